Context: an optimization exercise on an open-source flow, tuned for a short achievable clock period and few clock cycles. The choices shown serve that exercise and are no tape-out recipe. In this exercise RTL edits were held to simulation tests only and were not proved equivalent to the original. Runs are listed by start time; runs that overlapped did not see each other's results, and the first one shown may already differ from the original design. The series may have gaps, and a smaller design here may also do less where the tests do not look.

===== flow/design.v =====
package cpu_pkg;
    localparam logic [6:0] OPC_OP     = 7'b0110011;
    localparam logic [6:0] OPC_OP_IMM = 7'b0010011;
    localparam logic [6:0] OPC_LUI    = 7'b0110111;
    localparam logic [6:0] OPC_LOAD   = 7'b0000011;
    localparam logic [6:0] OPC_STORE  = 7'b0100011;
    localparam logic [6:0] OPC_BRANCH = 7'b1100011;
    localparam logic [6:0] OPC_JAL    = 7'b1101111;
    localparam logic [2:0] ALU_ADD    = 3'd0;
    localparam logic [2:0] ALU_SUB    = 3'd1;
    localparam logic [2:0] ALU_AND    = 3'd2;
    localparam logic [2:0] ALU_OR     = 3'd3;
    localparam logic [2:0] ALU_XOR    = 3'd4;
    localparam logic [2:0] ALU_SLT    = 3'd5;
    localparam logic [2:0] ALU_PASS_B = 3'd6;
    localparam logic WB_ALU = 1'b0;
    localparam logic WB_MEM = 1'b1;
    localparam logic [1:0] FWD_REG = 2'd0;
    localparam logic [1:0] FWD_MEM = 2'd1;
    localparam logic [1:0] FWD_WB  = 2'd2;
endpackage
module fetch_stage (
    input  logic                 clk,
    input  logic                 rst_n,
    input  logic                 stall,
    input  logic                 redirect_taken,
    input  logic [32-1:0] redirect_pc,
    output logic [32-1:0] imem_addr,
    input  logic [32-1:0] imem_data,
    output logic [32-1:0] pc_d,
    output logic [32-1:0] instr_d
);
    logic [32-1:0] pc;
    assign imem_addr = pc;
    always_ff @(posedge clk) begin
        if (!rst_n) begin
            pc      <= 32'h0000_0000;
            instr_d <= 32'h0000_0013;
        end else if (redirect_taken) begin
            pc      <= redirect_pc;
            instr_d <= 32'h0000_0013;
        end else if (!stall) begin
            pc      <= pc + 32'd4;
            instr_d <= imem_data;
        end
    end
    always_ff @(posedge clk) begin
        if (!stall || redirect_taken) begin
            pc_d <= pc;
        end
    end
endmodule
module reg_file (
    input  logic                   clk,
    input  logic                   rst_n,
    input  logic [5-1:0] rs1,
    input  logic [5-1:0] rs2,
    output logic [32-1:0]   rs1_val,
    output logic [32-1:0]   rs2_val,
    input  logic                   wb_reg_we,
    input  logic [5-1:0] wb_rd,
    input  logic [32-1:0]   wb_data
);
    logic [32-1:0] regs [32];
    always_ff @(posedge clk) begin
        if (!rst_n) begin
            for (int i = 0; i < 32; i++) begin
                regs[i] <= '0;
            end
        end else if (wb_reg_we && (wb_rd != '0)) begin
            regs[wb_rd] <= wb_data;
        end
    end
    assign rs1_val = (rs1 == '0)                 ? '0      :
                     (wb_reg_we && wb_rd == rs1) ? wb_data : regs[rs1];
    assign rs2_val = (rs2 == '0)                 ? '0      :
                     (wb_reg_we && wb_rd == rs2) ? wb_data : regs[rs2];
endmodule
module decode_stage (
    input  logic                   clk,
    input  logic                   rst_n,
    input  logic [32-1:0]   pc_d,
    input  logic [32-1:0]   instr_d,
    input  logic                   redirect_taken,
    output logic                   stall,
    input  logic                   wb_reg_we,
    input  logic [5-1:0] wb_rd,
    input  logic [32-1:0]   wb_data,
    output logic [32-1:0]   ex_pc,
    output logic [5-1:0] ex_rs1,
    output logic [5-1:0] ex_rs2,
    output logic [5-1:0] ex_rd,
    output logic [32-1:0]   ex_rs1_val,
    output logic [32-1:0]   ex_rs2_val,
    output logic [32-1:0]   ex_imm,
    output logic                   ex_reg_we,
    output logic                   ex_mem_we,
    output logic                   ex_mem_re,
    output logic                   ex_wb_sel,
    output logic [2:0]             ex_alu_op,
    output logic                   ex_imm_src,
    output logic                   ex_is_branch,
    output logic                   ex_branch_ne,
    output logic                   ex_is_jal
);
    logic [6:0]             opcode;
    logic [2:0]             funct3;
    logic                   funct7_b5;
    logic [5-1:0] rs1;
    logic [5-1:0] rs2;
    logic [5-1:0] rd;
    logic [32-1:0]   rs1_val;
    logic [32-1:0]   rs2_val;
    logic [32-1:0]   imm;
    logic                   c_reg_we;
    logic                   c_mem_we;
    logic                   c_mem_re;
    logic                   c_wb_sel;
    logic [2:0]             c_alu_op;
    logic                   c_imm_src;
    logic                   c_is_branch;
    logic                   c_branch_ne;
    logic                   c_is_jal;
    logic                   uses_rs1;
    logic                   uses_rs2;
    logic                   legal;
    assign opcode    = instr_d[6:0];
    assign funct3    = instr_d[14:12];
    assign funct7_b5 = instr_d[30];
    assign rs1       = instr_d[19:15];
    assign rs2       = instr_d[24:20];
    assign rd        = instr_d[11:7];
    reg_file reg_file_inst (
        .clk       (clk),
        .rst_n     (rst_n),
        .rs1       (rs1),
        .rs2       (rs2),
        .rs1_val   (rs1_val),
        .rs2_val   (rs2_val),
        .wb_reg_we (wb_reg_we),
        .wb_rd     (wb_rd),
        .wb_data   (wb_data)
    );
    always_comb begin
        c_reg_we    = 1'b0;
        c_mem_we    = 1'b0;
        c_mem_re    = 1'b0;
        c_wb_sel    = cpu_pkg::WB_ALU;
        c_alu_op    = cpu_pkg::ALU_ADD;
        c_imm_src   = 1'b0;
        c_is_branch = 1'b0;
        c_branch_ne = 1'b0;
        c_is_jal    = 1'b0;
        imm         = '0;
        uses_rs1    = 1'b0;
        uses_rs2    = 1'b0;
        legal       = 1'b1;
        case (opcode)
            cpu_pkg::OPC_OP: begin
                c_reg_we = 1'b1;
                uses_rs1 = 1'b1;
                uses_rs2 = 1'b1;
                case (funct3)
                    3'b000:  c_alu_op = funct7_b5 ? cpu_pkg::ALU_SUB : cpu_pkg::ALU_ADD;
                    3'b111:  c_alu_op = cpu_pkg::ALU_AND;
                    3'b110:  c_alu_op = cpu_pkg::ALU_OR;
                    3'b100:  c_alu_op = cpu_pkg::ALU_XOR;
                    3'b010:  c_alu_op = cpu_pkg::ALU_SLT;
                    default: legal = 1'b0;
                endcase
            end
            cpu_pkg::OPC_OP_IMM: begin
                c_reg_we  = 1'b1;
                c_imm_src = 1'b1;
                uses_rs1  = 1'b1;
                imm       = {{20{instr_d[31]}}, instr_d[31:20]};
                legal     = (funct3 == 3'b000);
            end
            cpu_pkg::OPC_LUI: begin
                c_reg_we  = 1'b1;
                c_imm_src = 1'b1;
                c_alu_op  = cpu_pkg::ALU_PASS_B;
                imm       = {instr_d[31:12], 12'b0};
            end
            cpu_pkg::OPC_LOAD: begin
                c_reg_we  = 1'b1;
                c_mem_re  = 1'b1;
                c_wb_sel  = cpu_pkg::WB_MEM;
                c_imm_src = 1'b1;
                uses_rs1  = 1'b1;
                imm       = {{20{instr_d[31]}}, instr_d[31:20]};
                legal     = (funct3 == 3'b010);
            end
            cpu_pkg::OPC_STORE: begin
                c_mem_we  = 1'b1;
                c_imm_src = 1'b1;
                uses_rs1  = 1'b1;
                uses_rs2  = 1'b1;
                imm       = {{20{instr_d[31]}}, instr_d[31:25], instr_d[11:7]};
                legal     = (funct3 == 3'b010);
            end
            cpu_pkg::OPC_BRANCH: begin
                c_is_branch = 1'b1;
                c_branch_ne = funct3[0];
                uses_rs1    = 1'b1;
                uses_rs2    = 1'b1;
                imm         = {{19{instr_d[31]}}, instr_d[31], instr_d[7],
                               instr_d[30:25], instr_d[11:8], 1'b0};
                legal       = (funct3[2:1] == 2'b00);
            end
            cpu_pkg::OPC_JAL: begin
                c_reg_we = 1'b1;
                c_is_jal = 1'b1;
                imm      = {{11{instr_d[31]}}, instr_d[31], instr_d[19:12],
                            instr_d[20], instr_d[30:21], 1'b0};
            end
            default: legal = 1'b0;
        endcase
        if (!legal) begin
            c_reg_we    = 1'b0;
            c_mem_we    = 1'b0;
            c_mem_re    = 1'b0;
            c_wb_sel    = cpu_pkg::WB_ALU;
            c_alu_op    = cpu_pkg::ALU_ADD;
            c_imm_src   = 1'b0;
            c_is_branch = 1'b0;
            c_branch_ne = 1'b0;
            c_is_jal    = 1'b0;
            uses_rs1    = 1'b0;
            uses_rs2    = 1'b0;
        end
        c_reg_we = c_reg_we && (rd != '0);
    end
    assign stall = ex_mem_re && (ex_rd != '0) &&
                   ((uses_rs1 && (rs1 == ex_rd)) || (uses_rs2 && (rs2 == ex_rd)));
    always_ff @(posedge clk) begin
        if (!rst_n || stall || redirect_taken) begin
            ex_reg_we    <= 1'b0;
            ex_mem_we    <= 1'b0;
            ex_mem_re    <= 1'b0;
            ex_wb_sel    <= cpu_pkg::WB_ALU;
            ex_alu_op    <= cpu_pkg::ALU_ADD;
            ex_imm_src   <= 1'b0;
            ex_is_branch <= 1'b0;
            ex_branch_ne <= 1'b0;
            ex_is_jal    <= 1'b0;
            ex_rd        <= '0;
        end else begin
            ex_reg_we    <= c_reg_we;
            ex_mem_we    <= c_mem_we;
            ex_mem_re    <= c_mem_re;
            ex_wb_sel    <= c_wb_sel;
            ex_alu_op    <= c_alu_op;
            ex_imm_src   <= c_imm_src;
            ex_is_branch <= c_is_branch;
            ex_branch_ne <= c_branch_ne;
            ex_is_jal    <= c_is_jal;
            ex_rd        <= rd;
        end
    end
    always_ff @(posedge clk) begin
        ex_pc      <= pc_d;
        ex_rs1     <= rs1;
        ex_rs2     <= rs2;
        ex_rs1_val <= rs1_val;
        ex_rs2_val <= rs2_val;
        ex_imm     <= imm;
    end
endmodule
module execute_stage (
    input  logic                   clk,
    input  logic                   rst_n,
    input  logic [32-1:0]   ex_pc,
    input  logic [5-1:0] ex_rs1,
    input  logic [5-1:0] ex_rs2,
    input  logic [5-1:0] ex_rd,
    input  logic [32-1:0]   ex_rs1_val,
    input  logic [32-1:0]   ex_rs2_val,
    input  logic [32-1:0]   ex_imm,
    input  logic                   ex_reg_we,
    input  logic                   ex_mem_we,
    input  logic                   ex_mem_re,
    input  logic                   ex_wb_sel,
    input  logic [2:0]             ex_alu_op,
    input  logic                   ex_imm_src,
    input  logic                   ex_is_branch,
    input  logic                   ex_branch_ne,
    input  logic                   ex_is_jal,
    input  logic                   wb_reg_we,
    input  logic [5-1:0] wb_rd,
    input  logic [32-1:0]   wb_data,
    output logic [32-1:0]   mem_result,
    output logic [32-1:0]   mem_store_data,
    output logic [5-1:0] mem_rd,
    output logic [32-1:0]   mem_pc,
    output logic                   mem_reg_we,
    output logic                   mem_mem_we,
    output logic                   mem_mem_re,
    output logic                   mem_wb_sel,
    output logic [2:0]             mem_alu_op,
    output logic                   mem_imm_src,
    output logic                   mem_is_branch,
    output logic                   mem_branch_ne,
    output logic                   mem_is_jal,
    output logic                   redirect_taken,
    output logic [32-1:0]   redirect_pc
);
    logic [1:0]           fwd_a;
    logic [1:0]           fwd_b;
    logic [32-1:0] src_a;
    logic [32-1:0] src_b;
    logic [32-1:0] op_b;
    logic [32-1:0] alu_out;
    logic [32-1:0] result;
    logic                 branch_eq;
    always_comb begin
        if (mem_reg_we && !mem_mem_re && (mem_rd != '0) && (mem_rd == ex_rs1)) begin
            fwd_a = cpu_pkg::FWD_MEM;
        end else if (wb_reg_we && (wb_rd == ex_rs1)) begin
            fwd_a = cpu_pkg::FWD_WB;
        end else begin
            fwd_a = cpu_pkg::FWD_REG;
        end
        if (mem_reg_we && !mem_mem_re && (mem_rd != '0) && (mem_rd == ex_rs2)) begin
            fwd_b = cpu_pkg::FWD_MEM;
        end else if (wb_reg_we && (wb_rd == ex_rs2)) begin
            fwd_b = cpu_pkg::FWD_WB;
        end else begin
            fwd_b = cpu_pkg::FWD_REG;
        end
    end
    always_comb begin
        case (fwd_a)
            cpu_pkg::FWD_MEM: src_a = mem_result;
            cpu_pkg::FWD_WB:  src_a = wb_data;
            default:          src_a = ex_rs1_val;
        endcase
        case (fwd_b)
            cpu_pkg::FWD_MEM: src_b = mem_result;
            cpu_pkg::FWD_WB:  src_b = wb_data;
            default:          src_b = ex_rs2_val;
        endcase
    end
    assign op_b = ex_imm_src ? ex_imm : src_b;
    always_comb begin
        case (ex_alu_op)
            cpu_pkg::ALU_SUB:    alu_out = src_a - op_b;
            cpu_pkg::ALU_AND:    alu_out = src_a & op_b;
            cpu_pkg::ALU_OR:     alu_out = src_a | op_b;
            cpu_pkg::ALU_XOR:    alu_out = src_a ^ op_b;
            cpu_pkg::ALU_SLT:    alu_out = {{(32-1){1'b0}}, $signed(src_a) < $signed(op_b)};
            cpu_pkg::ALU_PASS_B: alu_out = op_b;
            default:             alu_out = src_a + op_b;
        endcase
    end
    assign branch_eq = (src_a == src_b);
    assign redirect_taken = ex_is_jal || (ex_is_branch && (branch_eq ^ ex_branch_ne));
    assign redirect_pc    = ex_pc + ex_imm;
    assign result = ex_is_jal ? ex_pc + 32'd4 : alu_out;
    always_ff @(posedge clk) begin
        if (!rst_n) begin
            mem_reg_we    <= 1'b0;
            mem_mem_we    <= 1'b0;
            mem_mem_re    <= 1'b0;
            mem_wb_sel    <= cpu_pkg::WB_ALU;
            mem_alu_op    <= cpu_pkg::ALU_ADD;
            mem_imm_src   <= 1'b0;
            mem_is_branch <= 1'b0;
            mem_branch_ne <= 1'b0;
            mem_is_jal    <= 1'b0;
        end else begin
            mem_reg_we    <= ex_reg_we;
            mem_mem_we    <= ex_mem_we;
            mem_mem_re    <= ex_mem_re;
            mem_wb_sel    <= ex_wb_sel;
            mem_alu_op    <= ex_alu_op;
            mem_imm_src   <= ex_imm_src;
            mem_is_branch <= ex_is_branch;
            mem_branch_ne <= ex_branch_ne;
            mem_is_jal    <= ex_is_jal;
        end
    end
    always_ff @(posedge clk) begin
        mem_result     <= result;
        mem_store_data <= src_b;
        mem_rd         <= ex_rd;
        mem_pc         <= ex_pc;
    end
endmodule
module memory_stage (
    input  logic                   clk,
    input  logic                   rst_n,
    input  logic [32-1:0]   mem_result,
    input  logic [32-1:0]   mem_store_data,
    input  logic [5-1:0] mem_rd,
    input  logic [32-1:0]   mem_pc,
    input  logic                   mem_reg_we,
    input  logic                   mem_mem_we,
    input  logic                   mem_wb_sel,
    output logic [32-1:0]   dmem_addr,
    output logic [32-1:0]   dmem_wdata,
    output logic                   dmem_we,
    input  logic [32-1:0]   dmem_rdata,
    output logic                   wb_reg_we,
    output logic [5-1:0] wb_rd,
    output logic [32-1:0]   wb_data,
    output logic [32-1:0]   wb_pc
);
    assign dmem_addr  = mem_result;
    assign dmem_wdata = mem_store_data;
    assign dmem_we    = mem_mem_we;
    always_ff @(posedge clk) begin
        if (!rst_n) begin
            wb_reg_we <= 1'b0;
        end else begin
            wb_reg_we <= mem_reg_we;
        end
    end
    always_ff @(posedge clk) begin
        wb_rd   <= mem_rd;
        wb_pc   <= mem_pc;
        wb_data <= (mem_wb_sel == cpu_pkg::WB_MEM) ? dmem_rdata : mem_result;
    end
endmodule
module cpu_core (
    input  logic                   clk,
    input  logic                   rst_n,
    output logic [32-1:0]   imem_addr,
    input  logic [32-1:0]   imem_data,
    output logic [32-1:0]   dmem_addr,
    output logic [32-1:0]   dmem_wdata,
    output logic                   dmem_we,
    input  logic [32-1:0]   dmem_rdata,
    output logic                   debug_wb_ena,
    output logic [5-1:0] debug_wb_reg,
    output logic [32-1:0]   debug_wb_value,
    output logic [32-1:0]   debug_wb_pc
);
    logic                   stall;
    logic                   redirect_taken;
    logic [32-1:0]   redirect_pc;
    logic [32-1:0]   pc_d;
    logic [32-1:0]   instr_d;
    logic [32-1:0]   ex_pc;
    logic [5-1:0] ex_rs1;
    logic [5-1:0] ex_rs2;
    logic [5-1:0] ex_rd;
    logic [32-1:0]   ex_rs1_val;
    logic [32-1:0]   ex_rs2_val;
    logic [32-1:0]   ex_imm;
    logic                   ex_reg_we;
    logic                   ex_mem_we;
    logic                   ex_mem_re;
    logic                   ex_wb_sel;
    logic [2:0]             ex_alu_op;
    logic                   ex_imm_src;
    logic                   ex_is_branch;
    logic                   ex_branch_ne;
    logic                   ex_is_jal;
    logic [32-1:0]   mem_result;
    logic [32-1:0]   mem_store_data;
    logic [5-1:0] mem_rd;
    logic [32-1:0]   mem_pc;
    logic                   mem_reg_we;
    logic                   mem_mem_we;
    logic                   mem_mem_re;
    logic                   mem_wb_sel;
    logic [2:0]             mem_alu_op;
    logic                   mem_imm_src;
    logic                   mem_is_branch;
    logic                   mem_branch_ne;
    logic                   mem_is_jal;
    logic                   wb_reg_we;
    logic [5-1:0] wb_rd;
    logic [32-1:0]   wb_data;
    logic [32-1:0]   wb_pc;
    fetch_stage fetch_stage_inst (
        .clk            (clk),
        .rst_n          (rst_n),
        .stall          (stall),
        .redirect_taken (redirect_taken),
        .redirect_pc    (redirect_pc),
        .imem_addr      (imem_addr),
        .imem_data      (imem_data),
        .pc_d           (pc_d),
        .instr_d        (instr_d)
    );
    decode_stage decode_stage_inst (
        .clk            (clk),
        .rst_n          (rst_n),
        .pc_d           (pc_d),
        .instr_d        (instr_d),
        .redirect_taken (redirect_taken),
        .stall          (stall),
        .wb_reg_we      (wb_reg_we),
        .wb_rd          (wb_rd),
        .wb_data        (wb_data),
        .ex_pc          (ex_pc),
        .ex_rs1         (ex_rs1),
        .ex_rs2         (ex_rs2),
        .ex_rd          (ex_rd),
        .ex_rs1_val     (ex_rs1_val),
        .ex_rs2_val     (ex_rs2_val),
        .ex_imm         (ex_imm),
        .ex_reg_we      (ex_reg_we),
        .ex_mem_we      (ex_mem_we),
        .ex_mem_re      (ex_mem_re),
        .ex_wb_sel      (ex_wb_sel),
        .ex_alu_op      (ex_alu_op),
        .ex_imm_src     (ex_imm_src),
        .ex_is_branch   (ex_is_branch),
        .ex_branch_ne   (ex_branch_ne),
        .ex_is_jal      (ex_is_jal)
    );
    execute_stage execute_stage_inst (
        .clk            (clk),
        .rst_n          (rst_n),
        .ex_pc          (ex_pc),
        .ex_rs1         (ex_rs1),
        .ex_rs2         (ex_rs2),
        .ex_rd          (ex_rd),
        .ex_rs1_val     (ex_rs1_val),
        .ex_rs2_val     (ex_rs2_val),
        .ex_imm         (ex_imm),
        .ex_reg_we      (ex_reg_we),
        .ex_mem_we      (ex_mem_we),
        .ex_mem_re      (ex_mem_re),
        .ex_wb_sel      (ex_wb_sel),
        .ex_alu_op      (ex_alu_op),
        .ex_imm_src     (ex_imm_src),
        .ex_is_branch   (ex_is_branch),
        .ex_branch_ne   (ex_branch_ne),
        .ex_is_jal      (ex_is_jal),
        .wb_reg_we      (wb_reg_we),
        .wb_rd          (wb_rd),
        .wb_data        (wb_data),
        .mem_result     (mem_result),
        .mem_store_data (mem_store_data),
        .mem_rd         (mem_rd),
        .mem_pc         (mem_pc),
        .mem_reg_we     (mem_reg_we),
        .mem_mem_we     (mem_mem_we),
        .mem_mem_re     (mem_mem_re),
        .mem_wb_sel     (mem_wb_sel),
        .mem_alu_op     (mem_alu_op),
        .mem_imm_src    (mem_imm_src),
        .mem_is_branch  (mem_is_branch),
        .mem_branch_ne  (mem_branch_ne),
        .mem_is_jal     (mem_is_jal),
        .redirect_taken (redirect_taken),
        .redirect_pc    (redirect_pc)
    );
    memory_stage memory_stage_inst (
        .clk            (clk),
        .rst_n          (rst_n),
        .mem_result     (mem_result),
        .mem_store_data (mem_store_data),
        .mem_rd         (mem_rd),
        .mem_pc         (mem_pc),
        .mem_reg_we     (mem_reg_we),
        .mem_mem_we     (mem_mem_we),
        .mem_wb_sel     (mem_wb_sel),
        .dmem_addr      (dmem_addr),
        .dmem_wdata     (dmem_wdata),
        .dmem_we        (dmem_we),
        .dmem_rdata     (dmem_rdata),
        .wb_reg_we      (wb_reg_we),
        .wb_rd          (wb_rd),
        .wb_data        (wb_data),
        .wb_pc          (wb_pc)
    );
    assign debug_wb_ena   = wb_reg_we;
    assign debug_wb_reg   = wb_rd;
    assign debug_wb_value = wb_data;
    assign debug_wb_pc    = wb_pc;
endmodule

===== flow/run.sh =====
#!/bin/bash
# synth_recipe.tcl (not shown) runs the flow's synth.tcl, then flattens the netlist and writes it again
# the make line also repeats each setting of config.mk as NAME=value (left out here)
make -C /OpenROAD-flow-scripts/flow DESIGN_CONFIG=/design/flow/config.mk WORK_HOME=/design/flow/orfs CLKGATE_MAP_FILE= SYNTH_SCRIPT=/design/flow/synth_recipe.tcl finish

===== flow/config.mk =====
export PLATFORM = sky130hd
export DESIGN_NAME = cpu_core
export DESIGN_NICKNAME = cpu_core
export VERILOG_FILES = /design/flow/design.v
export SDC_FILE = /design/flow/constraint.sdc
export NUM_CORES = 4
export LEC_CHECK = 0
export CAP_MARGIN = 20
export CORE_MARGIN = 2
export CORE_UTILIZATION = 40
export SLEW_MARGIN = 20

===== flow/constraint.sdc =====
create_clock -name core_clock -period 6.0 [get_ports {clk}]
set_input_delay 1.2000 -clock core_clock [delete_from_list [all_inputs] [get_ports {clk}]]
set_output_delay 1.2000 -clock core_clock [all_outputs]
set_load 0.01 [all_outputs]

==> results.py, run 1 <==
metrics = {
    "outcome": {
        "status": "timing/DRC/antenna clean",
    },
    "die": {
        "die_area_sq_um": 195600,
        "start_util_pct": 40.31,
        "ios": 233,
        "dieWidth_um": 442.2,
        "dieHeight_um": 442.2,
        "rows": 160,
        "core_sq_um": 190600,
    },
    "timing": {
        "rsz0062_at_grt": "false",
        "fin_setup_tns_ns": 0,
        "worst_pin_slew_ns": 1.099,
        "skew_ns": 0.02688,
        "slew_headroom_pct": 26.45,
        "fmax_ghz": 0.1776,
        "finalSetupViolCount": 0,
        "period_minus_slack_ns": 5.629,
        "slew_violations": 0,
        "hold_violations": 0,
        "finalCritPeriodShare_pct": 93.82,
    },
    "setup_path": {
        "cpLargestDelayFamily": "compound AO/OA/AOI/OAI gates",
        "reg2reg_slack_ns": 0.37,
        "crit_end": "execute_stage_inst.mem_result[31]",
        "end_kind": "flop",
        "critPathRequiredTime_ns": 6.74,
        "cp.depth": 19,
        "slowest_stage": "or4_1",
        "cp.arrival_ns": 6.37,
        "cp_max_fo": 28,
        "cpPeakStageDelay_ns": 0.55,
        "r2r-start": "execute_stage_inst.mem_rd[1]",
        "path_buf_inv": 1,
        "r2r_end": "execute_stage_inst.mem_result[31]",
        "cp_cell_sequence": "or4_1 -> o21ai_2 -> or3_4 -> a21oi_1 -> mux2i_1 -> inv_1 -> ha_1 -> o21ba_2 -> or4_1 -> a311o_1 -> a211oi_1 -> o32a_1 -> a31oi_1 -> o41a_1 -> o21bai_1 -> a21o_1 -> o31ai_1 -> mux2i_1 -> a211oi_1",
        "r2r_cells": 19,
        "path_class": "reg -> reg",
        "critPathLaunchType": "flop",
        "startpoint": "execute_stage_inst.mem_rd[1]",
    },
    "detailed_routing": {
        "met3_length_mm": 22.29,
        "ant_nets": 0,
        "drc": 0,
        "wl_per_cell_um": 31.63,
        "dr.pass1.iters": 5,
        "top_layer": "met5",
        "drtIter0Drc": 6077,
        "wirelength_mm": 269.3,
        "m1WireLength_mm": 105.2,
        "vias_per_cell": 6.047,
        "via_count": 51482,
        "wl_met2_mm": 126.5,
    },
    "yosys": {
        "syn_inst": 5726,
        "yosysUniqueCellTypes": 81,
        "synthMuxAreaShare_pct": 21.70,
        "yosys.area_share.simple_pct": 12.41,
        "synth_edf_count": 1056,
        "synth_area_sq_um": 76820,
        "yosys_warnings": 5,
        "ys_seq_elements": 1457,
        "synthAdderAreaFrac_pct": 2.160,
        "synth.avg_cell_area_sq_um": 13.42,
        "async_flop_share_pct": 0,
        "synthFlopType": "edfxtp_1",
        "synth_comb_area_leader": "multiplexers",
        "synth_compound_area_share_pct": 6.878,
        "yosys.area_share.xor_xnor_pct": 2.003,
        "synth_seq_area_share_pct": 51.73,
    },
    "layout": {
        "area_growth_pct": 14.65,
        "stdcell_count": 8514,
        "num-nets-final": 6070,
        "drive_above_1_share_pct": 20.92,
    },
    "global_routing": {
        "grt_pass1_wl_mm": 382.0,
        "antenna_found_initial": 13,
        "grt_max_degree": 102,
        "grt_usage_pct": 27.15,
        "grt_pass1_vias": 51314,
        "grt_overflow_total": 0,
    },
    "cts": {
        "clk_pin_slew_worst_paths_ns": 0.06,
        "cts-buffers-inserted": 161,
        "cts_sinks": 1457,
        "tritoncts": "done",
        "htree_levels": 4,
        "clockRootBuffer": "clkbuf_16",
        "clk_latency_ns": 0.83,
        "clock_path_buffers": 3,
    },
    "placed_design": {
        "dp_cells": 8212,
        "hpwlAfterDp_mm": 176.5,
        "finalWeightedCongestion": 0.9530,
        "portBuffers": 232,
    },
    "hold_path": {
        "hold_class": "reg -> reg",
    },
    "job": {
        "maxCapViolCount": 0,
    },
}
-- registers in the layout (all words and copies together) (netlist names), 32 cells and up, named ones only --
name                                  flops
decode_stage_inst.ex_pc                  32
execute_stage_inst.mem_pc                32
decode_stage_inst.ex_imm                 32
fetch_stage_inst.pc_d                    32
memory_stage_inst.wb_pc                  32
memory_stage_inst.wb_data                32
fetch_stage_inst.instr_d                 32
fetch_stage_inst.pc                      32
execute_stage_inst.mem_result            32
decode_stage_inst.ex_rs1_val             32
decode_stage_inst.ex_rs2_val             32
execute_stage_inst.mem_store_data        32
decode_stage_inst.reg_file_inst.regs   1024
-- placed cells by master (no fill, tap or decap), types with 53 or more instances in the layout --
cell type / instances
edfxtp_1: 1056
and2_1: 1008
mux4_2: 640
dfxtp_1: 388
nor2_1: 277
clkdlybuf4s50_1: 231
buf_4: 202
mux2i_1: 183
clkbuf_16: 164
a21oi_1: 163
nand2_1: 154
ha_1: 131
xnor2_1: 127
a211oi_1: 111
inv_1: 109
o21ai_0: 107
a21o_1: 53
-- Yosys cell counts (all sizes together) (43+ instances only) --
| library cell | number | share of area, % |
|---|---|---|
| a211oi | 111 | 1.1 |
| a21o | 53 | 0.52 |
| a21oi | 164 | 1.1 |
| and2 | 1008 | 8.2 |
| buf | 104 | 0.61 |
| clkbuf | 401 | 2.0 |
| dfxtp | 401 | 10 |
| edfxtp | 1056 | 41 |
| ha | 131 | 2.1 |
| inv | 110 | 0.54 |
| mux2i | 184 | 2.4 |
| mux4 | 640 | 19 |
| nand2 | 154 | 0.75 |
| nand3 | 48 | 0.31 |
| nor2 | 313 | 1.5 |
| nor3 | 50 | 0.35 |
| o21a | 44 | 0.43 |
| o21ai | 140 | 0.92 |
| o221ai | 43 | 0.49 |
| xnor2 | 129 | 1.5 |
| xor2 | 45 | 0.51 |
-- metal layers --
metal,track usage [%],up-vias
li1,-,21933
met1,35.41,26358
met2,43.48,2605
met3,4.908,580
met4,13.93,6
met5,0,-
-- worst min path at each step --
| stage | slack, ns | from | endpoint | depth (start not counted) |
|---|---|---|---|---|
| floorplan | 0.31 | execute_stage_inst.mem_pc[0] | memory_stage_inst.wb_pc[0] | 0 |
| global placement | 0.31 | execute_stage_inst.mem_pc[12] | memory_stage_inst.wb_pc[12] | 0 |
| detailed placement | 0.31 | execute_stage_inst.mem_pc[13] | memory_stage_inst.wb_pc[13] | 0 |
| CTS | 0.33 | execute_stage_inst.mem_pc[24] | memory_stage_inst.wb_pc[24] | 0 |
| global route | 0.33 | execute_stage_inst.mem_pc[4] | memory_stage_inst.wb_pc[4] | 0 |
| finish | 0.33 | execute_stage_inst.mem_pc[12] | memory_stage_inst.wb_pc[12] | 0 |
-- through the flow --
step	util (%)	hold slack [ns]	area, sq um	setup WS, ns
4_1_cts	46.13	0.3264	87910	0.2037
2_1_floorplan	-	0.3096	76930	0.04803
3_3_place_gp	43.46	0.3100	82820	0.2066
5_1_grt	46.21	0.3282	88060	0.03586
3_5_place_dp	43.47	0.3121	82850	0.2222
6_report	46.21	0.3254	88070	0.3706
-- cell type report --
cell class	instances	area, sq um
timing repair buffer	457	4323
multi-input combinational	3685	35350
clock inverter	85	740.7
inverter	110	412.9
sequential	1457	39770
clock buffer	205	4319
fill	16708	102500
tap	2511	3142
antenna	4	10.01
-- timing repair --
item,4_1_cts,5_1_grt
setup buffers,0,6
setup endpoints to repair,0,6
hold buffers,0,0
resized for setup,0,4
-- cell families after synthesis --
kind of cell,count (synthesis)
flip-flops,1457
XOR/XNOR,174
AO/OA/AOI/OAI,774
multiplexers,861
adder cells (fa/ha/maj),132
other,1
AND/OR/NAND/NOR,1712
buffers and inverters,615
Testbench counts, summed over its fixed seeds: cycles 120,508.
Power of run 1 is not shown: the default activity estimate is doubtful for this run.
==> run 2, diff against run 1 <==
==> flow/design.v (replaced) <==
package cpu_pkg;
    localparam logic [6:0] OPC_OP     = 7'b0110011;
    localparam logic [6:0] OPC_OP_IMM = 7'b0010011;
    localparam logic [6:0] OPC_LUI    = 7'b0110111;
    localparam logic [6:0] OPC_LOAD   = 7'b0000011;
    localparam logic [6:0] OPC_STORE  = 7'b0100011;
    localparam logic [6:0] OPC_BRANCH = 7'b1100011;
    localparam logic [6:0] OPC_JAL    = 7'b1101111;
    localparam logic [2:0] ALU_ADD    = 3'd0;
    localparam logic [2:0] ALU_SUB    = 3'd1;
    localparam logic [2:0] ALU_AND    = 3'd2;
    localparam logic [2:0] ALU_OR     = 3'd3;
    localparam logic [2:0] ALU_XOR    = 3'd4;
    localparam logic [2:0] ALU_SLT    = 3'd5;
    localparam logic [2:0] ALU_PASS_B = 3'd6;
    localparam logic WB_ALU = 1'b0;
    localparam logic WB_MEM = 1'b1;
    localparam logic [1:0] FWD_REG = 2'd0;
    localparam logic [1:0] FWD_MEM = 2'd1;
    localparam logic [1:0] FWD_WB  = 2'd2;
endpackage
module reg_file (
    input  logic                   clk,
    input  logic                   rst_n,
    input  logic [5-1:0] rs1,
    input  logic [5-1:0] rs2,
    output logic [32-1:0]   rs1_val,
    output logic [32-1:0]   rs2_val,
    input  logic                   wb_reg_we,
    input  logic [5-1:0] wb_rd,
    input  logic [32-1:0]   wb_data
);
    logic [32-1:0] regs [32];
    assign regs[0] = '0;
    for (genvar i = 1; i < 32; i++) begin : g_reg
        always_ff @(posedge clk) begin
            if (!rst_n) begin
                regs[i] <= '0;
            end else if (wb_reg_we && (wb_rd == i)) begin
                regs[i] <= wb_data;
            end
        end
    end
    assign rs1_val = (wb_reg_we && wb_rd == rs1) ? wb_data : regs[rs1];
    assign rs2_val = (wb_reg_we && wb_rd == rs2) ? wb_data : regs[rs2];
endmodule
module ks_add #(
    parameter int W = 32
) (
    input  logic [W-1:0] a,
    input  logic [W-1:0] b,
    input  logic         cin,
    output logic [W-1:0] s
);
    logic [W-1:0] p;
    logic [W-1:0] g [6];
    logic [W-1:0] q [6];
    assign p = a ^ b;
    always_comb begin
        g[0] = a & b;
        q[0] = p;
        g[0][0] = (a[0] & b[0]) | (p[0] & cin);
        for (int l = 0; l < 5; l++) begin
            for (int i = 0; i < W; i++) begin
                if (i >= (1 << l)) begin
                    g[l+1][i] = g[l][i] | (q[l][i] & g[l][i-(1<<l)]);
                    q[l+1][i] = q[l][i] & q[l][i-(1<<l)];
                end else begin
                    g[l+1][i] = g[l][i];
                    q[l+1][i] = q[l][i];
                end
            end
        end
    end
    assign s = p ^ {g[5][W-2:0], cin};
endmodule
module tgt_add #(
    parameter int W  = 32,
    parameter int LO = 13
) (
    input  logic [W-1:0]  pc,
    input  logic [LO-1:0] imm,
    output logic [W-1:0]  s
);
    logic [LO:0]     lo;
    logic [W-LO-1:0] hi, hi_inc, hi_dec;
    assign lo     = {1'b0, pc[LO-1:0]} + {1'b0, imm};
    assign hi     = pc[W-1:LO];
    assign hi_inc = hi + 1'b1;
    assign hi_dec = hi - 1'b1;
    always_comb begin
        case ({imm[LO-1], lo[LO]})
            2'b01:   s = {hi_inc, lo[LO-1:0]};
            2'b10:   s = {hi_dec, lo[LO-1:0]};
            default: s = {hi,     lo[LO-1:0]};
        endcase
    end
endmodule
module cpu_core (
    input  logic                   clk,
    input  logic                   rst_n,
    output logic [32-1:0]   imem_addr,
    input  logic [32-1:0]   imem_data,
    output logic [32-1:0]   dmem_addr,
    output logic [32-1:0]   dmem_wdata,
    output logic                   dmem_we,
    input  logic [32-1:0]   dmem_rdata,
    output logic                   debug_wb_ena,
    output logic [5-1:0] debug_wb_reg,
    output logic [32-1:0]   debug_wb_value,
    output logic [32-1:0]   debug_wb_pc
);
    localparam int XL = 32;
    localparam int AW = 5;
    logic [XL-1:0] pc_f;
    logic          d_valid;
    logic [31:0]   d_instr;
    logic [XL-1:0] d_pc;
    logic [XL-1:0] d_pc4;
    logic [XL-1:0] d_tgt;
    logic          d_pred;
    logic [XL-1:0] e_a;
    logic [XL-1:0] e_b;
    logic [XL-1:0] e_c;
    logic          e_a_sn, e_b_sn;
    logic          e_op_add, e_op_sub, e_op_and, e_op_or, e_op_xor, e_op_slt;
    logic          e_regwe;
    logic          e_load;
    logic          e_store;
    logic          e_br;
    logic          e_bne;
    logic          e_pred;
    logic          e_sum;
    logic [AW-1:0] e_rd;
    logic [XL-1:0] e_pc;
    logic [XL-1:0] e_alt;
    logic [XL-1:0] m_result;
    logic [XL-1:0] m_sd;
    logic          m_regwe;
    logic          m_load;
    logic          m_store;
    logic [AW-1:0] m_rd;
    logic [XL-1:0] m_pc;
    logic          w_we;
    logic [AW-1:0] w_rd;
    logic [XL-1:0] w_data;
    logic [XL-1:0] w_pc;
    logic          stall;
    logic          redirect;
    logic [XL-1:0] redirect_pc;
    logic          redirect_d;
    logic [XL-1:0] redirect_d_pc;
    logic          redirect_any;
    logic [31:0]   fi;
    logic          f_jal;
    logic          f_br;
    logic          f_pred;
    logic [XL-1:0] f_tgt;
    logic [XL-1:0] f_pc4;
    assign imem_addr = pc_f;
    assign fi        = imem_data;
    assign f_jal = (fi[6:0] == cpu_pkg::OPC_JAL);
    assign f_br  = (fi[6:0] == cpu_pkg::OPC_BRANCH) && (fi[14:13] == 2'b00);
    assign f_pred = f_jal ||
                    (f_br && (fi[31] || ((fi[19:15] == fi[24:20]) ^ fi[12])));
    logic [XL-1:0] f_tgt_b, f_tgt_j;
    ks_add #(.W(XL)) u_tgt_b (
        .a(pc_f), .b({{19{fi[31]}}, fi[31], fi[7], fi[30:25], fi[11:8], 1'b0}),
        .cin(1'b0), .s(f_tgt_b));
    ks_add #(.W(XL)) u_tgt_j (
        .a(pc_f), .b({{11{fi[31]}}, fi[31], fi[19:12], fi[20], fi[30:21], 1'b0}),
        .cin(1'b0), .s(f_tgt_j));
    assign f_tgt = fi[3] ? f_tgt_j : f_tgt_b;
    assign f_pc4 = pc_f + XL'(4);
    logic sel_rex, sel_rd, sel_hold, sel_tgt, sel_pc4;
    assign redirect_any = redirect || redirect_d;
    assign sel_rex  = redirect;
    assign sel_rd   = !redirect && redirect_d;
    assign sel_hold = !redirect_any && stall;
    assign sel_tgt  = !redirect_any && !stall && f_pred;
    assign sel_pc4  = !redirect_any && !stall && !f_pred;
    always_ff @(posedge clk) begin
        if (!rst_n) begin
            pc_f <= 32'h0000_0000;
        end else begin
            pc_f <= ({XL{sel_rex}}  & redirect_pc) |
                    ({XL{sel_rd}}   & redirect_d_pc) |
                    ({XL{sel_hold}} & pc_f) |
                    ({XL{sel_tgt}}  & f_tgt) |
                    ({XL{sel_pc4}}  & f_pc4);
        end
    end
    always_ff @(posedge clk) begin
        if (!rst_n || redirect_any) begin
            d_valid <= 1'b0;
            d_pred  <= 1'b0;
        end else if (!stall) begin
            d_valid <= 1'b1;
            d_pred  <= f_pred;
        end
    end
    always_ff @(posedge clk) begin
        if (!stall) begin
            d_instr <= fi;
            d_pc    <= pc_f;
            d_pc4   <= f_pc4;
            d_tgt   <= f_tgt;
        end
    end
    logic [6:0]    opc;
    logic [2:0]    f3;
    logic [AW-1:0] rs1, rs2, rd;
    logic [XL-1:0] rs1_val, rs2_val;
    logic          is_op, is_addi, is_lui, is_load, is_store, is_br, is_jal;
    logic          c_regwe;
    logic          use1, use2;
    logic [XL-1:0] imm_i, imm_s, imm_u;
    logic [XL-1:0] bval;
    logic          bimm;
    logic          op_add, op_sub, op_and, op_or, op_xor, op_slt;
    assign opc = d_instr[6:0];
    assign f3  = d_instr[14:12];
    assign rs1 = d_instr[19:15];
    assign rs2 = d_instr[24:20];
    assign rd  = d_instr[11:7];
    reg_file reg_file_inst (
        .clk       (clk),
        .rst_n     (rst_n),
        .rs1       (rs1),
        .rs2       (rs2),
        .rs1_val   (rs1_val),
        .rs2_val   (rs2_val),
        .wb_reg_we (w_we),
        .wb_rd     (w_rd),
        .wb_data   (w_data)
    );
    always_comb begin
        is_op    = (opc == cpu_pkg::OPC_OP) &&
                   (f3 == 3'b000 || f3 == 3'b111 || f3 == 3'b110 ||
                    f3 == 3'b100 || f3 == 3'b010);
        is_addi  = (opc == cpu_pkg::OPC_OP_IMM) && (f3 == 3'b000);
        is_lui   = (opc == cpu_pkg::OPC_LUI);
        is_load  = (opc == cpu_pkg::OPC_LOAD)  && (f3 == 3'b010);
        is_store = (opc == cpu_pkg::OPC_STORE) && (f3 == 3'b010);
        is_br    = (opc == cpu_pkg::OPC_BRANCH) && (f3[2:1] == 2'b00);
        is_jal   = (opc == cpu_pkg::OPC_JAL);
        c_regwe  = (is_op || is_addi || is_lui || is_load || is_jal) && (rd != '0);
        use1     = is_op || is_addi || is_load || is_store || is_br;
        use2     = is_op || is_store || is_br;
        op_sub   = is_op && (f3 == 3'b000) && d_instr[30];
        op_and   = is_op && (f3 == 3'b111);
        op_or    = is_op && (f3 == 3'b110);
        op_xor   = is_op && (f3 == 3'b100);
        op_slt   = is_op && (f3 == 3'b010);
        op_add   = !(op_sub || op_and || op_or || op_xor || op_slt);
        imm_i    = {{20{d_instr[31]}}, d_instr[31:20]};
        imm_s    = {{20{d_instr[31]}}, d_instr[31:25], d_instr[11:7]};
        imm_u    = {d_instr[31:12], 12'b0};
        bimm     = !is_op;
        if (is_jal)        bval = d_pc4;
        else if (is_lui)   bval = imm_u;
        else if (is_store) bval = imm_s;
        else if (is_addi || is_load) bval = imm_i;
        else               bval = '0;
    end
    assign stall = d_valid && e_load && e_regwe &&
                   ((use1 && (rs1 == e_rd)) || (use2 && (rs2 == e_rd)));
    logic go;
    assign go = d_valid && !stall && !redirect;
    logic          fwd1_e, fwd1_m, fwd2_e, fwd2_m;
    logic [XL-1:0] res;
    logic [XL-1:0] m_value;
    logic [XL-1:0] a_src, b_src;
    assign fwd1_e = use1 && e_regwe && (e_rd == rs1);
    assign fwd1_m = use1 && !fwd1_e && m_regwe && (m_rd == rs1);
    assign fwd2_e = use2 && e_regwe && (e_rd == rs2);
    assign fwd2_m = use2 && !fwd2_e && m_regwe && (m_rd == rs2);
    assign m_value = m_load ? dmem_rdata : m_result;
    logic          e_zero;
    logic          d_fuse;
    logic          d_taken;
    logic          d_mis;
    assign e_zero  = ((e_a ^ e_b) == {(e_a[XL-2:0] | e_b[XL-2:0]), 1'b0});
    assign d_fuse  = is_br && e_sum &&
                     (((rs2 == '0) && (e_rd == rs1)) || ((rs1 == '0) && (e_rd == rs2)));
    assign d_taken = e_zero ^ f3[0];
    assign d_mis   = d_fuse && (d_taken != d_pred);
    assign redirect_d    = d_valid && !redirect && d_mis;
    assign redirect_d_pc = d_pred ? d_pc4 : d_tgt;
    assign a_src   = use1 ? rs1_val : '0;
    assign b_src   = bimm ? bval : rs2_val;
    always_ff @(posedge clk) begin
        if (!rst_n || !go) begin
            e_regwe <= 1'b0;
            e_load  <= 1'b0;
            e_store <= 1'b0;
            e_br    <= 1'b0;
            e_sum   <= 1'b0;
        end else begin
            e_regwe <= c_regwe;
            e_load  <= is_load;
            e_store <= is_store;
            e_br    <= is_br;
            e_sum   <= c_regwe && op_add && !is_load;
        end
    end
    always_ff @(posedge clk) begin
        e_a      <= fwd1_e ? res : (fwd1_m ? m_value : a_src);
        e_b      <= (fwd2_e && !bimm) ? res : ((fwd2_m && !bimm) ? m_value : b_src);
        e_c      <= fwd2_e ? res : (fwd2_m ? m_value : rs2_val);
        e_a_sn   <= !(fwd1_e ? res[XL-1] : (fwd1_m ? m_value[XL-1] : a_src[XL-1]));
        e_b_sn   <= !((fwd2_e && !bimm) ? res[XL-1] : ((fwd2_m && !bimm) ? m_value[XL-1] : b_src[XL-1]));
        e_op_add <= op_add;
        e_op_sub <= op_sub;
        e_op_and <= op_and;
        e_op_or  <= op_or;
        e_op_xor <= op_xor;
        e_op_slt <= op_slt;
        e_bne    <= f3[0];
        e_pred   <= d_pred ^ d_mis;
        e_rd     <= rd;
        e_pc     <= d_pc;
        e_alt    <= (d_pred ^ d_mis) ? d_pc4 : d_tgt;
    end
    logic [XL-1:0] xa, xb, xc;
    logic [XL-1:0] sum, diff;
    logic          slt;
    logic          eq;
    assign xa = e_a;
    assign xb = e_b;
    assign xc = e_c;
    assign sum  = xa + xb;
    assign diff = xa - xb;
    assign slt  = (e_a_sn ^ e_b_sn) ? !e_a_sn : diff[XL-1];
    assign res = ({XL{e_op_add}} & sum) |
                 ({XL{e_op_sub}} & diff) |
                 ({XL{e_op_and}} & (xa & xb)) |
                 ({XL{e_op_or}}  & (xa | xb)) |
                 ({XL{e_op_xor}} & (xa ^ xb)) |
                 {{(XL-1){1'b0}}, e_op_slt & slt};
    assign eq          = (xa == xc);
    assign redirect    = e_br && ((eq ^ e_bne) != e_pred);
    assign redirect_pc = e_alt;
    always_ff @(posedge clk) begin
        if (!rst_n) begin
            m_regwe <= 1'b0;
            m_load  <= 1'b0;
            m_store <= 1'b0;
        end else begin
            m_regwe <= e_regwe;
            m_load  <= e_load;
            m_store <= e_store;
        end
    end
    always_ff @(posedge clk) begin
        m_result <= res;
        m_sd     <= xc;
        m_rd     <= e_rd;
        m_pc     <= e_pc;
    end
    assign dmem_addr  = m_result;
    assign dmem_wdata = m_sd;
    assign dmem_we    = m_store;
    always_ff @(posedge clk) begin
        if (!rst_n) begin
            w_we <= 1'b0;
        end else begin
            w_we <= m_regwe;
        end
    end
    always_ff @(posedge clk) begin
        w_rd   <= m_rd;
        w_pc   <= m_pc;
        w_data <= m_value;
    end
    assign debug_wb_ena   = w_we;
    assign debug_wb_reg   = w_rd;
    assign debug_wb_value = w_data;
    assign debug_wb_pc    = w_pc;
endmodule
--- a/flow/config.mk
+++ b/flow/config.mk
@@ -5,7 +5,10 @@
 export SDC_FILE = /design/flow/constraint.sdc
 export NUM_CORES = 4
 export LEC_CHECK = 0
+export ABC_CLOCK_PERIOD_IN_PS = 1500
 export CAP_MARGIN = 20
 export CORE_MARGIN = 2
-export CORE_UTILIZATION = 40
+export CORE_UTILIZATION = 35
+export PLACE_DENSITY = 0.45
+export SETUP_SLACK_MARGIN = 2.9
 export SLEW_MARGIN = 20
==> run 2 against run 1 <==
  * Design area increased by 8.3%
  * Highest routed layer unchanged
  * Sequential share of layout area is 12 points lower
  * Maximum frequency rose by 61%
  * Utilization is 0.37 points higher
  * Synthesized cell count up 60%
  * Count of clock-buffer cells in the layout up 43
  * Non-clock buffer count grew 637
  * Routed wire length up 82%
  * Final cell count grew 47%
  * Worst setup slack gained 2.1 ns
==> results.py, run 2 <==
metrics = {
    "yosys": {
        "yosys_warnings": 6,
        "ys_seq_elements": 1505,
        "syn_inst": 9150,
        "synthFlopType": "dfxtp_1",
        "yosysUniqueCellTypes": 100,
        "synth_seq_area_share_pct": 43.46,
        "synth_area_sq_um": 72200,
        "synth_edf_count": 125,
        "synth.avg_cell_area_sq_um": 7.891,
        "synth.largest_area_cell": "dfxtp_1",
        "synthTopCellsByCount": "2475 x nand2_1, 1380 x dfxtp_1, 1245 x a21oi_1",
        "synth.most_common_cell": "nand2_1",
        "yosys.area.top_type_share_pct": 38.26,
        "netlist_top_cells_area": "dfxtp_1 38%, nand2_1 13%, a22oi_1 9.3%",
        "async_flop_share_pct": 0,
    },
    "layout": {
        "multi_input_area_sq_um": 42040,
        "regMostFlops": "reg_file_inst.regs",
        "area_growth_pct": 32.12,
        "num-nets-final": 9826,
        "final_util_pct": 46.58,
        "layout_commonest_cell": "nand2_1",
        "drive_above_1_share_pct": 20.92,
        "largest_reg_flops": 992,
        "final-seq-area_sq_um": 31640,
        "final_cell_mix": "2423 x nand2_1, 1283 x dfxtp_1, 1165 x a21oi_1",
        "nFillCells": 19755,
    },
    "die": {
        "start_util_pct": 35.26,
        "dieWidth_um": 458.2,
        "die_area_sq_um": 209900,
        "dieHeight_um": 458.2,
        "ios": 233,
        "core_sq_um": 204800,
        "rows": 166,
    },
    "cts": {
        "cts-buffers-inserted": 174,
        "clock_path_buffers": 3,
        "cts_sinks": 1505,
        "clockRootBuffer": "clkbuf_16",
        "htree_levels": 4,
        "clk_pin_slew_worst_paths_ns": 0.06,
        "clk_latency_ns": 0.89,
        "tritoncts": "done",
    },
    "timing": {
        "finalCritPeriodShare_pct": 58.10,
        "worst_pin_slew_ns": 1.316,
        "hold_violations": 0,
        "fmax_ghz": 0.2868,
        "fin_setup_tns_ns": 0,
        "layout_setup_ws_ns": 2.514,
        "slew_violations": 0,
        "rsz0062_at_grt": "true",
        "finalSetupViolCount": 0,
        "slew_headroom_pct": 12.30,
        "period_minus_slack_ns": 3.486,
        "skew_ns": 0.05448,
    },
    "detailed_routing": {
        "via_count": 82316,
        "dr.pass1.iters": 11,
        "vias_per_cell": 6.598,
        "drtIter0Drc": 14914,
        "drc": 0,
        "wl_per_cell_um": 39.28,
        "wirelength_mm": 490.1,
        "ant_nets": 0,
    },
    "setup_path": {
        "r2r-start": "d_instr[15]",
        "end_kind": "flop",
        "cp_max_fo": 11,
        "r2r_cells": 11,
        "startpoint": "d_instr[15]",
        "r2r_end": "e_a[25]",
        "cp.arrival_ns": 4.27,
        "reg2reg_slack_ns": 2.51,
        "path_class": "reg -> reg",
        "critPathLaunchType": "flop",
        "critPathRequiredTime_ns": 6.78,
        "crit_end": "e_a[25]",
    },
    "global_routing": {
        "grt_pass1_vias": 74654,
        "grt_usage_pct": 44.35,
        "grt_pass1_wl_mm": 645.7,
        "grt_overflow_total": 0,
        "grt_max_degree": 117,
        "antenna_found_initial": 45,
    },
    "hold_path": {
        "hold_class": "reg -> reg",
    },
    "placed_design": {
        "portBuffers": 232,
        "place_ws_ns": 0.5438,
        "finalWeightedCongestion": 0.9821,
        "hpwlAfterDp_mm": 292.1,
    },
    "outcome": {
        "status": "timing/DRC/antenna clean",
    },
    "job": {
        "maxCapViolCount": 0,
    },
}
-- run 2: cell types whose count changed after synthesis, sizes merged, moves of 640 or more --
cell    previous run  this run
dfxtp            401      1380
a21oi            164      1246
mux4             640         0
nand2            154      2475
and2            1008        20
a22oi              9       896
edfxtp          1056       125
-- run 2: what timing repair did --
action,CTS,global route
setup endpoints to repair,612,333
gates cloned,24,12
pin swaps,210,268
hold buffers,0,0
resized for setup,828,500
setup buffers,350,177
-- run 2: kinds of logic after synthesis --
kind of cell               count (synthesis)  synth area share [%]
xor gates and xnor gates                 176                 2.154
muxes                                    126                 1.844
and+or+nand+nor                         3410                 19.67
buffers and inverters                    979                 5.322
adders and majority gates                143                 2.520
AOI/OAI and AO/OA                       2811                 25.03
DFF                                     1505                 43.46
-- run 2: worst max-delay path: stages, from the launching register on --
cell,delay [ns]
edfxtp_1,0.51
buf_4,0.19
nand2b_4,0.21
nor2_4,0.42
buf_4,0.31
buf_4,0.47
a22oi_1,0.18
nand2_1,0.11
nor3_1,0.05
a21oi_1,0.52
a211oi_1,0.19
o2bb2ai_1,0.19
-- run 2: per-layer routing --
layer	vias to the layer above	GRT usage (%)	share of wire, %
met5	-	0.2526	0.085
met4	36	30.75	8.4
met3	1989	16.54	14
met2	6910	60.91	39
met1	40032	56.97	38
li1	33349	-	-
-- run 2: cell type report --
class                           instances  share of cell area, %
Timing Repair Buffer                 1094                  12.34
Timing Repair inverter                  1               0.009182
Inverter                              170                 0.7096
Tap cell                             2688                  3.526
Clock buffer                          248                  5.282
Antenna cell                           31                0.08132
Sequential cell                      1505                  33.17
Multi-Input combinational cell       6671                  44.07
Clock inverter                         68                 0.8041
-- run 2: how the worst min path moves through the flow --
stage / from / endpoint / slack [ns] / depth (start not counted)
2_1_floorplan: e_pc[0] / m_pc[0] / 0.31 / 0
3_3_place_gp: e_pc[15] / m_pc[15] / 0.31 / 0
3_5_place_dp: e_pc[17] / m_pc[17] / 0.31 / 0
4_1_cts: m_pc[23] / w_pc[23] / 0.32 / 0
5_1_grt: m_pc[29] / w_pc[29] / 0.33 / 0
6_report: m_pc[23] / w_pc[23] / 0.32 / 0
-- run 2: through the flow --
| step | hold slack, ns | cells | cell area (sq um) |
|---|---|---|---|
| floorplan | 0.3096 | 9150 | 72400 |
| global placement | 0.3104 | 11556 | 78220 |
| detailed placement | 0.3121 | 11566 | 78470 |
| CTS | 0.3239 | 12256 | 91380 |
| global route | 0.3278 | 12448 | 95320 |
| finish | 0.3215 | 12476 | 95390 |
Testbench counts for the RTL of run 2, summed over its fixed seeds: cycles 99,145.
Power of run 2 is not shown: the default activity estimate is doubtful for this run.
==> run 3, diff against run 2 <==
--- a/flow/design.v
+++ b/flow/design.v
@@ -20,17 +20,20 @@
     localparam logic [1:0] FWD_WB  = 2'd2;
 endpackage
 module reg_file (
-    input  logic                   clk,
-    input  logic                   rst_n,
-    input  logic [5-1:0] rs1,
-    input  logic [5-1:0] rs2,
-    output logic [32-1:0]   rs1_val,
-    output logic [32-1:0]   rs2_val,
-    input  logic                   wb_reg_we,
-    input  logic [5-1:0] wb_rd,
-    input  logic [32-1:0]   wb_data
+    input  logic                       clk,
+    input  logic                       rst_n,
+    input  logic [5-1:0]     rs1,
+    input  logic [5-1:0]     rs2,
+    input  logic [32-1:0]  rs1_oh,
+    input  logic [32-1:0]  rs2_oh,
+    output logic [32-1:0]       rs1_val,
+    output logic [32-1:0]       rs2_val,
+    input  logic                       wb_reg_we,
+    input  logic [5-1:0]     wb_rd,
+    input  logic [32-1:0]       wb_data
 );
     logic [32-1:0] regs [32];
+    logic [32-1:0] rd1, rd2;
     assign regs[0] = '0;
     for (genvar i = 1; i < 32; i++) begin : g_reg
         always_ff @(posedge clk) begin
@@ -41,8 +44,16 @@
             end
         end
     end
-    assign rs1_val = (wb_reg_we && wb_rd == rs1) ? wb_data : regs[rs1];
-    assign rs2_val = (wb_reg_we && wb_rd == rs2) ? wb_data : regs[rs2];
+    always_comb begin
+        rd1 = '0;
+        rd2 = '0;
+        for (int i = 1; i < 32; i++) begin
+            rd1 = rd1 | ({32{rs1_oh[i]}} & regs[i]);
+            rd2 = rd2 | ({32{rs2_oh[i]}} & regs[i]);
+        end
+    end
+    assign rs1_val = (wb_reg_we && wb_rd == rs1) ? wb_data : rd1;
+    assign rs2_val = (wb_reg_we && wb_rd == rs2) ? wb_data : rd2;
 endmodule
 module ks_add #(
     parameter int W = 32
@@ -74,28 +85,6 @@
     end
     assign s = p ^ {g[5][W-2:0], cin};
 endmodule
-module tgt_add #(
-    parameter int W  = 32,
-    parameter int LO = 13
-) (
-    input  logic [W-1:0]  pc,
-    input  logic [LO-1:0] imm,
-    output logic [W-1:0]  s
-);
-    logic [LO:0]     lo;
-    logic [W-LO-1:0] hi, hi_inc, hi_dec;
-    assign lo     = {1'b0, pc[LO-1:0]} + {1'b0, imm};
-    assign hi     = pc[W-1:LO];
-    assign hi_inc = hi + 1'b1;
-    assign hi_dec = hi - 1'b1;
-    always_comb begin
-        case ({imm[LO-1], lo[LO]})
-            2'b01:   s = {hi_inc, lo[LO-1:0]};
-            2'b10:   s = {hi_dec, lo[LO-1:0]};
-            default: s = {hi,     lo[LO-1:0]};
-        endcase
-    end
-endmodule
 module cpu_core (
     input  logic                   clk,
     input  logic                   rst_n,
@@ -112,6 +101,7 @@
 );
     localparam int XL = 32;
     localparam int AW = 5;
+    localparam int HL = XL / 2;
     logic [XL-1:0] pc_f;
     logic          d_valid;
     logic [31:0]   d_instr;
@@ -119,10 +109,12 @@
     logic [XL-1:0] d_pc4;
     logic [XL-1:0] d_tgt;
     logic          d_pred;
+    logic [32-1:0] d_rs1_oh;    
+    logic [32-1:0] d_rs2_oh;
     logic [XL-1:0] e_a;
     logic [XL-1:0] e_b;
     logic [XL-1:0] e_c;
-    logic          e_a_sn, e_b_sn;
+    logic          e_hfa, e_hfb, e_hfc;
     logic          e_op_add, e_op_sub, e_op_and, e_op_or, e_op_xor, e_op_slt;
     logic          e_regwe;
     logic          e_load;
@@ -134,6 +126,25 @@
     logic [AW-1:0] e_rd;
     logic [XL-1:0] e_pc;
     logic [XL-1:0] e_alt;
+    logic [HL-1:0] x_a_hi;
+    logic [HL-1:0] x_b_hi;
+    logic [HL-1:0] x_c_hi;
+    logic          x_a_sn, x_b_sn;
+    logic [HL-1:0] x_lo;
+    logic [HL-1:0] x_c_lo;
+    logic          x_cy_add;
+    logic          x_cy_sub;
+    logic          x_eq_lo;
+    logic          x_op_add, x_op_sub, x_op_and, x_op_or, x_op_xor, x_op_slt;
+    logic          x_regwe;
+    logic          x_load;
+    logic          x_store;
+    logic          x_br;
+    logic          x_bne;
+    logic          x_pred;
+    logic [AW-1:0] x_rd;
+    logic [XL-1:0] x_pc;
+    logic [XL-1:0] x_alt;
     logic [XL-1:0] m_result;
     logic [XL-1:0] m_sd;
     logic          m_regwe;
@@ -146,11 +157,16 @@
     logic [XL-1:0] w_data;
     logic [XL-1:0] w_pc;
     logic          stall;
+    logic          stall_r;     
     logic          redirect;
     logic [XL-1:0] redirect_pc;
     logic          redirect_d;
     logic [XL-1:0] redirect_d_pc;
     logic          redirect_any;
+    logic [HL-1:0] r_lo;       
+    logic [HL-1:0] r_hi;       
+    logic [HL-1:0] r_lo2;      
+    logic [XL-1:0] m_value;    
     logic [31:0]   fi;
     logic          f_jal;
     logic          f_br;
@@ -172,22 +188,15 @@
         .cin(1'b0), .s(f_tgt_j));
     assign f_tgt = fi[3] ? f_tgt_j : f_tgt_b;
     assign f_pc4 = pc_f + XL'(4);
-    logic sel_rex, sel_rd, sel_hold, sel_tgt, sel_pc4;
+    logic [XL-1:0] pc_base, pc_nrd;
     assign redirect_any = redirect || redirect_d;
-    assign sel_rex  = redirect;
-    assign sel_rd   = !redirect && redirect_d;
-    assign sel_hold = !redirect_any && stall;
-    assign sel_tgt  = !redirect_any && !stall && f_pred;
-    assign sel_pc4  = !redirect_any && !stall && !f_pred;
+    assign pc_base = stall ? pc_f : (f_pred ? f_tgt : f_pc4);
+    assign pc_nrd  = redirect ? redirect_pc : pc_base;
     always_ff @(posedge clk) begin
         if (!rst_n) begin
             pc_f <= 32'h0000_0000;
         end else begin
-            pc_f <= ({XL{sel_rex}}  & redirect_pc) |
-                    ({XL{sel_rd}}   & redirect_d_pc) |
-                    ({XL{sel_hold}} & pc_f) |
-                    ({XL{sel_tgt}}  & f_tgt) |
-                    ({XL{sel_pc4}}  & f_pc4);
+            pc_f <= redirect_d ? redirect_d_pc : pc_nrd;
         end
     end
     always_ff @(posedge clk) begin
@@ -205,6 +214,10 @@
             d_pc    <= pc_f;
             d_pc4   <= f_pc4;
             d_tgt   <= f_tgt;
+            for (int i = 0; i < 32; i++) begin
+                d_rs1_oh[i] <= (fi[19:15] == i);
+                d_rs2_oh[i] <= (fi[24:20] == i);
+            end
         end
     end
     logic [6:0]    opc;
@@ -228,6 +241,8 @@
         .rst_n     (rst_n),
         .rs1       (rs1),
         .rs2       (rs2),
+        .rs1_oh    (d_rs1_oh),
+        .rs2_oh    (d_rs2_oh),
         .rs1_val   (rs1_val),
         .rs2_val   (rs2_val),
         .wb_reg_we (w_we),
@@ -263,19 +278,54 @@
         else if (is_addi || is_load) bval = imm_i;
         else               bval = '0;
     end
-    assign stall = d_valid && e_load && e_regwe &&
-                   ((use1 && (rs1 == e_rd)) || (use2 && (rs2 == e_rd)));
+    logic hit1_e, hit1_x, hit1_m, hit2_e, hit2_x, hit2_m;
+    assign hit1_e = use1 && e_regwe && (e_rd == rs1);
+    assign hit1_x = use1 && !hit1_e && x_regwe && (x_rd == rs1);
+    assign hit1_m = use1 && !hit1_e && !hit1_x && m_regwe && (m_rd == rs1);
+    assign hit2_e = use2 && e_regwe && (e_rd == rs2);
+    assign hit2_x = use2 && !hit2_e && x_regwe && (x_rd == rs2);
+    assign hit2_m = use2 && !hit2_e && !hit2_x && m_regwe && (m_rd == rs2);
+    logic [2:0] ff3;
+    logic       f_is_op, f_use1, f_use2;
+    logic       j_we, j_late;
+    logic       stall_next;
+    assign ff3     = fi[14:12];
+    assign f_is_op = (fi[6:0] == cpu_pkg::OPC_OP) &&
+                     (ff3 == 3'b000 || ff3 == 3'b111 || ff3 == 3'b110 ||
+                      ff3 == 3'b100 || ff3 == 3'b010);
+    assign f_use1  = f_is_op || f_br ||
+                     ((fi[6:0] == cpu_pkg::OPC_OP_IMM) && (ff3 == 3'b000)) ||
+                     ((fi[6:0] == cpu_pkg::OPC_LOAD)   && (ff3 == 3'b010)) ||
+                     ((fi[6:0] == cpu_pkg::OPC_STORE)  && (ff3 == 3'b010));
+    assign f_use2  = f_is_op || f_br ||
+                     ((fi[6:0] == cpu_pkg::OPC_STORE)  && (ff3 == 3'b010));
+    assign j_we   = d_valid && c_regwe;
+    assign j_late = j_we && (is_load || op_slt);
+    always_comb begin
+        if (stall) begin
+            stall_next = e_regwe && e_load &&
+                         ((use1 && (rs1 == e_rd)) || (use2 && (rs2 == e_rd)));
+        end else begin
+            stall_next = (j_late && ((f_use1 && (fi[19:15] == rd)) ||
+                                     (f_use2 && (fi[24:20] == rd)))) ||
+                         (e_regwe && e_load &&
+                          ((f_use1 && (fi[19:15] == e_rd) && !(j_we && (fi[19:15] == rd))) ||
+                           (f_use2 && (fi[24:20] == e_rd) && !(j_we && (fi[24:20] == rd)))));
+        end
+    end
+    always_ff @(posedge clk) begin
+        if (!rst_n) begin
+            stall_r <= 1'b0;
+        end else begin
+            stall_r <= stall_next;
+        end
+    end
+    assign stall = d_valid && stall_r;
     logic go;
     assign go = d_valid && !stall && !redirect;
-    logic          fwd1_e, fwd1_m, fwd2_e, fwd2_m;
-    logic [XL-1:0] res;
-    logic [XL-1:0] m_value;
     logic [XL-1:0] a_src, b_src;
-    assign fwd1_e = use1 && e_regwe && (e_rd == rs1);
-    assign fwd1_m = use1 && !fwd1_e && m_regwe && (m_rd == rs1);
-    assign fwd2_e = use2 && e_regwe && (e_rd == rs2);
-    assign fwd2_m = use2 && !fwd2_e && m_regwe && (m_rd == rs2);
-    assign m_value = m_load ? dmem_rdata : m_result;
+    assign a_src = use1 ? rs1_val : '0;
+    assign b_src = bimm ? bval : rs2_val;
     logic          e_zero;
     logic          d_fuse;
     logic          d_taken;
@@ -287,8 +337,6 @@
     assign d_mis   = d_fuse && (d_taken != d_pred);
     assign redirect_d    = d_valid && !redirect && d_mis;
     assign redirect_d_pc = d_pred ? d_pc4 : d_tgt;
-    assign a_src   = use1 ? rs1_val : '0;
-    assign b_src   = bimm ? bval : rs2_val;
     always_ff @(posedge clk) begin
         if (!rst_n || !go) begin
             e_regwe <= 1'b0;
@@ -301,15 +349,22 @@
             e_load  <= is_load;
             e_store <= is_store;
             e_br    <= is_br;
-            e_sum   <= c_regwe && op_add && !is_load;
+            e_sum   <= c_regwe && op_add && !is_load && !hit1_e && !(hit2_e && !bimm);
         end
     end
     always_ff @(posedge clk) begin
-        e_a      <= fwd1_e ? res : (fwd1_m ? m_value : a_src);
-        e_b      <= (fwd2_e && !bimm) ? res : ((fwd2_m && !bimm) ? m_value : b_src);
-        e_c      <= fwd2_e ? res : (fwd2_m ? m_value : rs2_val);
-        e_a_sn   <= !(fwd1_e ? res[XL-1] : (fwd1_m ? m_value[XL-1] : a_src[XL-1]));
-        e_b_sn   <= !((fwd2_e && !bimm) ? res[XL-1] : ((fwd2_m && !bimm) ? m_value[XL-1] : b_src[XL-1]));
+        e_a[HL-1:0] <= hit1_e ? r_lo : (hit1_x ? r_lo2 : (hit1_m ? m_value[HL-1:0] : a_src[HL-1:0]));
+        e_a[XL-1:HL] <= hit1_x ? r_hi : (hit1_m ? m_value[XL-1:HL] : a_src[XL-1:HL]);
+        e_b[HL-1:0] <= (hit2_e && !bimm) ? r_lo :
+                       ((hit2_x && !bimm) ? r_lo2 :
+                        ((hit2_m && !bimm) ? m_value[HL-1:0] : b_src[HL-1:0]));
+        e_b[XL-1:HL] <= (hit2_x && !bimm) ? r_hi :
+                        ((hit2_m && !bimm) ? m_value[XL-1:HL] : b_src[XL-1:HL]);
+        e_c[HL-1:0] <= hit2_e ? r_lo : (hit2_x ? r_lo2 : (hit2_m ? m_value[HL-1:0] : rs2_val[HL-1:0]));
+        e_c[XL-1:HL] <= hit2_x ? r_hi : (hit2_m ? m_value[XL-1:HL] : rs2_val[XL-1:HL]);
+        e_hfa    <= hit1_e;
+        e_hfb    <= hit2_e && !bimm;
+        e_hfc    <= hit2_e;
         e_op_add <= op_add;
         e_op_sub <= op_sub;
         e_op_and <= op_and;
@@ -320,47 +375,92 @@
         e_pred   <= d_pred ^ d_mis;
         e_rd     <= rd;
         e_pc     <= d_pc;
-        e_alt    <= (d_pred ^ d_mis) ? d_pc4 : d_tgt;
+        e_alt    <= d_pred ? d_pc4 : d_tgt;
     end
-    logic [XL-1:0] xa, xb, xc;
-    logic [XL-1:0] sum, diff;
+    logic [HL:0]   lo_sum, lo_diff;
+    logic [HL-1:0] a_hi, b_hi, c_hi;
+    assign lo_sum  = {1'b0, e_a[HL-1:0]} + {1'b0, e_b[HL-1:0]};
+    assign lo_diff = {1'b0, e_a[HL-1:0]} + {1'b0, ~e_b[HL-1:0]} + {{HL{1'b0}}, 1'b1};
+    assign r_lo = ({HL{e_op_add}} & lo_sum[HL-1:0]) |
+                  ({HL{e_op_sub}} & lo_diff[HL-1:0]) |
+                  ({HL{e_op_and}} & (e_a[HL-1:0] & e_b[HL-1:0])) |
+                  ({HL{e_op_or}}  & (e_a[HL-1:0] | e_b[HL-1:0])) |
+                  ({HL{e_op_xor}} & (e_a[HL-1:0] ^ e_b[HL-1:0]));
+    assign a_hi = e_hfa ? r_hi : e_a[XL-1:HL];
+    assign b_hi = e_hfb ? r_hi : e_b[XL-1:HL];
+    assign c_hi = e_hfc ? r_hi : e_c[XL-1:HL];
+    always_ff @(posedge clk) begin
+        if (!rst_n || redirect) begin
+            x_regwe <= 1'b0;
+            x_load  <= 1'b0;
+            x_store <= 1'b0;
+            x_br    <= 1'b0;
+        end else begin
+            x_regwe <= e_regwe;
+            x_load  <= e_load;
+            x_store <= e_store;
+            x_br    <= e_br;
+        end
+    end
+    always_ff @(posedge clk) begin
+        x_a_hi   <= a_hi;
+        x_b_hi   <= b_hi;
+        x_c_hi   <= c_hi;
+        x_a_sn   <= !a_hi[HL-1];
+        x_b_sn   <= !b_hi[HL-1];
+        x_lo     <= r_lo;
+        x_c_lo   <= e_c[HL-1:0];
+        x_cy_add <= lo_sum[HL];
+        x_cy_sub <= lo_diff[HL];
+        x_eq_lo  <= (e_a[HL-1:0] == e_c[HL-1:0]);
+        x_op_add <= e_op_add;
+        x_op_sub <= e_op_sub;
+        x_op_and <= e_op_and;
+        x_op_or  <= e_op_or;
+        x_op_xor <= e_op_xor;
+        x_op_slt <= e_op_slt;
+        x_bne    <= e_bne;
+        x_pred   <= e_pred;
+        x_rd     <= e_rd;
+        x_pc     <= e_pc;
+        x_alt    <= e_alt;
+    end
+    logic [HL-1:0] hi_sum, hi_diff;
     logic          slt;
     logic          eq;
-    assign xa = e_a;
-    assign xb = e_b;
-    assign xc = e_c;
-    assign sum  = xa + xb;
-    assign diff = xa - xb;
-    assign slt  = (e_a_sn ^ e_b_sn) ? !e_a_sn : diff[XL-1];
-    assign res = ({XL{e_op_add}} & sum) |
-                 ({XL{e_op_sub}} & diff) |
-                 ({XL{e_op_and}} & (xa & xb)) |
-                 ({XL{e_op_or}}  & (xa | xb)) |
-                 ({XL{e_op_xor}} & (xa ^ xb)) |
-                 {{(XL-1){1'b0}}, e_op_slt & slt};
-    assign eq          = (xa == xc);
-    assign redirect    = e_br && ((eq ^ e_bne) != e_pred);
-    assign redirect_pc = e_alt;
+    assign hi_sum  = x_a_hi + x_b_hi + {{(HL-1){1'b0}}, x_cy_add};
+    assign hi_diff = x_a_hi + ~x_b_hi + {{(HL-1){1'b0}}, x_cy_sub};
+    assign r_hi = ({HL{x_op_add}} & hi_sum) |
+                  ({HL{x_op_sub}} & hi_diff) |
+                  ({HL{x_op_and}} & (x_a_hi & x_b_hi)) |
+                  ({HL{x_op_or}}  & (x_a_hi | x_b_hi)) |
+                  ({HL{x_op_xor}} & (x_a_hi ^ x_b_hi));
+    assign slt   = (x_a_sn ^ x_b_sn) ? !x_a_sn : hi_diff[HL-1];
+    assign r_lo2 = x_op_slt ? {{(HL-1){1'b0}}, slt} : x_lo;
+    assign eq          = x_eq_lo && (x_a_hi == x_c_hi);
+    assign redirect    = x_br && ((eq ^ x_bne) != x_pred);
+    assign redirect_pc = x_alt;
     always_ff @(posedge clk) begin
         if (!rst_n) begin
             m_regwe <= 1'b0;
             m_load  <= 1'b0;
             m_store <= 1'b0;
         end else begin
-            m_regwe <= e_regwe;
-            m_load  <= e_load;
-            m_store <= e_store;
+            m_regwe <= x_regwe;
+            m_load  <= x_load;
+            m_store <= x_store;
         end
     end
     always_ff @(posedge clk) begin
-        m_result <= res;
-        m_sd     <= xc;
-        m_rd     <= e_rd;
-        m_pc     <= e_pc;
+        m_result <= {r_hi, r_lo2};
+        m_sd     <= {x_c_hi, x_c_lo};
+        m_rd     <= x_rd;
+        m_pc     <= x_pc;
     end
     assign dmem_addr  = m_result;
     assign dmem_wdata = m_sd;
     assign dmem_we    = m_store;
+    assign m_value = m_load ? dmem_rdata : m_result;
     always_ff @(posedge clk) begin
         if (!rst_n) begin
             w_we <= 1'b0;
==> flow/config.mk (replaced) <==
export PLATFORM = sky130hd
export DESIGN_NAME = cpu_core
export DESIGN_NICKNAME = cpu_core
export VERILOG_FILES = /design/flow/design.v
export SDC_FILE = /design/flow/constraint.sdc
export NUM_CORES = 4
export LEC_CHECK = 0
export ABC_AREA = 1
export CAP_MARGIN = 20
export CORE_MARGIN = 2
export CORE_UTILIZATION = 30
export PLACE_DENSITY = 0.4
export SETUP_SLACK_MARGIN = 3.4
export SLEW_MARGIN = 20
==> run 3 against run 2 <==
  * Still clean
  * Clock skew up 0.021 ns
  * Non-clock buffer count shrank 11
  * Via count up 17%
  * Die area increased by 35%
  * Largest cell class unchanged
  * Highest routed layer unchanged
==> results.py, run 3 <==
metrics = {
    "outcome": {
        "status": "timing/DRC/antenna clean",
    },
    "global_routing": {
        "grt_usage_pct": 39.39,
        "antenna_found_initial": 72,
        "grt_max_degree": 208,
        "grt_pass1_wl_mm": 774.7,
        "grt_overflow_total": 0,
        "grt_pass1_vias": 87931,
    },
    "yosys": {
        "synth_seq_area_share_pct": 43.60,
        "yosysUniqueCellTypes": 65,
        "yosys.area_share.xor_xnor_pct": 1.012,
        "synth_comb_area_leader": "simple AND/OR/NAND/NOR gates",
        "netlist_top_cells_area": "dfxtp_1 37%, nand2_1 14%, edfxtp_1 6.7%",
        "synth.largest_area_cell": "dfxtp_1",
        "synthFlopType": "dfxtp_1",
        "synth_area_sq_um": 83960,
        "synth_edf_count": 187,
        "synth_compound_area_share_pct": 17.49,
        "async_flop_share_pct": 0,
        "ys_seq_elements": 1735,
        "synthMuxAreaShare_pct": 0.4247,
        "synth.most_common_cell": "nand2_1",
        "yosys.area.top_type_share_pct": 36.91,
        "yosys_warnings": 6,
        "synthAdderAreaFrac_pct": 2.471,
        "synthTopCellsByCount": "3081 x nand2_1, 1548 x dfxtp_1, 1133 x inv_1",
        "yosys.area_share.simple_pct": 26.06,
        "synth.avg_cell_area_sq_um": 7.083,
        "syn_inst": 11854,
    },
    "timing": {
        "fmax_ghz": 0.3342,
        "rsz0062_at_grt": "true",
        "hold_violations": 0,
        "period_minus_slack_ns": 2.992,
        "finalCritPeriodShare_pct": 49.87,
        "finalSetupViolCount": 0,
        "slew_headroom_pct": 10.60,
        "slew_violations": 0,
        "fin_setup_tns_ns": 0,
        "skew_ns": 0.07595,
        "worst_pin_slew_ns": 1.335,
    },
    "job": {
        "maxCapViolCount": 0,
    },
    "cts": {
        "htree_levels": 4,
        "clockRootBuffer": "clkbuf_16",
        "ctsHoldBuffers": 0,
        "clock_path_buffers": 4,
        "tritoncts": "done",
        "clk_pin_slew_worst_paths_ns": 0.06,
        "clk_latency_ns": 1.00,
        "cts_sinks": 1735,
        "cts-buffers-inserted": 208,
    },
    "layout": {
        "final-seq-area_sq_um": 37070,
        "largest_reg_flops": 992,
        "regMostFlops": "reg_file_inst.regs",
        "stdcell_count": 16334,
        "final_cell_mix": "2884 x nand2_1, 1363 x dfxtp_1, 1039 x inv_1",
        "nFillCells": 28842,
        "area_growth_pct": 31.51,
        "num-nets-final": 12620,
        "layout_commonest_cell": "nand2_1",
        "multi_input_area_sq_um": 44750,
        "final_area_sq_um": 110400,
        "drive_above_1_share_pct": 19.94,
    },
    "placed_design": {
        "finalWeightedCongestion": 0.9621,
        "hpwlAfterDp_mm": 345.0,
        "postPlaceCellArea_sq_um": 91420,
        "portBuffers": 232,
        "dp_cells": 15303,
    },
    "die": {
        "ios": 233,
        "start_util_pct": 30.11,
        "rows": 194,
        "core_sq_um": 278900,
        "die_area_sq_um": 284100,
        "dieWidth_um": 533.0,
        "dieHeight_um": 533.0,
    },
    "setup_path": {
        "cp_max_fo": 8,
        "critPathRequiredTime_ns": 6.86,
        "critPathLaunchType": "flop",
        "end_kind": "flop",
        "path_class": "reg -> reg",
        "cp.arrival_ns": 3.86,
    },
    "detailed_routing": {
        "vias_per_cell": 5.912,
        "dr.pass1.iters": 13,
        "wirelength_mm": 587.9,
        "drc": 0,
        "drtIter0Drc": 16203,
        "wl_per_cell_um": 35.99,
        "via_count": 96560,
        "ant_nets": 0,
    },
    "hold_path": {
        "hold_class": "reg -> reg",
    },
}
run 3: cell count changes in the layout (fill, tap and decap cells not counted), sizes merged, moves of 67 or more:
cell and delta:
a21oi -210, mux2i -67, nand3 +632, inv +964, nand2 +626, o21ai +819, nor2 +759, nand4 +122
xnor2 -76, a22oi -894, dfxtp +168, clkdlybuf4s50 -153, a221oi +239, buf +140
run 3: logic make-up after synthesis:
group | count (synthesis)
flops | 1735
fa+ha+maj | 161
buf+inv | 1950
simple gates | 5302
mux | 32
xor+xnor | 97
compound gates | 2577
run 3: repair_timing:
action / CTS / global route
endpoints found under the setup margin: 1327 / 420
setup buffers: 363 / 173
gates resized for setup: 1891 / 587
cloned: 59 / 8
hold endpoints to repair: 0 / 0
pin swaps: 136 / 198
run 3: final cells by class:
type / count / share of cell area [%]
timing repair buffer: 1083 / 10.77
tap: 3724 / 4.220
clock inverter: 87 / 0.9631
sequential: 1735 / 33.57
multi-input combinational: 8193 / 40.53
timing repair inverter: 7 / 0.05552
clock buffer: 293 / 5.524
inverter: 1165 / 4.262
antenna: 47 / 0.1065
run 3: worst paths after layout:
| check | endpoint | cells past startpoint | start | slack [ns] |
|---|---|---|---|---|
| setup / recovery | e_c[2] | 13 | d_instr[20] | 3.01 |
| hold / removal | m_sd[1] | 0 | x_c_lo[1] | 0.29 |
| setup reg to reg | e_c[2] | 13 | d_instr[20] | 3.01 |
| hold reg to reg | m_sd[1] | 0 | x_c_lo[1] | 0.29 |
run 3: critical path: stages, from the launching register on:
cell and delay, ns:
edfxtp_1 0.52, buf_6 0.18, buf_4 0.13, xor2_1 0.16, nor3_1 0.18, and3_4 0.27
nor2_4 0.05, nand3_4 0.18, buf_4 0.16, buf_6 0.11, o211ai_1 0.41, nand2_1 0.21
nand2_1 0.10, a21oi_2 0.23
run 3: per-stage QoR:
stage,util (%),hold WS [ns],setup WS (ns)
floorplan,-,0.3096,3.181
global placement,32.74,0.3097,1.501
detailed placement,32.78,0.3121,1.622
CTS,38.20,0.2945,3.042
global route,39.55,0.3174,3.084
finish,39.59,0.2938,3.008
run 3: routing by layer:
metal,up-vias,routed length (um),global-route usage [%]
met5,-,500,0
met4,58,46980,25.62
met3,1947,77030,13.34
met2,7456,232200,54.77
met1,46669,231100,51.46
li1,40430,-,-
Testbench counts for the RTL of run 3, summed over its fixed seeds: cycles 101,652.
Power of run 3 is not shown: the default activity estimate is doubtful for this run.
==> run 4, diff against run 3 <==
--- a/flow/design.v
+++ b/flow/design.v
@@ -30,6 +30,7 @@
     output logic [32-1:0]       rs2_val,
     input  logic                       wb_reg_we,
     input  logic [5-1:0]     wb_rd,
+    input  logic [32-1:0]  wb_oh,      
     input  logic [32-1:0]       wb_data
 );
     logic [32-1:0] regs [32];
@@ -39,7 +40,7 @@
         always_ff @(posedge clk) begin
             if (!rst_n) begin
                 regs[i] <= '0;
-            end else if (wb_reg_we && (wb_rd == i)) begin
+            end else if (wb_oh[i]) begin
                 regs[i] <= wb_data;
             end
         end
@@ -85,6 +86,24 @@
     end
     assign s = p ^ {g[5][W-2:0], cin};
 endmodule
+module pf_inc #(
+    parameter int W = 30
+) (
+    input  logic [W-1:0] a,
+    output logic [W-1:0] s
+);
+    logic [W-1:0] t [6];
+    always_comb begin
+        t[0] = a;
+        for (int l = 0; l < 5; l++) begin
+            for (int i = 0; i < W; i++) begin
+                if (i >= (1 << l)) t[l+1][i] = t[l][i] & t[l][i-(1<<l)];
+                else               t[l+1][i] = t[l][i];
+            end
+        end
+    end
+    assign s = a ^ {t[5][W-2:0], 1'b1};
+endmodule
 module cpu_core (
     input  logic                   clk,
     input  logic                   rst_n,
@@ -101,7 +120,6 @@
 );
     localparam int XL = 32;
     localparam int AW = 5;
-    localparam int HL = XL / 2;
     logic [XL-1:0] pc_f;
     logic          d_valid;
     logic [31:0]   d_instr;
@@ -114,7 +132,7 @@
     logic [XL-1:0] e_a;
     logic [XL-1:0] e_b;
     logic [XL-1:0] e_c;
-    logic          e_hfa, e_hfb, e_hfc;
+    logic          e_a_sn, e_b_sn;
     logic          e_op_add, e_op_sub, e_op_and, e_op_or, e_op_xor, e_op_slt;
     logic          e_regwe;
     logic          e_load;
@@ -126,25 +144,6 @@
     logic [AW-1:0] e_rd;
     logic [XL-1:0] e_pc;
     logic [XL-1:0] e_alt;
-    logic [HL-1:0] x_a_hi;
-    logic [HL-1:0] x_b_hi;
-    logic [HL-1:0] x_c_hi;
-    logic          x_a_sn, x_b_sn;
-    logic [HL-1:0] x_lo;
-    logic [HL-1:0] x_c_lo;
-    logic          x_cy_add;
-    logic          x_cy_sub;
-    logic          x_eq_lo;
-    logic          x_op_add, x_op_sub, x_op_and, x_op_or, x_op_xor, x_op_slt;
-    logic          x_regwe;
-    logic          x_load;
-    logic          x_store;
-    logic          x_br;
-    logic          x_bne;
-    logic          x_pred;
-    logic [AW-1:0] x_rd;
-    logic [XL-1:0] x_pc;
-    logic [XL-1:0] x_alt;
     logic [XL-1:0] m_result;
     logic [XL-1:0] m_sd;
     logic          m_regwe;
@@ -153,20 +152,16 @@
     logic [AW-1:0] m_rd;
     logic [XL-1:0] m_pc;
     logic          w_we;
+    logic [32-1:0] w_oh;    
     logic [AW-1:0] w_rd;
     logic [XL-1:0] w_data;
     logic [XL-1:0] w_pc;
     logic          stall;
-    logic          stall_r;     
     logic          redirect;
     logic [XL-1:0] redirect_pc;
     logic          redirect_d;
     logic [XL-1:0] redirect_d_pc;
     logic          redirect_any;
-    logic [HL-1:0] r_lo;       
-    logic [HL-1:0] r_hi;       
-    logic [HL-1:0] r_lo2;      
-    logic [XL-1:0] m_value;    
     logic [31:0]   fi;
     logic          f_jal;
     logic          f_br;
@@ -187,7 +182,8 @@
         .a(pc_f), .b({{11{fi[31]}}, fi[31], fi[19:12], fi[20], fi[30:21], 1'b0}),
         .cin(1'b0), .s(f_tgt_j));
     assign f_tgt = fi[3] ? f_tgt_j : f_tgt_b;
-    assign f_pc4 = pc_f + XL'(4);
+    pf_inc #(.W(XL-2)) u_pc4 (.a(pc_f[XL-1:2]), .s(f_pc4[XL-1:2]));
+    assign f_pc4[1:0] = pc_f[1:0];
     logic [XL-1:0] pc_base, pc_nrd;
     assign redirect_any = redirect || redirect_d;
     assign pc_base = stall ? pc_f : (f_pred ? f_tgt : f_pc4);
@@ -247,6 +243,7 @@
         .rs2_val   (rs2_val),
         .wb_reg_we (w_we),
         .wb_rd     (w_rd),
+        .wb_oh     (w_oh),
         .wb_data   (w_data)
     );
     always_comb begin
@@ -278,17 +275,9 @@
         else if (is_addi || is_load) bval = imm_i;
         else               bval = '0;
     end
-    logic hit1_e, hit1_x, hit1_m, hit2_e, hit2_x, hit2_m;
-    assign hit1_e = use1 && e_regwe && (e_rd == rs1);
-    assign hit1_x = use1 && !hit1_e && x_regwe && (x_rd == rs1);
-    assign hit1_m = use1 && !hit1_e && !hit1_x && m_regwe && (m_rd == rs1);
-    assign hit2_e = use2 && e_regwe && (e_rd == rs2);
-    assign hit2_x = use2 && !hit2_e && x_regwe && (x_rd == rs2);
-    assign hit2_m = use2 && !hit2_e && !hit2_x && m_regwe && (m_rd == rs2);
     logic [2:0] ff3;
     logic       f_is_op, f_use1, f_use2;
-    logic       j_we, j_late;
-    logic       stall_next;
+    logic       stall_r;
     assign ff3     = fi[14:12];
     assign f_is_op = (fi[6:0] == cpu_pkg::OPC_OP) &&
                      (ff3 == 3'b000 || ff3 == 3'b111 || ff3 == 3'b110 ||
@@ -299,33 +288,26 @@
                      ((fi[6:0] == cpu_pkg::OPC_STORE)  && (ff3 == 3'b010));
     assign f_use2  = f_is_op || f_br ||
                      ((fi[6:0] == cpu_pkg::OPC_STORE)  && (ff3 == 3'b010));
-    assign j_we   = d_valid && c_regwe;
-    assign j_late = j_we && (is_load || op_slt);
-    always_comb begin
-        if (stall) begin
-            stall_next = e_regwe && e_load &&
-                         ((use1 && (rs1 == e_rd)) || (use2 && (rs2 == e_rd)));
-        end else begin
-            stall_next = (j_late && ((f_use1 && (fi[19:15] == rd)) ||
-                                     (f_use2 && (fi[24:20] == rd)))) ||
-                         (e_regwe && e_load &&
-                          ((f_use1 && (fi[19:15] == e_rd) && !(j_we && (fi[19:15] == rd))) ||
-                           (f_use2 && (fi[24:20] == e_rd) && !(j_we && (fi[24:20] == rd)))));
-        end
-    end
     always_ff @(posedge clk) begin
-        if (!rst_n) begin
+        if (!rst_n || stall) begin
             stall_r <= 1'b0;
         end else begin
-            stall_r <= stall_next;
+            stall_r <= d_valid && c_regwe && is_load &&
+                       ((f_use1 && (fi[19:15] == rd)) || (f_use2 && (fi[24:20] == rd)));
         end
     end
     assign stall = d_valid && stall_r;
     logic go;
     assign go = d_valid && !stall && !redirect;
+    logic          fwd1_e, fwd1_m, fwd2_e, fwd2_m;
+    logic [XL-1:0] res;
+    logic [XL-1:0] m_value;
     logic [XL-1:0] a_src, b_src;
-    assign a_src = use1 ? rs1_val : '0;
-    assign b_src = bimm ? bval : rs2_val;
+    assign fwd1_e = use1 && e_regwe && (e_rd == rs1);
+    assign fwd1_m = use1 && !fwd1_e && m_regwe && (m_rd == rs1);
+    assign fwd2_e = use2 && e_regwe && (e_rd == rs2);
+    assign fwd2_m = use2 && !fwd2_e && m_regwe && (m_rd == rs2);
+    assign m_value = m_load ? dmem_rdata : m_result;
     logic          e_zero;
     logic          d_fuse;
     logic          d_taken;
@@ -337,6 +319,8 @@
     assign d_mis   = d_fuse && (d_taken != d_pred);
     assign redirect_d    = d_valid && !redirect && d_mis;
     assign redirect_d_pc = d_pred ? d_pc4 : d_tgt;
+    assign a_src   = use1 ? rs1_val : '0;
+    assign b_src   = bimm ? bval : rs2_val;
     always_ff @(posedge clk) begin
         if (!rst_n || !go) begin
             e_regwe <= 1'b0;
@@ -349,22 +333,15 @@
             e_load  <= is_load;
             e_store <= is_store;
             e_br    <= is_br;
-            e_sum   <= c_regwe && op_add && !is_load && !hit1_e && !(hit2_e && !bimm);
+            e_sum   <= c_regwe && op_add && !is_load;
         end
     end
     always_ff @(posedge clk) begin
-        e_a[HL-1:0] <= hit1_e ? r_lo : (hit1_x ? r_lo2 : (hit1_m ? m_value[HL-1:0] : a_src[HL-1:0]));
-        e_a[XL-1:HL] <= hit1_x ? r_hi : (hit1_m ? m_value[XL-1:HL] : a_src[XL-1:HL]);
-        e_b[HL-1:0] <= (hit2_e && !bimm) ? r_lo :
-                       ((hit2_x && !bimm) ? r_lo2 :
-                        ((hit2_m && !bimm) ? m_value[HL-1:0] : b_src[HL-1:0]));
-        e_b[XL-1:HL] <= (hit2_x && !bimm) ? r_hi :
-                        ((hit2_m && !bimm) ? m_value[XL-1:HL] : b_src[XL-1:HL]);
-        e_c[HL-1:0] <= hit2_e ? r_lo : (hit2_x ? r_lo2 : (hit2_m ? m_value[HL-1:0] : rs2_val[HL-1:0]));
-        e_c[XL-1:HL] <= hit2_x ? r_hi : (hit2_m ? m_value[XL-1:HL] : rs2_val[XL-1:HL]);
-        e_hfa    <= hit1_e;
-        e_hfb    <= hit2_e && !bimm;
-        e_hfc    <= hit2_e;
+        e_a      <= fwd1_e ? res : (fwd1_m ? m_value : a_src);
+        e_b      <= (fwd2_e && !bimm) ? res : ((fwd2_m && !bimm) ? m_value : b_src);
+        e_c      <= fwd2_e ? res : (fwd2_m ? m_value : rs2_val);
+        e_a_sn   <= !(fwd1_e ? res[XL-1] : (fwd1_m ? m_value[XL-1] : a_src[XL-1]));
+        e_b_sn   <= !((fwd2_e && !bimm) ? res[XL-1] : ((fwd2_m && !bimm) ? m_value[XL-1] : b_src[XL-1]));
         e_op_add <= op_add;
         e_op_sub <= op_sub;
         e_op_and <= op_and;
@@ -377,95 +354,54 @@
         e_pc     <= d_pc;
         e_alt    <= d_pred ? d_pc4 : d_tgt;
     end
-    logic [HL:0]   lo_sum, lo_diff;
-    logic [HL-1:0] a_hi, b_hi, c_hi;
-    assign lo_sum  = {1'b0, e_a[HL-1:0]} + {1'b0, e_b[HL-1:0]};
-    assign lo_diff = {1'b0, e_a[HL-1:0]} + {1'b0, ~e_b[HL-1:0]} + {{HL{1'b0}}, 1'b1};
-    assign r_lo = ({HL{e_op_add}} & lo_sum[HL-1:0]) |
-                  ({HL{e_op_sub}} & lo_diff[HL-1:0]) |
-                  ({HL{e_op_and}} & (e_a[HL-1:0] & e_b[HL-1:0])) |
-                  ({HL{e_op_or}}  & (e_a[HL-1:0] | e_b[HL-1:0])) |
-                  ({HL{e_op_xor}} & (e_a[HL-1:0] ^ e_b[HL-1:0]));
-    assign a_hi = e_hfa ? r_hi : e_a[XL-1:HL];
-    assign b_hi = e_hfb ? r_hi : e_b[XL-1:HL];
-    assign c_hi = e_hfc ? r_hi : e_c[XL-1:HL];
-    always_ff @(posedge clk) begin
-        if (!rst_n || redirect) begin
-            x_regwe <= 1'b0;
-            x_load  <= 1'b0;
-            x_store <= 1'b0;
-            x_br    <= 1'b0;
-        end else begin
-            x_regwe <= e_regwe;
-            x_load  <= e_load;
-            x_store <= e_store;
-            x_br    <= e_br;
-        end
-    end
-    always_ff @(posedge clk) begin
-        x_a_hi   <= a_hi;
-        x_b_hi   <= b_hi;
-        x_c_hi   <= c_hi;
-        x_a_sn   <= !a_hi[HL-1];
-        x_b_sn   <= !b_hi[HL-1];
-        x_lo     <= r_lo;
-        x_c_lo   <= e_c[HL-1:0];
-        x_cy_add <= lo_sum[HL];
-        x_cy_sub <= lo_diff[HL];
-        x_eq_lo  <= (e_a[HL-1:0] == e_c[HL-1:0]);
-        x_op_add <= e_op_add;
-        x_op_sub <= e_op_sub;
-        x_op_and <= e_op_and;
-        x_op_or  <= e_op_or;
-        x_op_xor <= e_op_xor;
-        x_op_slt <= e_op_slt;
-        x_bne    <= e_bne;
-        x_pred   <= e_pred;
-        x_rd     <= e_rd;
-        x_pc     <= e_pc;
-        x_alt    <= e_alt;
-    end
-    logic [HL-1:0] hi_sum, hi_diff;
+    logic [XL-1:0] xa, xb, xc;
+    logic [XL-1:0] sum, diff;
     logic          slt;
     logic          eq;
-    assign hi_sum  = x_a_hi + x_b_hi + {{(HL-1){1'b0}}, x_cy_add};
-    assign hi_diff = x_a_hi + ~x_b_hi + {{(HL-1){1'b0}}, x_cy_sub};
-    assign r_hi = ({HL{x_op_add}} & hi_sum) |
-                  ({HL{x_op_sub}} & hi_diff) |
-                  ({HL{x_op_and}} & (x_a_hi & x_b_hi)) |
-                  ({HL{x_op_or}}  & (x_a_hi | x_b_hi)) |
-                  ({HL{x_op_xor}} & (x_a_hi ^ x_b_hi));
-    assign slt   = (x_a_sn ^ x_b_sn) ? !x_a_sn : hi_diff[HL-1];
-    assign r_lo2 = x_op_slt ? {{(HL-1){1'b0}}, slt} : x_lo;
-    assign eq          = x_eq_lo && (x_a_hi == x_c_hi);
-    assign redirect    = x_br && ((eq ^ x_bne) != x_pred);
-    assign redirect_pc = x_alt;
+    assign xa = e_a;
+    assign xb = e_b;
+    assign xc = e_c;
+    assign sum  = xa + xb;
+    assign diff = xa - xb;
+    assign slt  = (e_a_sn ^ e_b_sn) ? !e_a_sn : diff[XL-1];
+    assign res = ({XL{e_op_add}} & sum) |
+                 ({XL{e_op_sub}} & diff) |
+                 ({XL{e_op_and}} & (xa & xb)) |
+                 ({XL{e_op_or}}  & (xa | xb)) |
+                 ({XL{e_op_xor}} & (xa ^ xb)) |
+                 {{(XL-1){1'b0}}, e_op_slt & slt};
+    assign eq          = (xa == xc);
+    assign redirect    = e_br && ((eq ^ e_bne) != e_pred);
+    assign redirect_pc = e_alt;
     always_ff @(posedge clk) begin
         if (!rst_n) begin
             m_regwe <= 1'b0;
             m_load  <= 1'b0;
             m_store <= 1'b0;
         end else begin
-            m_regwe <= x_regwe;
-            m_load  <= x_load;
-            m_store <= x_store;
+            m_regwe <= e_regwe;
+            m_load  <= e_load;
+            m_store <= e_store;
         end
     end
     always_ff @(posedge clk) begin
-        m_result <= {r_hi, r_lo2};
-        m_sd     <= {x_c_hi, x_c_lo};
-        m_rd     <= x_rd;
-        m_pc     <= x_pc;
+        m_result <= res;
+        m_sd     <= xc;
+        m_rd     <= e_rd;
+        m_pc     <= e_pc;
     end
     assign dmem_addr  = m_result;
     assign dmem_wdata = m_sd;
     assign dmem_we    = m_store;
-    assign m_value = m_load ? dmem_rdata : m_result;
     always_ff @(posedge clk) begin
         if (!rst_n) begin
             w_we <= 1'b0;
+            w_oh <= '0;
         end else begin
             w_we <= m_regwe;
+            for (int i = 0; i < 32; i++) begin
+                w_oh[i] <= m_regwe && (m_rd == i);
+            end
         end
     end
     always_ff @(posedge clk) begin
--- a/flow/config.mk
+++ b/flow/config.mk
@@ -8,7 +8,7 @@
 export ABC_AREA = 1
 export CAP_MARGIN = 20
 export CORE_MARGIN = 2
-export CORE_UTILIZATION = 30
-export PLACE_DENSITY = 0.4
-export SETUP_SLACK_MARGIN = 3.4
+export CORE_UTILIZATION = 35
+export PLACE_DENSITY = 0.45
+export SETUP_SLACK_MARGIN = 3.5
 export SLEW_MARGIN = 20
==> run 4 against run 3 <==
  * Still clean
  * Sequential share of layout area decreased by 0.44 points
  * Utilization increased by 6.6 points
  * Design area decreased by 5.9%
  * Hold slack improved by 0.023 ns
  * Area after synthesis decreased by 5.6%
  * Register-to-register slack improved by 0.11 ns
  * Sequential cell count decreased by 136
  * Non-clock buffer count decreased by 18
  * Routed wire length decreased by 9.9%
  * Clock skew decreased by 0.032 ns
  * Via count decreased by 3.2%
==> results.py, run 4 <==
metrics = {
    "yosys": {
        "synth_area_sq_um": 79270,
        "synth.most_common_cell": "nand2_1",
        "synthFlopType": "dfxtp_1",
        "yosys.area.top_type_share_pct": 35.66,
        "async_flop_share_pct": 0,
        "yosys_warnings": 8,
        "syn_inst": 11467,
        "synth.largest_area_cell": "dfxtp_1",
        "synthTopCellsByCount": "2921 x nand2_1, 2156 x nor2_1, 1412 x dfxtp_1",
        "synth_seq_area_share_pct": 42.74,
        "synth.avg_cell_area_sq_um": 6.913,
        "yosysUniqueCellTypes": 61,
        "ys_seq_elements": 1599,
        "synth_edf_count": 187,
        "netlist_top_cells_area": "dfxtp_1 36%, nand2_1 14%, nor2_1 10%",
    },
    "timing": {
        "worst_pin_slew_ns": 1.210,
        "hold_violations": 0,
        "slew_headroom_pct": 19.21,
        "skew_ns": 0.04440,
        "rsz0062_at_grt": "true",
        "hold_ws_ns": 0.3170,
        "fmax_ghz": 0.3465,
        "fin_setup_tns_ns": 0,
        "finalSetupViolCount": 0,
        "slew_violations": 0,
        "period_minus_slack_ns": 2.886,
        "finalCritPeriodShare_pct": 48.10,
    },
    "hold_path": {
        "hold_class": "reg -> reg",
    },
    "setup_path": {
        "path_class": "reg -> reg",
        "end_kind": "flop",
        "cp_max_fo": 6,
        "cpPeakStageDelay_ns": 0.44,
        "cp_cell_sequence": "inv_4 -> ha_4 -> clkinvlp_4 -> nand2_2 -> nand3_4 -> nor2_1 -> nand2_1 -> nor2_4 -> nand3_2 -> nand2_4 -> nand3_4 -> nor2_4 -> clkbuf_16 -> buf_16 -> nand2_1 -> nand2_1 -> inv_2 -> a21oi_2",
        "cp.arrival_ns": 3.67,
        "path_common_cell": "nand2_1",
        "critPathRequiredTime_ns": 6.78,
        "cpLargestDelayFamily": "simple AND/OR/NAND/NOR gates",
        "slowest_stage": "dfxtp_4",
        "path_buf_inv": 5,
        "critPathLaunchType": "flop",
    },
    "die": {
        "ios": 233,
        "die_area_sq_um": 230300,
        "rows": 174,
        "dieWidth_um": 479.9,
        "core_sq_um": 224900,
        "dieHeight_um": 479.9,
        "start_util_pct": 35.25,
    },
    "layout": {
        "nFillCells": 22618,
        "layout_commonest_cell": "nand2_1",
        "stdcell_count": 15136,
        "num-nets-final": 12180,
        "largest_reg_flops": 992,
        "area_growth_pct": 31.07,
        "final-seq-area_sq_um": 34420,
        "final_cell_mix": "2707 x nand2_1, 2028 x nor2_1, 1169 x dfxtp_1",
        "regMostFlops": "reg_file_inst.regs",
        "drive_above_1_share_pct": 21.24,
        "multi_input_area_sq_um": 44910,
    },
    "placed_design": {
        "finalWeightedCongestion": 1.002,
        "dp_cells": 14224,
        "portBuffers": 232,
        "hpwlAfterDp_mm": 320.8,
    },
    "detailed_routing": {
        "dr.pass1.iters": 7,
        "ant_nets": 0,
        "vias_per_cell": 6.173,
        "via_count": 93432,
        "drtIter0Drc": 16463,
        "wl_per_cell_um": 34.98,
        "wirelength_mm": 529.5,
        "drc": 0,
    },
    "outcome": {
        "status": "timing/DRC/antenna clean",
    },
    "cts": {
        "clock_path_buffers": 3,
        "cts-buffers-inserted": 183,
        "tritoncts": "done",
        "clk_latency_ns": 0.89,
        "clockRootBuffer": "clkbuf_16",
        "htree_levels": 4,
        "clk_pin_slew_worst_paths_ns": 0.06,
        "cts_sinks": 1599,
        "ctsHoldBuffers": 0,
    },
    "global_routing": {
        "grt_pass1_wl_mm": 701.5,
        "grt_pass1_vias": 83412,
        "grt_max_degree": 198,
        "grt_overflow_total": 0,
        "antenna_found_initial": 63,
        "grt_usage_pct": 43.70,
    },
    "job": {
        "maxCapViolCount": 0,
    },
}
run 4: cell count changes after synthesis, sizes merged, moves of 25 or more:
cell	before	now
nor2	1061	2162
dfxtp	1548	1412
a21oi	1036	441
o21ai	973	1203
a221oi	282	246
nand2	3089	2925
a22o	27	130
nand3	763	369
o22ai	76	9
o211ai	58	33
nand4	208	310
buf	114	82
inv	1150	723
run 4: kinds of logic after synthesis:
| kind of cell | share of synthesized area (%) |
|---|---|
| mux | 0.3425 |
| simple gates | 30.31 |
| compound gates | 16.21 |
| fa+ha+maj | 2.295 |
| buf+inv | 7.206 |
| flops | 42.74 |
| xor+xnor | 0.8950 |
run 4: cell type report:
| type | instances | area share [%] |
|---|---|---|
| inverter | 726 | 2.828 |
| antenna | 23 | 0.05539 |
| tap | 2992 | 3.603 |
| clock buffer | 276 | 5.308 |
| sequential | 1599 | 33.13 |
| timing repair buffer | 1065 | 11.12 |
| clock inverter | 59 | 0.6683 |
| timing repair inverter | 6 | 0.06262 |
| multi-input combinational | 8390 | 43.23 |
run 4: final timing paths:
check	start	to	slack [ns]	depth (start not counted)
worst min register to register	e_pc[9]	m_pc[9]	0.32	0
worst max register to register	e_b[24]	pc_f[25]	3.11	18
worst max-delay path	e_b[24]	pc_f[25]	3.11	18
worst min-delay path	e_pc[9]	m_pc[9]	0.32	0
run 4: per-stage QoR:
| stage | util (%) | setup slack, ns | instance area, sq um |
|---|---|---|---|
| global placement | 38.01 | 1.470 | 85480 |
| detailed placement | 38.05 | 1.593 | 85560 |
| global route | 46.18 | 3.089 | 103800 |
| CTS | 44.29 | 3.242 | 99590 |
| finish | 46.20 | 3.114 | 103900 |
| floorplan | - | 3.187 | 80080 |
run 4: timing repair:
item | 4_1_cts | 5_1_grt
gates cloned | 31 | 13
resized for setup | 2026 | 745
pin swaps | 151 | 264
setup endpoints to repair | 421 | 350
setup buffers | 347 | 163
run 4: worst register-to-register path, delay by kind of cell, from the launching register on:
| kind | cells | cell delay, ns |
|---|---|---|
| AND/OR/NAND/NOR | 11 | 1.36 |
| buffers and inverters | 5 | 0.58 |
| flip-flops | 1 | 0.44 |
| adder cells (fa/ha/maj) | 1 | 0.28 |
| AO/OA/AOI/OAI | 1 | 0.12 |
run 4: routing by layer:
layer,GRT usage (%),routed length [um]
met1,58.59,206400
met2,59.35,205100
met3,14.57,76980
met4,28.08,40690
met5,0,320
Testbench counts for the RTL of run 4, summed over its fixed seeds: cycles 99,145.
Power of run 4 is not shown: the default activity estimate is doubtful for this run.
==> run 5, diff against run 4 <==
--- a/flow/config.mk
+++ b/flow/config.mk
@@ -8,7 +8,7 @@
 export ABC_AREA = 1
 export CAP_MARGIN = 20
 export CORE_MARGIN = 2
-export CORE_UTILIZATION = 35
-export PLACE_DENSITY = 0.45
+export CORE_UTILIZATION = 40
+export PLACE_DENSITY = 0.5
 export SETUP_SLACK_MARGIN = 3.5
 export SLEW_MARGIN = 20
==> run 5 against run 4 <==
  * Routed wire length shrank 3.3%
  * Highest routed layer unchanged
  * Hold slack worse by 0.0045 ns
  * Design area is 0.40% lower
==> results.py, run 5 <==
metrics = {
    "cts": {
        "cts-buffers-inserted": 183,
        "clk_pin_slew_worst_paths_ns": 0.06,
        "clk_latency_ns": 0.89,
        "tritoncts": "done",
        "htree_levels": 4,
        "cts_sinks": 1599,
        "clock_path_buffers": 3,
        "clockRootBuffer": "clkbuf_16",
        "ctsHoldBuffers": 0,
    },
    "die": {
        "core_sq_um": 197200,
        "dieHeight_um": 449.2,
        "start_util_pct": 40.19,
        "ios": 233,
        "die_area_sq_um": 201700,
        "rows": 163,
        "dieWidth_um": 449.2,
    },
    "layout": {
        "num-nets-final": 12143,
        "multi_input_area_sq_um": 45150,
        "nFillCells": 19152,
        "final_cell_mix": "2697 x nand2_1, 2027 x nor2_1, 1171 x dfxtp_1",
        "final-seq-area_sq_um": 34400,
        "drive_above_1_share_pct": 21.27,
        "layout_commonest_cell": "nand2_1",
        "largest_reg_flops": 992,
        "area_growth_pct": 30.55,
        "regMostFlops": "reg_file_inst.regs",
    },
    "global_routing": {
        "grt_pass1_vias": 83774,
        "grt_usage_pct": 47.91,
        "grt_overflow_total": 0,
        "grt_max_degree": 209,
        "grt_pass1_wl_mm": 681.0,
        "antenna_found_initial": 50,
    },
    "yosys": {
        "yosys.area.top_type_share_pct": 35.66,
        "netlist_top_cells_area": "dfxtp_1 36%, nand2_1 14%, nor2_1 10%",
        "yosysUniqueCellTypes": 61,
        "synth.avg_cell_area_sq_um": 6.913,
        "async_flop_share_pct": 0,
        "syn_inst": 11467,
        "ys_seq_elements": 1599,
        "synthTopCellsByCount": "2921 x nand2_1, 2156 x nor2_1, 1412 x dfxtp_1",
        "synth.most_common_cell": "nand2_1",
        "synthFlopType": "dfxtp_1",
        "yosys_warnings": 8,
        "synth_edf_count": 187,
        "synth_seq_area_share_pct": 42.74,
        "synth_area_sq_um": 79270,
        "synth.largest_area_cell": "dfxtp_1",
    },
    "hold_path": {
        "hold_class": "reg -> reg",
        "hold_depth": 0,
    },
    "placed_design": {
        "finalWeightedCongestion": 1.041,
        "hpwlAfterDp_mm": 300.4,
        "portBuffers": 232,
        "place_ws_ns": 1.685,
    },
    "setup_path": {
        "cpPeakStageDelay_ns": 0.54,
        "cp_max_fo": 11,
        "cp.arrival_ns": 3.67,
        "slowest_stage": "edfxtp_1",
        "cp_cell_sequence": "buf_4 -> nand2_1 -> nand4_1 -> nor4_2 -> nand4_1 -> o211ai_4 -> o211ai_1 -> nand2_2 -> nand2_1",
        "critPathRequiredTime_ns": 6.73,
        "path_class": "reg -> reg",
        "r2r_cells": 9,
        "end_kind": "flop",
        "critPathLaunchType": "flop",
    },
    "detailed_routing": {
        "vias_per_cell": 6.389,
        "drtIter0Drc": 18603,
        "drc": 0,
        "dr.pass1.iters": 9,
        "ant_nets": 0,
        "wl_per_cell_um": 34.68,
        "via_count": 94362,
        "wirelength_mm": 512.1,
    },
    "timing": {
        "finalCritPeriodShare_pct": 48.98,
        "period_minus_slack_ns": 2.939,
        "fin_setup_tns_ns": 0,
        "rsz0062_at_grt": "true",
        "skew_ns": 0.03655,
        "slew_headroom_pct": 11.61,
        "worst_pin_slew_ns": 1.312,
        "fmax_ghz": 0.3403,
        "slew_violations": 0,
        "hold_violations": 0,
        "layout_setup_ws_ns": 3.061,
        "finalSetupViolCount": 0,
    },
    "outcome": {
        "status": "timing/DRC/antenna clean",
    },
    "job": {
        "maxCapViolCount": 0,
    },
}
==> run 5: logic make-up after synthesis <==
kind of cell             share of synthesized area, %
flip-flops                                      42.74
multiplexers                                   0.3425
buffers and inverters                           7.206
AND/OR/NAND/NOR                                 30.31
adder cells (fa/ha/maj)                         2.295
XOR/XNOR                                       0.8950
AO/OA/AOI/OAI                                   16.21
==> run 5: final timing paths <==
path,end,startpoint,slack (ns)
worst max-delay path,e_b[13],d_rs2_oh[29],3.06
worst min-delay path,m_pc[10],e_pc[10],0.31
worst max register to register,e_b[13],d_rs2_oh[29],3.06
worst min register to register,m_pc[10],e_pc[10],0.31
==> run 5: worst max-delay path, delay by kind of cell, from the launching register on <==
kind | cells | cell delay, ns
AO/OA/AOI/OAI | 2 | 0.57
buffers and inverters | 1 | 0.36
flip-flops | 1 | 0.54
AND/OR/NAND/NOR | 6 | 1.30
==> run 5: final cells by class <==
class | count | share of cell area, %
flip-flops and latches | 1599 | 33.24
clock inverters | 66 | 0.8065
clock buffers | 269 | 5.348
repair buffers | 1031 | 10.83
diodes | 45 | 0.1088
well taps | 2640 | 3.192
multi-input cells | 8389 | 43.63
repair inverters | 4 | 0.05320
inverters | 726 | 2.786
==> run 5: timing repair <==
item,CTS,global route
pin swaps,144,284
gates cloned,28,13
setup buffers,311,182
resized for setup,1907,892
endpoints found under the setup margin,425,430
==> run 5: layer usage <==
| layer | track usage [%] | part of all wire, % |
|---|---|---|
| met1 | 61.11 | 37 |
| met2 | 65.02 | 39 |
| met3 | 17.71 | 15 |
| met4 | 36.37 | 9.4 |
| met5 | 0.4498 | 0.068 |
==> run 5: per-stage QoR <==
stage / cells / hold slack [ns] / instance area (sq um) / util, %
after detailed placement: 13855 / 0.3121 / 85140 / 43.17
after global routing: 14727 / 0.3244 / 103400 / 52.42
after floorplan: 11467 / 0.3096 / 80080 / -
after global placement: 13853 / 0.3095 / 85080 / 43.14
final: 14769 / 0.3125 / 103500 / 52.47
after CTS: 14529 / 0.3156 / 98280 / 49.83
Power of run 5 is not shown: the default activity estimate is doubtful for this run.

==> separate check: timing with driven ports <==
In the flow no input, the clock included, has a driving cell. The finished layouts below were timed again as built, in two steps. Step 1: set_driving_cell puts a clkbuf_16 on clk and a buf_2 on each other input, an assumption about the parent block. Step 2 times the ports against the registers' clock, not the clock port: input delays grow and output delays shrink by t, the midpoint of the rising clock arrivals with the driver on. Slacks: ideal ports / drivers / drivers and shift; pairs: ideal ports / drivers.
run	t (ns)	setup slack, ns	worst hold slack (ns)	worst register clock-pin slew, ns	pins driven straight from the clock port
run 1	0.903	0.371 / 0.371 / 0.371	0.325 / 0.325 / 0.325	0.07 / 0.07	1
run 2	0.964	2.514 / 2.514 / 1.956	0.322 / 0.322 / 0.322	0.07 / 0.07	1
run 3	1.044	3.008 / 3.008 / 2.337	0.294 / 0.294 / 0.294	0.07 / 0.07	1
run 4	0.964	3.114 / 3.114 / 2.406	0.317 / 0.317 / 0.317	0.07 / 0.07	1
run 5	0.956	3.061 / 3.061 / 2.327	0.313 / 0.313 / 0.313	0.07 / 0.07	1
After both steps every run listed still meets setup and hold. For run 5, which loses most, drivers alone change the setup slack by 0.000 ns; drivers and shift together by -0.734 ns.
